Source: an optimization exercise on an open RTL-to-GDS flow (aim: small area). Production flows keep margins and buffers that such runs may drop.
In this exercise RTL edits were held to simulation tests only and were not proved equivalent to the original.
Order is by start time. A run may have started before the one above it ended, and the first run may already hold edits.
Not every run is shown, and edits may drop behaviour that the tests do not exercise.
No driver is modelled on the clock port, so clock power and skew are understated where the tree is cut down; a real chip needs a root buffer or a tree.
Power is estimated from default activity; no workload was simulated.

==> flow/design.v <==
localparam integer MAP_COLS = 20;
localparam integer MAP_ROWS = 15;
localparam [9:0] TILE_SIZE = 10'd32;
localparam [3:0] TILE_EMPTY  = 4'h0;
localparam [3:0] TILE_SPIKE  = 4'h1;
localparam [3:0] TILE_GATE1  = 4'h2;
localparam [3:0] TILE_GATE2  = 4'h3;
localparam [3:0] TILE_GATE3  = 4'h4;
localparam [3:0] TILE_PLATE1 = 4'h5;
localparam [3:0] TILE_PLATE2 = 4'h6;
localparam [3:0] TILE_PLATE3 = 4'h7;
localparam [3:0] TILE_EXIT   = 4'h8;
localparam [3:0] TILE_WALL   = 4'h9;
localparam [9:0] STEP_PX     = 10'd5;
localparam [9:0] JUMP_HEIGHT = 10'd64;
localparam [9:0] CEILING_Y   = 10'd10;
localparam [9:0] FLOOR_Y     = 10'd416;
localparam [9:0] X_LIMIT     = 10'd603;
localparam [9:0] FOOT_INSET  = 10'd4;
localparam [9:0] P0_START_X = 10'd32;
localparam [9:0] P0_START_Y = 10'd320;
localparam [9:0] P1_START_X = 10'd32;
localparam [9:0] P1_START_Y = 10'd416;
localparam integer SPIKE_TICKS = 8;
localparam [3:0] SPIKE_ON_PHASE = 4'd4;
localparam integer LOSE_TICKS = 40;
localparam [8:0] KEY_START = 9'h16;
localparam [8:0] KEY_LEFT  = 9'h1C;
localparam [8:0] KEY_RIGHT = 9'h23;
localparam [8:0] KEY_JUMP  = 9'h29;
localparam [9:0] JOY_LOW  = 10'd400;
localparam [9:0] JOY_HIGH = 10'd600;
localparam [1:0] SCENE_START = 2'd0;
localparam [1:0] SCENE_PLAY  = 2'd1;
localparam [1:0] SCENE_LOSE  = 2'd2;
module control_decode (
    input  logic [20:0] joy,
    input  logic [9:0]  key,
    input  logic        key_valid,
    output logic [2:0]  cmd0,
    output logic [2:0]  cmd1,
    output logic        start_req
);
localparam integer MAP_COLS = 20;
localparam integer MAP_ROWS = 15;
localparam [9:0] TILE_SIZE = 10'd32;
localparam [3:0] TILE_EMPTY  = 4'h0;
localparam [3:0] TILE_SPIKE  = 4'h1;
localparam [3:0] TILE_GATE1  = 4'h2;
localparam [3:0] TILE_GATE2  = 4'h3;
localparam [3:0] TILE_GATE3  = 4'h4;
localparam [3:0] TILE_PLATE1 = 4'h5;
localparam [3:0] TILE_PLATE2 = 4'h6;
localparam [3:0] TILE_PLATE3 = 4'h7;
localparam [3:0] TILE_EXIT   = 4'h8;
localparam [3:0] TILE_WALL   = 4'h9;
localparam [9:0] STEP_PX     = 10'd5;
localparam [9:0] JUMP_HEIGHT = 10'd64;
localparam [9:0] CEILING_Y   = 10'd10;
localparam [9:0] FLOOR_Y     = 10'd416;
localparam [9:0] X_LIMIT     = 10'd603;
localparam [9:0] FOOT_INSET  = 10'd4;
localparam [9:0] P0_START_X = 10'd32;
localparam [9:0] P0_START_Y = 10'd320;
localparam [9:0] P1_START_X = 10'd32;
localparam [9:0] P1_START_Y = 10'd416;
localparam integer SPIKE_TICKS = 8;
localparam [3:0] SPIKE_ON_PHASE = 4'd4;
localparam integer LOSE_TICKS = 40;
localparam [8:0] KEY_START = 9'h16;
localparam [8:0] KEY_LEFT  = 9'h1C;
localparam [8:0] KEY_RIGHT = 9'h23;
localparam [8:0] KEY_JUMP  = 9'h29;
localparam [9:0] JOY_LOW  = 10'd400;
localparam [9:0] JOY_HIGH = 10'd600;
localparam [1:0] SCENE_START = 2'd0;
localparam [1:0] SCENE_PLAY  = 2'd1;
localparam [1:0] SCENE_LOSE  = 2'd2;
    function automatic logic ge_k(input logic [9:0] v, input logic [9:0] k);
        ge_k = 1'b1;
        for (int b = 0; b < 10; b++) begin
            if (k[b]) ge_k = v[b] & ge_k;
            else      ge_k = v[b] | ge_k;
        end
    endfunction
    logic [9:0] joy_x;
    logic       key_pressed;
    logic [8:0] key_code;
    assign joy_x       = joy[20:11];
    assign key_pressed = key[9];
    assign key_code    = key[8:0];
    assign cmd0 = {!ge_k(joy_x, JOY_LOW), ge_k(joy_x, JOY_HIGH + 10'd1), joy[0]};
    assign cmd1 = {key_pressed && (key_code == KEY_LEFT),
                   key_pressed && (key_code == KEY_RIGHT),
                   key_pressed && (key_code == KEY_JUMP)};
    assign start_req = key_valid && key_pressed && (key_code == KEY_START);
endmodule
module map_upper (
    input  logic [9:0] x,
    input  logic [8:0] y,
    input  logic [2:0] gates,
    output logic       floor_hit,
    output logic       ceil_hit,
    output logic       wall_l,
    output logic       wall_r,
    output logic       on_plate1,
    output logic       on_spike
);
    function automatic logic ge_k(input logic [9:0] v, input logic [9:0] k);
        ge_k = 1'b1;
        for (int b = 0; b < 10; b++) begin
            if (k[b]) ge_k = v[b] & ge_k;
            else      ge_k = v[b] | ge_k;
        end
    endfunction
    logic [4:0] c, o, oy;
    logic [3:0] r;
    logic o_lt5, o_ge28, oy_z, oy_ge16, oy_lt28;
    logic a_m1, a_0, a_1, a_2;
    logic g_m1, g_0, g_1, g_2;
    logic a_span, b_span, g_span;
    logic fr1, fr357, fr910;
    logic ar1, ar357, ar910;
    logic w1, w357, w910;
    logic al, gl, ar_, gr;
    assign c  = x[9:5];
    assign o  = x[4:0];
    assign r  = y[8:5];
    assign oy = y[4:0];
    assign o_lt5   = !ge_k(o, 5);
    assign o_ge28  = ge_k(o, 28);
    assign oy_z    = (oy == 5'd0);
    assign oy_ge16 = oy[4];
    assign oy_lt28 = !ge_k(oy, 28);
    assign a_m1 = ge_k(c, 11);
    assign a_0  = ge_k(c, 10);
    assign a_1  = ge_k(c, 9);
    assign a_2  = ge_k(c, 8);
    assign g_m1 = (c == 5'd8 && !gates[0]) || (c == 5'd13 && !gates[1]) || (c == 5'd18 && !gates[2]);
    assign g_0  = (c == 5'd19) || (c == 5'd7 && !gates[0]) || (c == 5'd12 && !gates[1]) || (c == 5'd17 && !gates[2]);
    assign g_1  = (c == 5'd18) || (c == 5'd6 && !gates[0]) || (c == 5'd11 && !gates[1]) || (c == 5'd16 && !gates[2]);
    assign g_2  = (c == 5'd17) || (c == 5'd5 && !gates[0]) || (c == 5'd10 && !gates[1]) || (c == 5'd15 && !gates[2]);
    assign a_span = (!o_ge28 && a_0) || (!o_lt5 && a_1);
    assign b_span = (!o_ge28 && !a_0) || (!o_lt5 && !a_1);
    assign g_span = (!o_ge28 && g_0) || (!o_lt5 && g_1);
    assign fr1   = (r == 4'd0);
    assign fr357 = (r == 4'd2) || (r == 4'd4) || (r == 4'd6);
    assign fr910 = (r == 4'd8) || (r == 4'd9);
    assign floor_hit = (r == 4'd10) || (fr1 && a_span) || (fr357 && b_span) || (fr910 && g_span);
    assign ar1   = oy_z ? (r == 4'd2) : (r == 4'd1);
    assign ar357 = oy_z ? ((r == 4'd4) || (r == 4'd6) || (r == 4'd8))
                        : ((r == 4'd3) || (r == 4'd5) || (r == 4'd7));
    assign ar910 = oy_z ? (r == 4'd10) : ((r == 4'd9) || (r == 4'd10));
    assign ceil_hit = (ar1 && a_span) || (ar357 && b_span) || (ar910 && g_span);
    assign w1   = (oy_lt28 && (r == 4'd1)) || (oy_ge16 && (r == 4'd0));
    assign w357 = (oy_lt28 && ((r == 4'd3) || (r == 4'd5) || (r == 4'd7)))
               || (oy_ge16 && ((r == 4'd2) || (r == 4'd4) || (r == 4'd6)));
    assign w910 = (oy_lt28 && ((r == 4'd9) || (r == 4'd10)))
               || (oy_ge16 && ((r == 4'd8) || (r == 4'd9)));
    assign al  = o_lt5 ? a_m1 : a_0;
    assign gl  = o_lt5 ? g_m1 : g_0;
    assign ar_ = o_ge28 ? a_2 : a_1;
    assign gr  = o_ge28 ? g_2 : g_1;
    assign wall_l = (c == 5'd0 && o_lt5) || (w1 && al) || (w357 && !al) || (w910 && gl);
    assign wall_r = (w1 && ar_) || (w357 && !ar_) || (w910 && gr);
    assign on_plate1 = (r == 4'd10) && ge_k(x, 60) && !ge_k(x, 156);
    assign on_spike  = ((r == 4'd10 && oy_z) || (r == 4'd9 && !oy_z))
                    && (c == 5'd5 || (c == 5'd4 && o != 5'd0));
endmodule
module map_lower (
    input  logic [9:0] x,
    input  logic       seq,
    input  logic [2:0] i,
    input  logic [2:0] gates,
    output logic       floor_hit,
    output logic       ceil_hit,
    output logic       wall_l,
    output logic       wall_r,
    output logic [2:0] on_plate,
    output logic       on_spike
);
    function automatic logic ge_k(input logic [9:0] v, input logic [9:0] k);
        ge_k = 1'b1;
        for (int b = 0; b < 10; b++) begin
            if (k[b]) ge_k = v[b] & ge_k;
            else      ge_k = v[b] | ge_k;
        end
    endfunction
    logic [4:0] c, o;
    logic o_lt5, o_ge28;
    logic bottom, in_row12, span13, side_l, side_r;
    assign c = x[9:5];
    assign o = x[4:0];
    assign o_lt5  = !ge_k(o, 5);
    assign o_ge28 = ge_k(o, 28);
    assign bottom   = (i == 3'd7);
    assign in_row12 = !seq && (i == 3'd0);
    assign span13 = (!o_ge28 && (ge_k(c, 15) || (c == 5'd4 && !gates[0])))
                 || (!o_lt5  && (ge_k(c, 14) || (c == 5'd3 && !gates[0])));
    assign floor_hit = bottom || (!in_row12 && span13);
    assign ceil_hit = (i == 3'd0);
    assign side_l = o_lt5  ? (ge_k(c, 16) || (c == 5'd5 && !gates[0]))
                           : (ge_k(c, 15) || (c == 5'd4 && !gates[0]));
    assign side_r = o_ge28 ? (ge_k(c, 13) || (c == 5'd2 && !gates[0]))
                           : (ge_k(c, 14) || (c == 5'd3 && !gates[0]));
    assign wall_l = (c == 5'd0 && o_lt5) || (i[2] && side_l);
    assign wall_r = i[2] && side_r;
    assign on_plate[0] = bottom && ge_k(x, 156) && !ge_k(x, 316);
    assign on_plate[1] = bottom && ge_k(x, 316) && !ge_k(x, 476);
    assign on_plate[2] = !bottom && !in_row12 && ge_k(x, 476);
    assign on_spike = (i != 3'd0) && !(seq && bottom) && (c == 5'd2 || (c == 5'd1 && o != 5'd0));
endmodule
module player_upper #(
    parameter logic [9:0] START_X = 10'd32,
    parameter logic [8:0] START_Y = 9'd320
) (
    input  logic        clk,
    input  logic        rst,
    input  logic        tick,
    input  logic [2:0]  cmd,
    input  logic [2:0]  gates,
    output logic [20:0] pos,
    output logic        on_plate1,
    output logic        on_spike
);
    function automatic logic [9:0] step5(input logic [9:0] v, input logic m, input logic d);
        logic cy;
        step5[0] = v[0] ^ m;
        cy       = m & (v[0] ^ d);
        step5[1] = v[1] ^ cy;
        cy       = cy & (v[1] ^ d);
        step5[2] = v[2] ^ m ^ cy;
        cy       = m & ((v[2] ^ d) | cy);
        for (int b = 3; b < 10; b++) begin
            step5[b] = v[b] ^ cy;
            cy       = cy & (v[b] ^ d);
        end
    endfunction
    logic [9:0] x;
    logic [8:0] y;
    logic [9:0] y_step;
    logic       face_left;
    logic       jumping;
    logic       on_ground;
    logic       floor_hit, ceil_hit, wall_l, wall_r;
    logic       at_right_end, jump_end, go_left, go_right, y_move;
    assign pos = {x, 1'b0, y, face_left};
    map_upper u_map (
        .x         (x),
        .y         (y),
        .gates     (gates),
        .floor_hit (floor_hit),
        .ceil_hit  (ceil_hit),
        .wall_l    (wall_l),
        .wall_r    (wall_r),
        .on_plate1 (on_plate1),
        .on_spike  (on_spike)
    );
    assign at_right_end = x[9] && x[6] && x[4] && x[3] && x[0];
    assign go_left  = cmd[2] && !wall_l;
    assign go_right = !go_left && cmd[1] && !at_right_end && !wall_r;
    assign jump_end = ceil_hit || (y[4:0] == 5'd31) || (y[8:4] == 5'd0 && !(y[3] && (y[2] || y[1] && y[0])));
    assign y_move   = jumping ? !jump_end : !floor_hit;
    assign y_step   = step5({1'b0, y}, tick && y_move, jumping);
    always_ff @(posedge clk or posedge rst) begin
        if (rst) begin
            x         <= START_X;
            y         <= START_Y;
            face_left <= 1'b0;
            jumping   <= 1'b0;
            on_ground <= 1'b1;
        end else begin
            x <= step5(x, tick && (go_left || go_right), go_left);
            if (tick && (go_left || go_right)) face_left <= go_left;
            if (tick && !jumping && floor_hit) y <= {y[8:5], 5'd0};
            else                               y <= y_step[8:0];
            if (tick) begin
                jumping   <= jumping ? !jump_end : (cmd[0] && on_ground);
                on_ground <= !jumping && floor_hit && !(cmd[0] && on_ground);
            end
        end
    end
endmodule
module player_lower #(
    parameter logic [9:0] START_X = 10'd32
) (
    input  logic        clk,
    input  logic        rst,
    input  logic        tick,
    input  logic [2:0]  cmd,
    input  logic [2:0]  gates,
    output logic [20:0] pos,
    output logic [2:0]  on_plate,
    output logic        on_spike
);
    function automatic logic [9:0] step5(input logic [9:0] v, input logic m, input logic d);
        logic cy;
        step5[0] = v[0] ^ m;
        cy       = m & (v[0] ^ d);
        step5[1] = v[1] ^ cy;
        cy       = cy & (v[1] ^ d);
        step5[2] = v[2] ^ m ^ cy;
        cy       = m & ((v[2] ^ d) | cy);
        for (int b = 3; b < 10; b++) begin
            step5[b] = v[b] ^ cy;
            cy       = cy & (v[b] ^ d);
        end
    endfunction
    logic [9:0] x;
    logic       seq;
    logic [2:0] i;
    logic [8:0] y;
    logic       face_left;
    logic       jumping;
    logic       on_ground;
    logic       floor_hit, ceil_hit, wall_l, wall_r;
    logic       at_right_end, go_left, go_right;
    logic       bottom;
    assign bottom = (i == 3'd7);
    always_comb begin
        case ({seq, i})
            4'h0: y = 9'd381;  4'h1: y = 9'd386;  4'h2: y = 9'd391;  4'h3: y = 9'd396;
            4'h4: y = 9'd401;  4'h5: y = 9'd406;  4'h6: y = 9'd411;  4'h7: y = 9'd416;
            4'h8: y = 9'd384;  4'h9: y = 9'd389;  4'hA: y = 9'd394;  4'hB: y = 9'd399;
            4'hC: y = 9'd404;  4'hD: y = 9'd409;  4'hE: y = 9'd414;  default: y = 9'd419;
        endcase
    end
    assign pos = {x, 1'b0, y, face_left};
    map_lower u_map (
        .x         (x),
        .seq       (seq),
        .i         (i),
        .gates     (gates),
        .floor_hit (floor_hit),
        .ceil_hit  (ceil_hit),
        .wall_l    (wall_l),
        .wall_r    (wall_r),
        .on_plate  (on_plate),
        .on_spike  (on_spike)
    );
    assign at_right_end = x[9] && x[6] && x[4] && x[3] && x[0];
    assign go_left  = cmd[2] && !wall_l;
    assign go_right = !go_left && cmd[1] && !at_right_end && !wall_r;
    always_ff @(posedge clk or posedge rst) begin
        if (rst) begin
            x         <= START_X;
            seq       <= 1'b0;
            i         <= 3'd7;
            face_left <= 1'b0;
            jumping   <= 1'b0;
            on_ground <= 1'b1;
        end else begin
            x <= step5(x, tick && (go_left || go_right), go_left);
            if (tick && (go_left || go_right)) face_left <= go_left;
            if (tick) begin
                if (jumping) begin
                    if (!ceil_hit) i <= i - 3'd1;
                end else if (floor_hit) begin
                    seq <= !bottom;
                    i   <= bottom ? 3'd7 : 3'd0;
                end else begin
                    i <= i + 3'd1;
                end
                jumping   <= jumping ? !ceil_hit : (cmd[0] && on_ground);
                on_ground <= !jumping && floor_hit && !(cmd[0] && on_ground);
            end
        end
    end
endmodule
module hazard_monitor (
    input  logic clk,
    input  logic rst,
    input  logic tick,
    input  logic contact,
    output logic spike_on,
    output logic spike_hit
);
    logic [6:0] cnt;    
    always_ff @(posedge clk or posedge rst) begin
        if (rst)       cnt <= '0;
        else if (tick) cnt <= cnt + 7'd1;
    end
    assign spike_on  = cnt[6:3] > 4'd4;
    assign spike_hit = spike_on && contact;
endmodule
module scene_fsm (
    input  logic       clk,
    input  logic       rst,
    input  logic       tick,
    input  logic       start_req,
    input  logic       spike_hit,
    output logic [1:0] scene
);
    logic [5:0] s;
    logic       losing;
    assign losing = s[5] || s[4];
    assign scene  = {losing, s[0] && !losing};
    always_ff @(posedge clk or posedge rst) begin
        if (rst) begin
            s <= 6'd0;
        end else if (s[0] && !losing) begin
            if (spike_hit) s <= 6'd24;
        end else if ((losing && tick) || (!losing && start_req)) begin
            s <= s + 6'd1;
        end
    end
endmodule
module platform_game (
    input  logic        clk,
    input  logic        rst,
    input  logic        tick,
    input  logic [20:0] joy,
    input  logic [9:0]  key,
    input  logic        key_valid,
    output logic [20:0] p0,
    output logic [20:0] p1,
    output logic [2:0]  gates,
    output logic        spike_on,
    output logic [1:0]  scene
);
localparam integer MAP_COLS = 20;
localparam integer MAP_ROWS = 15;
localparam [9:0] TILE_SIZE = 10'd32;
localparam [3:0] TILE_EMPTY  = 4'h0;
localparam [3:0] TILE_SPIKE  = 4'h1;
localparam [3:0] TILE_GATE1  = 4'h2;
localparam [3:0] TILE_GATE2  = 4'h3;
localparam [3:0] TILE_GATE3  = 4'h4;
localparam [3:0] TILE_PLATE1 = 4'h5;
localparam [3:0] TILE_PLATE2 = 4'h6;
localparam [3:0] TILE_PLATE3 = 4'h7;
localparam [3:0] TILE_EXIT   = 4'h8;
localparam [3:0] TILE_WALL   = 4'h9;
localparam [9:0] STEP_PX     = 10'd5;
localparam [9:0] JUMP_HEIGHT = 10'd64;
localparam [9:0] CEILING_Y   = 10'd10;
localparam [9:0] FLOOR_Y     = 10'd416;
localparam [9:0] X_LIMIT     = 10'd603;
localparam [9:0] FOOT_INSET  = 10'd4;
localparam [9:0] P0_START_X = 10'd32;
localparam [9:0] P0_START_Y = 10'd320;
localparam [9:0] P1_START_X = 10'd32;
localparam [9:0] P1_START_Y = 10'd416;
localparam integer SPIKE_TICKS = 8;
localparam [3:0] SPIKE_ON_PHASE = 4'd4;
localparam integer LOSE_TICKS = 40;
localparam [8:0] KEY_START = 9'h16;
localparam [8:0] KEY_LEFT  = 9'h1C;
localparam [8:0] KEY_RIGHT = 9'h23;
localparam [8:0] KEY_JUMP  = 9'h29;
localparam [9:0] JOY_LOW  = 10'd400;
localparam [9:0] JOY_HIGH = 10'd600;
localparam [1:0] SCENE_START = 2'd0;
localparam [1:0] SCENE_PLAY  = 2'd1;
localparam [1:0] SCENE_LOSE  = 2'd2;
    logic [2:0] cmd0;
    logic [2:0] cmd1;
    logic       start_req;
    logic       spike_hit;
    logic       plate0;
    logic [2:0] plate1;
    logic       spike0;
    logic       spike1;
    control_decode u_ctrl (
        .joy       (joy),
        .key       (key),
        .key_valid (key_valid),
        .cmd0      (cmd0),
        .cmd1      (cmd1),
        .start_req (start_req)
    );
    player_upper #(
        .START_X (P0_START_X),
        .START_Y (P0_START_Y[8:0])
    ) u_player0 (
        .clk       (clk),
        .rst       (rst),
        .tick      (tick),
        .cmd       (cmd0),
        .gates     (gates),
        .pos       (p0),
        .on_plate1 (plate0),
        .on_spike  (spike0)
    );
    player_lower #(
        .START_X (P1_START_X)
    ) u_player1 (
        .clk       (clk),
        .rst       (rst),
        .tick      (tick),
        .cmd       (cmd1),
        .gates     (gates),
        .pos       (p1),
        .on_plate  (plate1),
        .on_spike  (spike1)
    );
    assign gates = {plate1[2], plate1[1], plate1[0] || plate0};
    hazard_monitor u_hazard (
        .clk       (clk),
        .rst       (rst),
        .tick      (tick),
        .contact   (spike0 || spike1),
        .spike_on  (spike_on),
        .spike_hit (spike_hit)
    );
    scene_fsm u_scene (
        .clk       (clk),
        .rst       (rst),
        .tick      (tick),
        .start_req (start_req),
        .spike_hit (spike_hit),
        .scene     (scene)
    );
endmodule
==> flow/run.sh <==
#!/bin/bash
# synth_recipe.tcl (not shown) runs the flow's synth.tcl, then flattens the netlist and writes it again
# the make line also repeats each setting of config.mk as NAME=value (left out here)
make -C /OpenROAD-flow-scripts/flow DESIGN_CONFIG=/design/flow/config.mk WORK_HOME=/design/flow/orfs CLKGATE_MAP_FILE= SYNTH_SCRIPT=/design/flow/synth_recipe.tcl finish
==> flow/config.mk <==
export PLATFORM = sky130hd
export DESIGN_NAME = platform_game
export DESIGN_NICKNAME = platform_game
export VERILOG_FILES = /design/flow/design.v
export SDC_FILE = /design/flow/constraint.sdc
export NUM_CORES = 4
export LEC_CHECK = 0
export CAP_MARGIN = 20
export CORE_MARGIN = 2
export CORE_UTILIZATION = 40
export SLEW_MARGIN = 20
==> flow/constraint.sdc <==
create_clock -name core_clock -period 7.0 [get_ports {clk}]
set_input_delay 1.4000 -clock core_clock [delete_from_list [all_inputs] [get_ports {clk}]]
set_output_delay 1.4000 -clock core_clock [all_outputs]
set_load 0.01 [all_outputs]
==> impl_metrics.tcl, run 1 <==
set metrics [dict create \
    start_kind "flip-flop" \
    grt_pass1_vias 3848 \
    num_vias 3920 \
    hold_class "flip-flop to flip-flop" \
    hold_viol_final 0 \
    core_area_um2 10300 \
    cts_tree "done" \
    synth_area_um2 4260 \
    grt_max_degree 53 \
    arrival_ns 2.96 \
    fill_cells 990 \
    max_clock_freq_mhz 229 \
    synth_edf_count 0 \
    mostFrequentLayoutCell "clkdlybuf4s50_1" \
    clockBufferDepth 2 \
    gp_congestion 0.860 \
    p_leak_nw 1.99 \
    cts_buffers 5 \
    htree_num_levels 2 \
    fin_setup_tns_ns 0 \
    status "finished clean" \
    cts_hold_buf 0 \
    boundaryPins 83 \
    cts_resized 0 \
    timing.final.crit_share_pct 62.3 \
    slew_headroom_pct 31.7 \
    die_y_um 107 \
    synth_cells 511 \
    cts_root_buf "clkbuf_8" \
    max_stage_delay_ns 0.62 \
    die-area_um2 11500 \
    cts_sinks 52 \
    drt_iter0_drc 159 \
    cpMaxStageDelayCell "dfstp_2" \
    grtUsageTotal_pct 20.1 \
    critical_path_class "flip-flop to output port" \
    fin_area_um2 5050 \
    overflow 0 \
    total_power_mw 1.92 \
    postSynth.asyncResetShare_pct 100 \
    viasPerCell 5.72 \
    yosysSeqAreaShare_pct 30.8 \
    antenna_left 0 \
    worst_pin_slew_ns 1.02 \
    grt_pass1_wl_mm 19.0 \
    synth.distinct_cells 73 \
    final_net_count 594 \
    fin_skew_ns 0.00757 \
    utilization_pct 48.9 \
    final_layout_size_suffix_gt1_share_pct 9.11 \
    rsz0062_at_grt "no" \
    clkLatencyLatePin_ns 0.30 \
    area_delta_synth_final_pct 18.5 \
    worst-r2r-setup-slack_ns 3.20 \
    required_ns 5.60 \
    ys_ff_latch 52 \
    critPathCaptureType "output port" \
    num_rows 37 \
    dpl_cell_area_um2 4940 \
    worstPathMaxFanout 7 \
    clk_pin_slew_ns 0.09 \
    peakVddDrop_mv 0.237 \
    initial_utilization_pct 41.3 \
    fin_crit_ns 4.36 \
    setup_violations 0 \
    first_pass_iters 4 \
    postCtsSetupBuffers 0 \
    diodes 0 \
    final_max_slew_viol_count 0 \
    wire_per_inst_um 16.0 \
    dpl.hpwl_mm 8.03 \
    antenna_found_initial 0 \
    p_per_area_nw_per_um2 381 \
    syn-mean-instance-area_um2 8.34 \
    maxCapViolations 0 \
    path_cells "inv_1 -> ha_1 -> ha_1 -> nor2b_1 -> or4b_4 -> inv_1 -> clkdlybuf4s50_1" \
    final_cell_mix "clkdlybuf4s50_1 (69), nor2_1 (47), nand2_1 (43), dfrtp_1 (43), o21ai_0 (24)" \
    drcViolationCount 0 \
    die_w_um 107 \
    ys_warn_count 7 \
    synthFlopType "dfrtp_1" \
    portBuffers 69 \
    routed_wl_mm 11.0 \
]
[state kept, by name, indices dropped and copies added (netlist names)]
name,flops
u_player0.x,10
u_player1.x,10
u_player0.y,9
u_hazard.cnt,7
u_scene.s,6
u_player1.i,3
u_player0.face_left,1
u_player0.jumping,1
u_player0.on_ground,1
u_player1.face_left,1
u_player1.jumping,1
u_player1.on_ground,1
u_player1.seq,1
[final timing paths]
path | to | startpoint | depth (start not counted)
max in group asynchronous | u_player0.y[4] | rst | 3
hold / removal | u_hazard.cnt[6] | u_hazard.cnt[6] | 1
setup reg to reg | u_player0.x[9] | u_player1.i[0] | 12
min in group asynchronous | u_player1.face_left | rst | 3
hold reg to reg | u_hazard.cnt[6] | u_hazard.cnt[6] | 1
setup / recovery | gates[2] | u_player1.i[0] | 7
[stage by stage]
| stage | std cells | hold slack [ns] | setup slack [ns] |
|---|---|---|---|
| 6_report | 685 | 0.464 | 2.64 |
| 5_1_grt | 685 | 0.489 | 2.48 |
| 4_1_cts | 685 | 0.468 | 2.60 |
| 3_5_place_dp | 677 | 0.454 | 2.54 |
| 3_3_place_gp | 677 | 0.448 | 2.59 |
| 2_1_floorplan | 512 | 0.433 | 3.59 |
[per-layer routing]
metal  vias to the layer above  global-route usage, %  part of all wire [%]
met5                         -                      0                     0
met4                         0                   4.45                  0.99
met3                        12                   2.98                   3.4
met2                        87                   35.1                    50
met1                      1890                   26.2                    45
li1                       1931                      -                     -
[power by group]
group          total (mW)  leakage, nW  switching, mW  internal (mW)
clock               0.206       0.0552          0.100          0.106
sequential          0.649        0.635          0.226          0.423
combinational        1.07         1.30          0.551          0.517
[cell usage after synthesis, types with 4 or more instances]
cell type,instances,share of area [%]
nor2_1,47,4.1
dfrtp_1,43,25
nand2_1,43,3.8
o21ai_0,24,2.8
clkbuf_1,23,2.0
xnor2_1,22,4.5
a21oi_1,19,2.2
inv_1,18,1.6
xor2_1,17,3.5
nand3_1,13,1.5
ha_1,11,3.2
mux2i_1,11,2.6
nand2b_1,11,1.6
buf_4,10,1.8
o211ai_1,10,1.8
or2_2,10,1.5
a211oi_1,9,1.6
dfstp_2,9,5.5
nand4_1,9,1.3
and3_1,7,1.0
nor2b_1,7,1.0
nor3_1,7,0.82
o2111ai_1,6,1.2
a31oi_1,5,0.73
buf_1,5,0.44
buf_2,5,0.59
mux2_2,5,1.3
o21a_1,5,0.88
or3_1,5,0.73
a22o_1,4,0.82
and2_1,4,0.59
nor3b_1,4,0.70
o22ai_1,4,0.59
[cell type report]
class                   count  area [um2]  share of cell area (%)
well taps                 136         170                    3.37
flip-flops and latches     52        1310                    26.0
clock inverters             2        35.0                   0.693
multi-input cells         398        2680                    53.0
inverters                  19        71.3                    1.41
clock buffers               6        72.6                    1.44
repair buffers             72         713                    14.1
[cells by family after synthesis]
group | synth area share [%]
and+or+nand+nor | 23.5
AOI/OAI and AO/OA | 23.9
buffers and inverters | 6.49
DFF | 30.8
xor gates and xnor gates | 8.01
muxes | 3.90
adders and majority gates | 3.23
other | 0.176
[critical path, delay by kind of cell, from the launching register on]
kind | cells | cell delay, ns
and+or+nand+nor | 2 | 0.78
DFF | 1 | 0.62
buffers and inverters | 3 | 0.75
adders and majority gates | 2 | 0.50
==> run 2, diff against run 1 <==
==> flow/flow/run.sh (new file) <==
#!/bin/bash
# Standard ORFS layout (standard.sh) with two changes:
#  - the port buffers are the smallest buffer (buf_1) instead of the cell
#    buffer_ports picks by itself; every port still gets its buffer
#  - CTS does not add dummy loads
# Each tool's output goes to a log file of its own here; ORFS keeps its
# per-step logs under orfs/logs.
set -euo pipefail
export BUFFER_PORTS_ARGS="-buffer_cell sky130_fd_sc_hd__buf_1"
export CTS_ARGS="-sink_clustering_enable -repair_clock_nets -dont_use_dummy_load"
bash standard.sh > standard.log 2>&1
==> flow/standard.sh (new file) <==
#!/bin/bash
# synth_recipe.tcl (not shown) runs the flow's synth.tcl, then flattens the netlist and writes it again
# the make line also repeats each setting of config.mk as NAME=value (left out here)
make -C /OpenROAD-flow-scripts/flow DESIGN_CONFIG=/design/flow/config.mk WORK_HOME=/design/flow/orfs CLKGATE_MAP_FILE= SYNTH_SCRIPT=/design/flow/synth_recipe.tcl "${@:-finish}"
removed: flow/run.sh
==> run 2 against run 1 <==
- sequential power hardly changed
- total power is 9.0% lower
- critical endpoint unchanged
- wire length is 4.0% lower
- still clean
- worst setup slack better by 0.37 ns
- highest routed layer unchanged
- global-route usage is 1.3 points lower
- first-iteration DRC count is 6.3% higher
==> impl_metrics.tcl, run 2 <==
set metrics [dict create \
    arrival_ns 2.60 \
    wire_per_inst_um 15.5 \
    htree_num_levels 2 \
    mostFrequentLayoutCell "buf_1" \
    synth_area_leader_cell "dfrtp_1" \
    cts_root_buf "clkbuf_8" \
    final_layout_size_suffix_gt1_share_pct 8.79 \
    die_w_um 107 \
    yosysSeqAreaShare_pct 30.8 \
    worst_pin_slew_ns 0.970 \
    fin_crit_ns 4.00 \
    cts_tree "done" \
    initial_utilization_pct 41.3 \
    clkLatencyLatePin_ns 0.31 \
    drt_iter0_drc 169 \
    antenna_left 0 \
    cpMaxStageDelayCell "dfstp_2" \
    p_leak_nw 1.79 \
    final_max_slew_viol_count 0 \
    grt_max_degree 53 \
    final_net_count 594 \
    grt_pass1_vias 3630 \
    ys_warn_count 7 \
    startpoint "u_player1.i[0]" \
    final_cell_mix "buf_1 (69), nor2_1 (47), nand2_1 (43), dfrtp_1 (43), o21ai_0 (24)" \
    r2r_start "u_player1.i[0]" \
    hold_class "flip-flop to flip-flop" \
    ys_ff_latch 52 \
    clk_pin_slew_ns 0.09 \
    postCtsSetupBuffers 0 \
    routed_wl_mm 10.5 \
    viasPerCell 5.65 \
    required_ns 5.60 \
    num_vias 3853 \
    gp_congestion 0.859 \
    cts_resized 0 \
    place_ws_ns 2.92 \
    start_kind "flip-flop" \
    critical_path_class "flip-flop to output port" \
    die_y_um 107 \
    critPathCaptureType "output port" \
    drcViolationCount 0 \
    timing.final.crit_share_pct 57.1 \
    syn-mean-instance-area_um2 8.34 \
    overflow 0 \
    setup_violations 0 \
    die-area_um2 11500 \
    seqPwrFrac_pct 37.2 \
    cts_buffers 5 \
    area_delta_synth_final_pct 7.48 \
    synth_edf_count 0 \
    hold_viol_final 0 \
    ys_top_cells_by_count "nor2_1 (47), dfrtp_1 (43), nand2_1 (43), o21ai_0 (24), clkbuf_1 (23)" \
    fin_skew_ns 0.0162 \
    slew_headroom_pct 34.8 \
    grtUsageTotal_pct 18.8 \
    portBuffers 69 \
    peakVddDrop_mv 0.229 \
    first_pass_iters 4 \
    dpl_cell_area_um2 4510 \
    dpl.hpwl_mm 7.58 \
    grt_pass1_wl_mm 17.9 \
    dp_cells 677 \
    synth.distinct_cells 73 \
    yosys.cell_count.top_type "nor2_1" \
    synth_top_cell_area_share_pct 25.2 \
    fin_area_um2 4580 \
    p_switching_uw 873 \
    synth_area_leaders "dfrtp_1 (25%), dfstp_2 (5.5%), xnor2_1 (4.5%)" \
    cts_sinks 52 \
    internal_power_uw 877 \
    synth_area_um2 4260 \
    p_clk_share_pct 9.4 \
    core_area_um2 10300 \
    reg_top3 "u_player0.x: 10 flops, u_player1.x: 10 flops, u_player0.y: 9 flops" \
    postSynth.asyncResetShare_pct 100 \
    boundaryPins 83 \
    synthFlopType "dfrtp_1" \
    fin_setup_tns_ns 0 \
    max_clock_freq_mhz 250 \
    switching_share_pct 49.9 \
    fin_ws_ns 3.00 \
    max_stage_delay_ns 0.63 \
    p_per_area_nw_per_um2 382 \
    clockBufferDepth 2 \
    num_rows 37 \
    synth_cells 511 \
    antenna_found_initial 0 \
    worstPathMaxFanout 7 \
    final_cells 682 \
    status "finished clean" \
    maxCapViolations 0 \
    power_frac_comb_pct 53.4 \
    cts_hold_buf 0 \
    path_cells "inv_1 -> ha_1 -> ha_1 -> nor2b_1 -> or4b_4 -> inv_1 -> buf_1" \
    min_from "u_hazard.cnt[6]" \
    diodes 0 \
    rsz0062_at_grt "no" \
]
-- run 2: per-stage QoR --
| stage | hold WS (ns) | utilization, % | power (mW) |
|---|---|---|---|
| final | 0.461 | 44.4 | 1.75 |
| after global routing | 0.496 | 44.4 | 1.92 |
| after CTS | 0.474 | 44.4 | 1.75 |
| after detailed placement | 0.455 | 43.7 | 1.58 |
| after global placement | 0.449 | 43.7 | 1.57 |
| after floorplan | 0.433 | - | 1.35 |
-- run 2: cell type report --
cell class	count	area [um2]
clock buffer	5	68.8
fill	1043	5740
timing repair buffer	72	282
sequential	52	1310
tap	136	170
inverter	19	71.3
multi-input combinational	398	2680
-- run 2: cell families (layout without fill, tap and decap cells) --
kind of cell               after synthesis  after routing  synth area share (%)
other                                    2              3                 0.176
muxes                                   16             16                  3.90
AOI/OAI and AO/OA                      139            139                  23.9
DFF                                     52             52                  30.8
adders and majority gates               11             11                  3.23
buffers and inverters                   62             96                  6.49
and+or+nand+nor                        190            190                  23.5
xor gates and xnor gates                39             39                  8.01
-- run 2: worst max-delay path: cells and delay by family (launching register included) --
family	cells	cell delay (ns)
DFF	1	0.63
and+or+nand+nor	2	0.79
buffers and inverters	3	0.37
adders and majority gates	2	0.51
-- run 2: layer usage --
metal	part of all wire (%)	up-vias	global-route usage, %
li1	-	1933	-
met1	47	1809	25.7
met2	47	95	31.1
met3	3.5	16	2.67
met4	1.5	0	5.29
met5	0	-	0
-- run 2: power by group through the flow --
stage	logic, mW	registers [mW]	clock network (mW)
after CTS	0.935	0.647	0.172
final	0.935	0.651	0.164
after global placement	0.920	0.648	0
after floorplan	0.818	0.536	0
after detailed placement	0.930	0.652	0
after global routing	1.06	0.680	0.182
-- run 2: worst paths after layout --
kind,endpoint,slack [ns],cells after the start
setup / recovery,gates[2],3.00,7
hold / removal,u_hazard.cnt[6],0.46,1
setup reg to reg,u_player0.x[6],3.30,12
hold reg to reg,u_hazard.cnt[6],0.46,1
max in group asynchronous,u_player0.x[1],5.31,3
min in group asynchronous,u_hazard.cnt[1],1.24,3
==> run 3, diff against run 2 <==
--- a/flow/flow/run.sh
+++ b/flow/flow/run.sh
@@ -7,5 +7,5 @@
 # per-step logs under orfs/logs.
 set -euo pipefail
 export BUFFER_PORTS_ARGS="-buffer_cell sky130_fd_sc_hd__buf_1"
-export CTS_ARGS="-sink_clustering_enable -repair_clock_nets -dont_use_dummy_load"
+export CTS_ARGS="-sink_clustering_enable -repair_clock_nets -dont_use_dummy_load -buf_list sky130_fd_sc_hd__clkbuf_16 -root_buf sky130_fd_sc_hd__clkbuf_16 -sink_clustering_size 64 -sink_clustering_max_diameter 200"
 bash standard.sh > standard.log 2>&1
==> run 3 against run 2 <==
- sequential power is essentially flat
- sequential share of layout area shrank 0.35 points
- cell count is the same
- global-route usage grew 0.14 points
- sequential cell count is the same
- clock-buffer cell count is the same
- critical path type unchanged
- critical endpoint unchanged
==> impl_metrics.tcl, run 3 <==
set metrics [dict create \
    status "finished clean" \
    synth_top_cell_area_share_pct 25.2 \
    cts_resized 0 \
    arrival_ns 2.58 \
    clockBufferDepth 2 \
    switching_share_pct 48.3 \
    rsz0062_at_grt "no" \
    core_area_um2 10300 \
    fin_skew_ns 0.00872 \
    drcViolationCount 0 \
    yosys.cell_count.top_type "nor2_1" \
    antenna_found_initial 0 \
    final_cell_mix "buf_1 (69), nor2_1 (47), nand2_1 (43), dfrtp_1 (43), o21ai_0 (24)" \
    r2r_start "u_player1.i[0]" \
    clk_pin_slew_ns 0.07 \
    fin_crit_ns 3.98 \
    die_y_um 107 \
    cts_hold_buf 0 \
    overflow 0 \
    routed_wl_mm 10.6 \
    dp_cells 677 \
    synth_cells 511 \
    dpl.hpwl_mm 7.58 \
    final_cells 682 \
    synth_area_leader_cell "dfrtp_1" \
    maxCapViolations 0 \
    start_kind "flip-flop" \
    required_ns 5.60 \
    syn-mean-instance-area_um2 8.34 \
    diodes 0 \
    area_delta_synth_final_pct 8.81 \
    mostFrequentLayoutCell "buf_1" \
    num_rows 37 \
    seqPwrFrac_pct 35.9 \
    ys_top_cells_by_count "nor2_1 (47), dfrtp_1 (43), nand2_1 (43), o21ai_0 (24), clkbuf_1 (23)" \
    synth_area_um2 4260 \
    critical_path_class "flip-flop to output port" \
    viasPerCell 5.65 \
    num_vias 3852 \
    synth_edf_count 0 \
    peakVddDrop_mv 0.231 \
    synth.distinct_cells 73 \
    setup_violations 0 \
    ys_ff_latch 52 \
    final_max_slew_viol_count 0 \
    p_clk_share_pct 12.8 \
    hold_viol_final 0 \
    die_w_um 107 \
    critPathCaptureType "output port" \
    power_frac_comb_pct 51.4 \
    utilization_pct 44.9 \
    fin_setup_tns_ns 0 \
    clkLatencyLatePin_ns 0.29 \
    final_net_count 594 \
    synthFlopType "dfrtp_1" \
    antenna_left 0 \
    cts_buffers 5 \
    fin_area_um2 4640 \
    postSynth.asyncResetShare_pct 100 \
    worst-r2r-setup-slack_ns 3.30 \
    fill_cells 1038 \
    wire_per_inst_um 15.5 \
    reg2reg_to "u_player0.x[6]" \
    final_layout_size_suffix_gt1_share_pct 8.79 \
    slew_headroom_pct 34.7 \
    p_per_area_nw_per_um2 392 \
    grtUsageTotal_pct 19.0 \
    initial_utilization_pct 41.3 \
    drt_iter0_drc 174 \
    r2r_cells 12 \
    p_leak_nw 1.81 \
    reg_top3 "u_player0.x: 10 flops, u_player1.x: 10 flops, u_player0.y: 9 flops" \
    gp_congestion 0.859 \
    ys_warn_count 7 \
    grt_pass1_wl_mm 17.9 \
    worst_pin_slew_ns 0.971 \
    grt_max_degree 53 \
    cts_root_buf "clkbuf_16" \
    hold_class "flip-flop to flip-flop" \
    htree_num_levels 2 \
    startpoint "u_player1.i[0]" \
    cts_sinks 52 \
    cts_tree "done" \
    whs_ns 0.458 \
    postCtsSetupBuffers 0 \
    yosysSeqAreaShare_pct 30.8 \
    die-area_um2 11500 \
    boundaryPins 83 \
    p_switching_uw 879 \
    timing.final.crit_share_pct 56.8 \
    internal_power_uw 940 \
    synth_area_leaders "dfrtp_1 (25%), dfstp_2 (5.5%), xnor2_1 (4.5%)" \
    dpl_cell_area_um2 4510 \
    max_clock_freq_mhz 251 \
    crit_path_end "gates[2]" \
    first_pass_iters 4 \
    grt_pass1_vias 3646 \
    worstPathMaxFanout 7 \
    portBuffers 69 \
]
## run 3: cell counts after synthesis
Identical to the previous run, type by type.
## run 3: cells by family (layout without fill, tap and decap cells)
family,count (synthesis),in the layout,share of synthesized area [%]
simple gates,190,190,23.5
compound gates,139,139,23.9
buf+inv,62,96,6.49
flops,52,52,30.8
xor+xnor,39,39,8.01
mux,16,16,3.90
fa+ha+maj,11,11,3.23
other cells,2,3,0.176
## run 3: critical path, cell delays in order (launching register included)
cell     delay [ns]
dfstp_2        0.62
inv_1          0.11
ha_1           0.25
ha_1           0.26
nor2b_1        0.19
or4b_4         0.60
inv_1          0.10
buf_1          0.16
## run 3: worst min path at each step
| stage | end | cells after the start | slack (ns) | from |
|---|---|---|---|---|
| 6_report | u_hazard.cnt[6] | 1 | 0.46 | u_hazard.cnt[6] |
| 5_1_grt | u_hazard.cnt[6] | 1 | 0.49 | u_hazard.cnt[6] |
| 4_1_cts | u_hazard.cnt[6] | 1 | 0.47 | u_hazard.cnt[6] |
| 3_5_place_dp | u_hazard.cnt[6] | 1 | 0.45 | u_hazard.cnt[6] |
| 3_3_place_gp | u_hazard.cnt[6] | 1 | 0.45 | u_hazard.cnt[6] |
| 2_1_floorplan | u_hazard.cnt[6] | 1 | 0.43 | u_hazard.cnt[6] |
## run 3: through the flow
stage          worst slack (ns)  power, mW
5_1_grt                    2.91       1.99
6_report                   3.02       1.82
3_3_place_gp               2.95       1.57
2_1_floorplan              3.59       1.35
3_5_place_dp               2.92       1.58
4_1_cts                    3.02       1.82
## run 3: area by class of cell
type / instances / area, um2 / area share [%]
well taps: 136 / 170 / 3.67
multi-input cells: 398 / 2680 / 57.7
flip-flops and latches: 52 / 1310 / 28.3
inverters: 19 / 71.3 / 1.54
repair buffers: 72 / 282 / 6.07
clock buffers: 5 / 125 / 2.70
## run 3: power by group through the flow
stage               sequential (mW)  combinational [mW]  clock [mW]
global route                  0.681                1.06       0.251
global placement              0.648               0.920           0
floorplan                     0.536               0.818           0
CTS                           0.649               0.935       0.240
detailed placement            0.652               0.930           0
finish                        0.652               0.934       0.232
## run 3: per-layer routing
layer	routed length, um	share of wire [%]	track usage (%)	vias to the layer above
met1	5050	48	25.8	1822
li1	-	-	-	1927
met4	108	1.0	5.19	0
met5	0	0	0	-
met2	5010	47	31.4	95
met3	436	4.1	2.74	8
==> run 4, diff against run 3 <==
--- a/flow/design.v
+++ b/flow/design.v
@@ -375,12 +375,20 @@
     output logic spike_on,
     output logic spike_hit
 );
-    logic [6:0] cnt;    
+    logic [6:0] cnt, n;    
+    logic cy;
+    always_comb begin
+        cy = tick;
+        for (int b = 0; b < 7; b++) begin
+            n[b] = cnt[b] ^ cy;
+            cy   = cy & cnt[b];
+        end
+    end
     always_ff @(posedge clk or posedge rst) begin
-        if (rst)       cnt <= '0;
-        else if (tick) cnt <= cnt + 7'd1;
+        if (rst) cnt <= '0;
+        else     cnt <= n;
     end
-    assign spike_on  = cnt[6:3] > 4'd4;
+    assign spike_on  = cnt[6] || (cnt[5] && (cnt[4] || cnt[3]));
     assign spike_hit = spike_on && contact;
 endmodule
 module scene_fsm (
@@ -391,18 +399,22 @@
     input  logic       spike_hit,
     output logic [1:0] scene
 );
-    logic [5:0] s;
-    logic       losing;
-    assign losing = s[5] || s[4];
+    logic [5:0] s, n;
+    logic       losing, inc, cy;
+    assign losing = s[5] || s[3];
     assign scene  = {losing, s[0] && !losing};
-    always_ff @(posedge clk or posedge rst) begin
-        if (rst) begin
-            s <= 6'd0;
-        end else if (s[0] && !losing) begin
-            if (spike_hit) s <= 6'd24;
-        end else if ((losing && tick) || (!losing && start_req)) begin
-            s <= s + 6'd1;
+    assign inc = losing ? tick : (s[0] ? spike_hit : start_req);
+    always_comb begin
+        cy = inc;
+        for (int b = 0; b < 6; b++) begin
+            n[b] = s[b] ^ cy;
+            cy   = cy & s[b];
         end
+        n = n | {1'b0, cy, 1'b0, cy, cy, 1'b0};
+    end
+    always_ff @(posedge clk or posedge rst) begin
+        if (rst) s <= 6'd22;
+        else     s <= n;
     end
 endmodule
 module platform_game (
--- a/flow/flow/run.sh
+++ b/flow/flow/run.sh
@@ -7,5 +7,5 @@
 # per-step logs under orfs/logs.
 set -euo pipefail
 export BUFFER_PORTS_ARGS="-buffer_cell sky130_fd_sc_hd__buf_1"
-export CTS_ARGS="-sink_clustering_enable -repair_clock_nets -dont_use_dummy_load -buf_list sky130_fd_sc_hd__clkbuf_16 -root_buf sky130_fd_sc_hd__clkbuf_16 -sink_clustering_size 64 -sink_clustering_max_diameter 200"
+export CTS_ARGS="-sink_clustering_enable -repair_clock_nets -dont_use_dummy_load"
 bash standard.sh > standard.log 2>&1
==> run 4 against run 3 <==
- register-to-register slack hardly changed
- critical endpoint unchanged
- die area is 2.0% lower
- worst setup slack better by 0.14 ns
- via count is 0.99% lower
==> impl_metrics.tcl, run 4 <==
set metrics [dict create \
    hold_class "flip-flop to flip-flop" \
    fin_skew_ns 0.0306 \
    arrival_ns 2.44 \
    synthFlopType "dfrtp_1" \
    fill_cells 1051 \
    postCtsSetupBuffers 0 \
    num_vias 3814 \
    viasPerCell 5.69 \
    routed_wl_mm 10.3 \
    portBuffers 69 \
    clk_pin_slew_ns 0.11 \
    grtUsageTotal_pct 19.0 \
    status "finished clean" \
    worst_pin_slew_ns 0.873 \
    place_ws_ns 3.11 \
    wire_per_inst_um 15.4 \
    diodes 0 \
    final_max_slew_viol_count 0 \
    first_pass_iters 4 \
    cts_resized 0 \
    dpl.hpwl_mm 7.76 \
    ys_warn_count 7 \
    fin_setup_tns_ns 0 \
    final_layout_size_suffix_gt1_share_pct 7.49 \
    worstPathMaxFanout 9 \
    cts_buffers 5 \
    area_delta_synth_final_pct 7.77 \
    yosysSeqAreaShare_pct 31.5 \
    clockBufferDepth 2 \
    drcViolationCount 0 \
    initial_utilization_pct 40.8 \
    ys_top_cells_by_count "nand2_1 (45), dfrtp_1 (40), nor2_1 (38), a21oi_1 (25), o21ai_0 (25)" \
    final_net_count 592 \
    synth_cells 495 \
    synth_edf_count 0 \
    die_w_um 106 \
    cts_sinks 52 \
    cts_tree "done" \
    grt_pass1_vias 3531 \
    utilization_pct 44.0 \
    clkLatencyLatePin_ns 0.32 \
    synth_top_cell_area_share_pct 24.0 \
    whs_ns 0.474 \
    core_area_um2 10200 \
    p_per_area_nw_per_um2 337 \
    synth.distinct_cells 72 \
    dpl_cell_area_um2 4430 \
    synth_area_um2 4170 \
    fin_crit_ns 3.84 \
    required_ns 5.60 \
    drt_iter0_drc 149 \
    cts_root_buf "clkbuf_8" \
    mostFrequentLayoutCell "buf_1" \
    die-area_um2 11300 \
    slew_headroom_pct 41.6 \
    antenna_left 0 \
    dp_cells 665 \
    hold_viol_final 0 \
    syn-mean-instance-area_um2 8.43 \
    overflow 0 \
    fin_ws_ns 3.16 \
    synth_area_leaders "dfrtp_1 (24%), dfstp_2 (7.6%), ha_1 (6.3%)" \
    start_kind "flip-flop" \
    synth_area_leader_cell "dfrtp_1" \
    yosys.cell_count.top_type "nand2_1" \
    htree_num_levels 2 \
    final_cells 670 \
    timing.final.crit_share_pct 54.9 \
    rsz0062_at_grt "no" \
    grt_max_degree 53 \
    reg_top3 "u_player0.x: 10 flops, u_player1.x: 10 flops, u_player0.y: 9 flops" \
    max_clock_freq_mhz 260 \
    fin_area_um2 4500 \
    gp_congestion 0.837 \
    total_power_mw 1.51 \
    boundaryPins 83 \
    grt_pass1_wl_mm 17.6 \
    p_leak_nw 1.87 \
    critical_path_class "flip-flop to output port" \
    die_y_um 106 \
    postSynth.asyncResetShare_pct 100 \
    peakVddDrop_mv 0.201 \
    maxCapViolations 0 \
    ys_ff_latch 52 \
    num_rows 37 \
    final_cell_mix "buf_1 (69), nand2_1 (45), dfrtp_1 (40), nor2_1 (38)" \
    setup_violations 0 \
    critPathCaptureType "output port" \
    cts_hold_buf 0 \
    antenna_found_initial 0 \
]
[run 4: changes by cell type in the layout (fill, tap and decap cells not counted), sizes merged, moves of 6 or more]
cell     change
a21oi        +6
ha          +10
o211ai       -6
o21ai        +8
nor2         -9
o2111ai      -6
nor3         +6
[run 4: kinds of logic (layout without fill, tap and decap cells)]
group	count (synthesis)	count (layout)	synth area share [%]
compound gates	140	140	24.0
xor+xnor	33	33	6.93
fa+ha+maj	21	21	6.30
buf+inv	54	92	5.97
flops	52	52	31.5
mux	9	9	2.25
other cells	2	3	0.180
simple gates	184	184	22.8
[run 4: worst paths after layout]
| path | from | to | slack, ns | cells past startpoint |
|---|---|---|---|---|
| hold / removal | u_hazard.cnt[6] | u_hazard.cnt[6] | 0.47 | 1 |
| max in group asynchronous | rst | u_player0.x[1] | 5.29 | 3 |
| min in group asynchronous | rst | u_scene.s[5] | 1.22 | 3 |
| setup reg to reg | u_player1.i[0] | u_player0.y[3] | 3.29 | 11 |
| setup / recovery | u_player1.i[0] | gates[2] | 3.16 | 7 |
| hold reg to reg | u_hazard.cnt[6] | u_hazard.cnt[6] | 0.47 | 1 |
[run 4: cell type report]
| cell class | instances | area, um2 | share of cell area [%] |
|---|---|---|---|
| Tap cell | 136 | 170 | 3.78 |
| Multi-Input combinational cell | 390 | 2610 | 58.1 |
| Clock buffer | 5 | 68.8 | 1.53 |
| Timing Repair Buffer | 70 | 267 | 5.93 |
| Inverter | 17 | 63.8 | 1.42 |
| Sequential cell | 52 | 1320 | 29.3 |
[run 4: where the power goes]
part | internal [mW] | leakage (nW) | switching (mW)
Clock | 0.0649 | 0.0359 | 0.0973
Sequential | 0.402 | 0.640 | 0.186
Combinational | 0.316 | 1.20 | 0.449
Total | 0.782 | 1.87 | 0.732
[run 4: worst max-delay path: stages, from the launching register on]
cell and delay (ns):
dfstp_2 0.64, inv_1 0.09, ha_1 0.25, ha_1 0.25, nor2b_1 0.18, or4_4 0.47, inv_1 0.09, buf_1 0.15
[run 4: layer usage]
layer / GRT usage, % / vias to the layer above / share of wire (%)
met5: 0 / - / 0
met4: 4.32 / 0 / 0.82
met2: 29.6 / 102 / 46
li1: - / 1875 / -
met1: 27.7 / 1831 / 48
met3: 2.94 / 6 / 4.9
==> run 5, diff against run 4 <==
==> flow/flow/run.sh (replaced) <==
#!/bin/bash
# Standard ORFS layout (standard.sh) with these changes:
#  - the port buffers are the smallest buffer (buf_1) instead of the cell
#    buffer_ports picks by itself; every port still gets its buffer
#  - CTS adds no dummy loads and uses a small root buffer
#  - before repair_design, combinational cells start from their smallest
#    drive strength (flow/downsize.tcl)
# standard.sh's output goes to standard.log here; ORFS keeps each step's
# log under orfs/logs.
set -euo pipefail
here=$(pwd)
export BUFFER_PORTS_ARGS="-buffer_cell sky130_fd_sc_hd__buf_1"
export CTS_ARGS="-sink_clustering_enable -repair_clock_nets -dont_use_dummy_load -root_buf sky130_fd_sc_hd__clkbuf_2 -buf_list sky130_fd_sc_hd__clkbuf_8"
export PRE_RESIZE_TCL="$here/flow/downsize.tcl"
bash standard.sh > standard.log 2>&1
==> flow/flow/downsize.tcl (new file) <==
# Before repair_design: give every combinational cell the smallest-area
# variant of its own function (same cell family, other drive strength).
# repair_design and the later timing repairs size up again where needed.
set n 0
set saved 0.0
foreach inst [get_cells *] {
  set lc [get_lib_cells -of_objects $inst]
  set name [get_property $lc name]
  if { ![regexp {^(sky130_fd_sc_hd__[a-z0-9]+)_([0-9]+)$} $name -> base drive] } { continue }
  # keep registers, clock cells, buffers and ties as they are
  if { [regexp {__(df|edf|sdf|dl|clk|buf|conb|tap|fill|decap|diode)} $base] } { continue }
  set best $name
  set best_area [get_property $lc area]
  foreach cand [get_lib_cells ${base}_*] {
    set cn [get_property $cand name]
    if { ![regexp "^${base}_\[0-9\]+\$" $cn] } { continue }
    if { [get_property $cand dont_use] } { continue }
    set a [get_property $cand area]
    if { $a < $best_area } { set best $cn; set best_area $a }
  }
  if { $best ne $name } {
    set saved [expr { $saved + [get_property $lc area] - $best_area }]
    replace_cell $inst $best
    incr n
  }
}
puts "downsize: resized $n cells, [format %.1f $saved] um2 less"
==> run 5 against run 4 <==
- the flow now stops in placement repair
- area after synthesis unchanged
- synthesized cell count unchanged
==> impl_metrics.tcl, run 5 <==
set metrics [dict create \
    synth_area_leader_cell "dfrtp_1" \
    ys_ff_latch 52 \
    yosysSeqAreaShare_pct 31.5 \
    portBuffers 69 \
    ys_top_cells_by_count "nand2_1 (45), dfrtp_1 (40), nor2_1 (38), a21oi_1 (25), o21ai_0 (25)" \
    die_y_um 106 \
    syn-mean-instance-area_um2 8.43 \
    ys_warn_count 7 \
    boundaryPins 83 \
    num_rows 37 \
    synth_area_leaders "dfrtp_1 (24%), dfstp_2 (7.6%), ha_1 (6.3%)" \
    haltStage "placement repair" \
    synth.distinct_cells 72 \
    synthFlopType "dfrtp_1" \
    initial_utilization_pct 40.8 \
    synth_edf_count 0 \
    gp_congestion 0.837 \
    synth_top_cell_area_share_pct 24.0 \
    firstError "[ERROR STA-2201] get_property -object_type must be specified with object name argument." \
    synth_cells 495 \
    synth_area_um2 4170 \
    postSynth.asyncResetShare_pct 100 \
    yosys.cell_count.top_type "nand2_1" \
    status "stopped before the end" \
    die_w_um 106 \
]
-- run 5: cell counts after synthesis --
Identical to the previous run, type by type.
-- run 5: worst max-delay path by stage --
stage / to / from / cells past startpoint
after floorplan: u_scene.s[4] / key[7] / 12
after global placement: u_player1.x[9] / key[7] / 9
-- run 5: cells by family after synthesis --
family / synth area share, %
AND/OR/NAND/NOR: 22.8
XOR/XNOR: 6.93
buffers and inverters: 5.97
flip-flops: 31.5
multiplexers: 2.25
adder cells (fa/ha/maj): 6.30
AO/OA/AOI/OAI: 24.0
other: 0.180
-- run 5: power groups by stage --
| stage | Sequential [mW] | Combinational (mW) | Clock [mW] |
|---|---|---|---|
| after floorplan | 0.499 | 0.662 | 0 |
| after global placement | 0.589 | 0.750 | 0 |
-- run 5: through the flow --
step / hold WS, ns / setup slack [ns] / std cells / area, um2 / power (mW)
floorplan: 0.433 / 3.41 / 496 / 4180 / 1.16
global placement: 0.448 / 3.11 / 665 / 4430 / 1.34
==> run 6, diff against run 5 <==
==> flow/flow/run.sh (replaced) <==
#!/bin/bash
# Standard ORFS layout (standard.sh) with these changes:
#  - the port buffers are the smallest buffer (buf_1) instead of the cell
#    buffer_ports picks by itself; every port still gets its buffer
#  - CTS adds no dummy loads
#  - before repair_design, combinational cells start from their smallest
#    drive strength (flow/downsize.tcl)
# standard.sh's output goes to standard.log here; ORFS keeps each step's
# log under orfs/logs.
set -euo pipefail
here=$(pwd)
export BUFFER_PORTS_ARGS="-buffer_cell sky130_fd_sc_hd__buf_1"
export CTS_ARGS="-sink_clustering_enable -repair_clock_nets -dont_use_dummy_load"
export PRE_RESIZE_TCL="$here/flow/downsize.tcl"
bash standard.sh > standard.log 2>&1
--- a/flow/flow/downsize.tcl
+++ b/flow/flow/downsize.tcl
@@ -4,7 +4,8 @@
 set n 0
 set saved 0.0
 foreach inst [get_cells *] {
-  set lc [get_lib_cells -of_objects $inst]
+  set lc [get_lib_cells -quiet -of_objects $inst]
+  if { [llength $lc] != 1 || $lc eq "NULL" } { continue }
   set name [get_property $lc name]
   if { ![regexp {^(sky130_fd_sc_hd__[a-z0-9]+)_([0-9]+)$} $name -> base drive] } { continue }
   # keep registers, clock cells, buffers and ties as they are
==> run 6 against run 5 <==
- now clean on timing, DRC and antenna
- area after synthesis stayed put
- synthesized cell count unchanged
==> impl_metrics.tcl, run 6 <==
set metrics [dict create \
    num_rows 37 \
    rsz0062_at_grt "no" \
    internal_power_uw 770 \
    clockBufferDepth 2 \
    worst_pin_slew_ns 1.03 \
    clkLatencyLatePin_ns 0.32 \
    arrival_ns 4.31 \
    start_kind "flip-flop" \
    critical_path_class "flip-flop to flip-flop" \
    drt_iter0_drc 190 \
    max_stage_delay_ns 0.64 \
    gp_congestion 0.837 \
    cts_sinks 52 \
    synthFlopType "dfrtp_1" \
    crit_buf_inv 1 \
    ys_ff_latch 52 \
    die-area_um2 11300 \
    diodes 0 \
    die_w_um 106 \
    reg_top3 "u_player0.x: 10 flops, u_player1.x: 10 flops, u_player0.y: 9 flops" \
    grt_pass1_vias 3531 \
    fin_skew_ns 0.0278 \
    antenna_left 0 \
    synth_area_um2 4170 \
    viasPerCell 5.72 \
    overflow 0 \
    final_net_count 593 \
    total_power_mw 1.49 \
    synth.distinct_cells 72 \
    synth_top_cell_area_share_pct 24.0 \
    slew_headroom_pct 31.5 \
    first_pass_iters 5 \
    synth_area_leader_cell "dfrtp_1" \
    dpl.hpwl_mm 7.73 \
    yosysSeqAreaShare_pct 31.5 \
    dpl_cell_area_um2 4360 \
    hold_class "flip-flop to flip-flop" \
    routed_wl_mm 10.4 \
    critPathCaptureType "flip-flop" \
    cts_resized 0 \
    status "finished clean" \
    synth_cells 495 \
    wire_per_inst_um 15.5 \
    grt_pass1_wl_mm 17.5 \
    crit_family "simple AND/OR/NAND/NOR gates" \
    mostFrequentLayoutCell "buf_1" \
    maxCapViolations 0 \
    final_layout_size_suffix_gt1_share_pct 5.98 \
    grt_max_degree 53 \
    portBuffers 69 \
    synth_area_leaders "dfrtp_1 (24%), dfstp_2 (7.6%), ha_1 (6.3%)" \
    postCtsSetupBuffers 0 \
    path_cells "inv_1 -> ha_1 -> ha_1 -> nor2b_1 -> or4_1 -> o21a_1 -> or2_0 -> a311oi_1 -> a32oi_1 -> or3_1 -> a21oi_1" \
    power_frac_comb_pct 49.8 \
    cts_tree "done" \
    setup_violations 0 \
    cts_buffers 5 \
    core_area_um2 10200 \
    cts_hold_buf 0 \
    cpMaxStageDelayCell "dfstp_2" \
    critPathMostFrequentCell "ha_1" \
    p_leak_nw 1.87 \
    synth_edf_count 0 \
    timing.final.crit_share_pct 58.3 \
    hold_viol_final 0 \
    drcViolationCount 0 \
    seqPwrFrac_pct 39.4 \
    final_cell_mix "buf_1 (69), nand2_1 (45), dfrtp_1 (40), nor2_1 (38)" \
    die_y_um 106 \
    worstPathMaxFanout 13 \
    p_clk_share_pct 10.8 \
    fin_area_um2 4440 \
    peakVddDrop_mv 0.176 \
    syn-mean-instance-area_um2 8.43 \
    antenna_found_initial 0 \
    postSynth.asyncResetShare_pct 100 \
    ys_top_cells_by_count "nand2_1 (45), dfrtp_1 (40), nor2_1 (38), a21oi_1 (25), o21ai_0 (25)" \
    p_per_area_nw_per_um2 336 \
    cts_root_buf "clkbuf_8" \
    required_ns 7.22 \
    ys_warn_count 7 \
    htree_num_levels 2 \
    boundaryPins 83 \
    fin_setup_tns_ns 0 \
    switching_share_pct 48.4 \
    initial_utilization_pct 40.8 \
    clk_pin_slew_ns 0.11 \
    max_clock_freq_mhz 245 \
    final_max_slew_viol_count 0 \
    grtUsageTotal_pct 18.9 \
    area_delta_synth_final_pct 6.36 \
    fin_crit_ns 4.08 \
    yosys.cell_count.top_type "nand2_1" \
    num_vias 3837 \
    p_switching_uw 721 \
]
==> run 6: cell counts after synthesis <==
Identical to the previous run, type by type.
==> run 6: final cells by class <==
class,count,area [um2]
Fill cell,1045,5790
Timing Repair Buffer,71,272
Clock buffer,5,68.8
Sequential cell,52,1320
Multi-Input combinational cell,390,2550
Tap cell,136,170
Inverter,17,63.8
==> run 6: power groups by stage <==
stage,logic (mW),registers [mW],clock network [mW]
after CTS,0.744,0.585,0.168
after detailed placement,0.742,0.590,0
after floorplan,0.662,0.499,0
final,0.742,0.588,0.161
after global routing,0.843,0.611,0.180
after global placement,0.750,0.589,0
==> run 6: worst reg2reg max path, stage by stage, from the launching register on <==
cell and delay [ns]:
dfstp_2 0.64, inv_1 0.10, ha_1 0.26, ha_1 0.26
nor2b_1 0.19, or4_1 0.51, o21a_1 0.23, or2_0 0.27
a311oi_1 0.46, a32oi_1 0.46, or3_1 0.50, a21oi_1 0.14
==> run 6: cell families after synthesis <==
group           after synthesis  synth area share [%]
other cells                   2                 0.180
fa+ha+maj                    21                  6.30
compound gates              140                  24.0
buf+inv                      54                  5.97
xor+xnor                     33                  6.93
simple gates                184                  22.8
mux                           9                  2.25
flops                        52                  31.5
==> run 6: path summary, 6_finish.rpt <==
check,from,end,slack [ns],cells after the start
setup / recovery,u_player1.i[0],u_player0.y[3],2.92,11
hold / removal,u_hazard.cnt[6],u_hazard.cnt[6],0.48,1
setup reg to reg,u_player1.i[0],u_player0.y[3],2.92,11
hold reg to reg,u_hazard.cnt[6],u_hazard.cnt[6],0.48,1
max in group asynchronous,rst,u_player0.x[3],5.29,3
min in group asynchronous,rst,u_scene.s[5],1.23,3
==> run 6: metrics by stage <==
step	hold WS (ns)	worst slack [ns]	instances	utilization (%)
after CTS	0.479	2.93	670	43.3
after global routing	0.488	2.62	671	43.4
after detailed placement	0.459	2.83	665	42.7
after floorplan	0.433	3.41	496	-
after global placement	0.448	3.11	665	43.3
final	0.476	2.92	671	43.4
==> run 6: layer usage <==
metal	share of wire, %	wire length (um)	track usage (%)	up-vias
met5	0	0	0	-
met4	1.6	170	5.83	0
met3	5.4	564	2.82	14
met2	45	4690	28.9	137
met1	48	4960	27.3	1810
li1	-	-	-	1876
==> run 7, diff against run 6 <==
--- a/flow/flow/run.sh
+++ b/flow/flow/run.sh
@@ -1,5 +1,7 @@
 #!/bin/bash
 # Standard ORFS layout (standard.sh) with these changes:
+#  - after floorplanning, the combinational logic is re-mapped for area by
+#    OpenROAD's restructure (flow/restructure.tcl); registers are untouched
 #  - the port buffers are the smallest buffer (buf_1) instead of the cell
 #    buffer_ports picks by itself; every port still gets its buffer
 #  - CTS adds no dummy loads
@@ -9,6 +11,7 @@
 # log under orfs/logs.
 set -euo pipefail
 here=$(pwd)
+export POST_FLOORPLAN_TCL="$here/flow/restructure.tcl"
 export BUFFER_PORTS_ARGS="-buffer_cell sky130_fd_sc_hd__buf_1"
 export CTS_ARGS="-sink_clustering_enable -repair_clock_nets -dont_use_dummy_load"
 export PRE_RESIZE_TCL="$here/flow/downsize.tcl"
==> flow/flow/restructure.tcl (new file) <==
# After floorplanning: re-map the combinational logic for area with
# OpenROAD's restructure (ABC).  Registers are not touched.
set lib [lindex $::env(LIB_FILES) 0]
set tielo "[lindex $::env(TIELO_CELL_AND_PORT) 0]/[lindex $::env(TIELO_CELL_AND_PORT) 1]"
set tiehi "[lindex $::env(TIEHI_CELL_AND_PORT) 0]/[lindex $::env(TIEHI_CELL_AND_PORT) 1]"
set wd $::env(OBJECTS_DIR)/rmp
file mkdir $wd
report_design_area
restructure -target area -liberty_file $lib -tielo_port $tielo -tiehi_port $tiehi \
  -work_dir $wd -abc_logfile $wd/abc.log
report_design_area
==> run 7 against run 6 <==
- die area unchanged
- largest power group unchanged
- core utilization down 4.0 points
- still clean
- critical path depth up 6
- critical endpoint is now u_player0.y[7]
==> impl_metrics.tcl, run 7 <==
set metrics [dict create \
    final_layout_size_suffix_gt1_share_pct 3.78 \
    holdPathStages 2 \
    routed_wl_mm 9.75 \
    drt_iter0_drc 213 \
    synth.distinct_cells 72 \
    num_rows 37 \
    postCtsSetupBuffers 0 \
    cts_root_buf "clkbuf_8" \
    required_ns 7.18 \
    fin_setup_tns_ns 0 \
    clk_pin_slew_ns 0.09 \
    hold_viol_final 0 \
    antenna_found_initial 0 \
    fin_crit_ns 4.69 \
    portBuffers 69 \
    diodes 0 \
    p_leak_nw 1.34 \
    ys_top_cells_by_count "nand2_1 (45), dfrtp_1 (40), nor2_1 (38), a21oi_1 (25), o21ai_0 (25)" \
    cts_buffers 5 \
    htree_num_levels 2 \
    fin_skew_ns 0.0206 \
    setup_violations 0 \
    critPathCaptureType "flip-flop" \
    mostFrequentLayoutCell "nor2_1" \
    syn-mean-instance-area_um2 8.43 \
    clockBufferDepth 2 \
    worst-r2r-setup-slack_ns 2.31 \
    clkLatencyLatePin_ns 0.31 \
    reg2reg_to "u_player0.y[7]" \
    final_net_count 566 \
    fill_cells 1084 \
    whs_ns 0.489 \
    p_per_area_nw_per_um2 317 \
    boundaryPins 83 \
    die-area_um2 11300 \
    peakVddDrop_mv 0.126 \
    viasPerCell 5.55 \
    synth_area_leader_cell "dfrtp_1" \
    min_from "u_player0.on_ground" \
    synth_cells 495 \
    rsz0062_at_grt "no" \
    yosysSeqAreaShare_pct 31.5 \
    timing.final.crit_share_pct 67.0 \
    grtUsageTotal_pct 17.9 \
    final_max_slew_viol_count 0 \
    yosys.cell_count.top_type "nand2_1" \
    reg_top3 "u_player0.x: 10 flops, u_player1.x: 10 flops, u_player0.y: 9 flops" \
    initial_utilization_pct 40.8 \
    num_vias 3690 \
    die_w_um 106 \
    cts_sinks 52 \
    overflow 0 \
    r2r_cells 17 \
    min_to "u_player0.on_ground" \
    synth_edf_count 0 \
    core_area_um2 10200 \
    gp_congestion 0.935 \
    synth_area_leaders "dfrtp_1 (24%), dfstp_2 (7.6%), ha_1 (6.3%)" \
    antenna_left 0 \
    max_clock_freq_mhz 213 \
    grt_pass1_vias 3529 \
    grt_pass1_wl_mm 16.5 \
    start_kind "flip-flop" \
    area_delta_synth_final_pct -3.36 \
    final_cell_mix "nor2_1 (73), clkinv_1 (71), buf_1 (69), dfrtp_1 (40), o21ai_0 (29)" \
    arrival_ns 4.87 \
    grt_max_degree 53 \
    worst_pin_slew_ns 0.889 \
    wire_per_inst_um 14.7 \
    multi_input_area_um2 1930 \
    postSynth.asyncResetShare_pct 100 \
    path_cells "clkinv_1 -> nor2_1 -> clkinv_1 -> nor2_1 -> clkinv_1 -> nor4_1 -> nor3_1 -> a22oi_1 -> a2111oi_0 -> a31oi_1 -> nor2_1 -> nor4_1 -> nand3_1 -> nand2_1 -> o221ai_1 -> or4_1 -> xnor2_1" \
    slew_headroom_pct 39.9 \
    synth_area_um2 4170 \
    maxCapViolations 0 \
    critical_path_class "flip-flop to flip-flop" \
    dpl.hpwl_mm 7.47 \
    hold_class "flip-flop to flip-flop" \
    drcViolationCount 0 \
    first_pass_iters 4 \
    synthFlopType "dfrtp_1" \
    die_y_um 106 \
    r2r_start "u_player1.i[1]" \
    cts_resized 0 \
    worstPathMaxFanout 6 \
    status "finished clean" \
    synth_top_cell_area_share_pct 24.0 \
    seq_area_um2 1320 \
    max_stage_delay_ns 0.60 \
    cts_hold_buf 0 \
    ys_warn_count 7 \
    cpMaxStageDelayCell "nor4_1" \
    ys_ff_latch 52 \
    cts_tree "done" \
]
==> run 7: cell counts after synthesis <==
No cell type changed its count.
==> run 7: power by group <==
group | switching, mW | internal (mW) | total (mW)
clock | 0.0954 | 0.0649 | 0.160
combinational | 0.378 | 0.219 | 0.597
sequential | 0.125 | 0.398 | 0.523
==> run 7: metrics by stage <==
stage / total power, mW / std cells / util, % / setup slack, ns / instance area, um2
3_5_place_dp: 1.12 / 660 / 38.7 / 2.49 / 3960
6_report: 1.28 / 665 / 39.4 / 2.31 / 4030
4_1_cts: 1.29 / 665 / 39.4 / 2.44 / 4030
3_3_place_gp: 1.12 / 660 / 38.7 / 2.52 / 3960
2_1_floorplan: 1.16 / 496 / - / 3.41 / 4180
5_1_grt: 1.40 / 665 / 39.4 / 1.79 / 4030
==> run 7: worst max-delay path by stage <==
| stage | slack [ns] | endpoint | start |
|---|---|---|---|
| 6_report | 2.31 | u_player0.y[7] | u_player1.i[1] |
| 5_1_grt | 1.79 | u_player0.y[7] | u_player1.i[1] |
| 4_1_cts | 2.44 | u_player0.y[7] | u_player1.i[0] |
| 3_5_place_dp | 2.49 | u_player0.y[7] | u_player1.i[0] |
| 3_3_place_gp | 2.52 | u_player0.y[7] | u_player1.i[0] |
| 2_1_floorplan | 3.41 | u_scene.s[4] | key[7] |
==> run 7: final cells by class <==
cell class	count	share of cell area (%)
multi-input combinational	329	47.9
sequential	52	32.6
timing repair buffer	71	6.79
inverter	72	6.70
tap	136	4.22
clock buffer	5	1.71
==> run 7: worst max-delay path: cells and delay by family (launching register included) <==
kind / cells / cell delay [ns]
AND/OR/NAND/NOR: 9 / 2.41
AO/OA/AOI/OAI: 4 / 0.86
buffers and inverters: 3 / 0.59
flip-flops: 1 / 0.55
XOR/XNOR: 1 / 0.15
==> run 7: per-layer routing <==
layer	track usage, %	part of all wire [%]
met3	3.19	5.1
met2	29.2	48
met4	5.36	1.4
met5	0	0
met1	24.2	46
==> run 7: cell families after synthesis <==
| family | synth area share [%] |
|---|---|
| adder cells (fa/ha/maj) | 6.30 |
| flip-flops | 31.5 |
| other | 0.180 |
| multiplexers | 2.25 |
| buffers and inverters | 5.97 |
| XOR/XNOR | 6.93 |
| AND/OR/NAND/NOR | 22.8 |
| AO/OA/AOI/OAI | 24.0 |
==> run 8, diff against run 7 <==
--- a/flow/design.v
+++ b/flow/design.v
@@ -113,59 +113,37 @@
             else      ge_k = v[b] | ge_k;
         end
     endfunction
-    logic [4:0] c, o, oy;
-    logic [3:0] r;
-    logic o_lt5, o_ge28, oy_z, oy_ge16, oy_lt28;
-    logic a_m1, a_0, a_1, a_2;
-    logic g_m1, g_0, g_1, g_2;
-    logic a_span, b_span, g_span;
-    logic fr1, fr357, fr910;
-    logic ar1, ar357, ar910;
-    logic w1, w357, w910;
-    logic al, gl, ar_, gr;
-    assign c  = x[9:5];
-    assign o  = x[4:0];
-    assign r  = y[8:5];
-    assign oy = y[4:0];
-    assign o_lt5   = !ge_k(o, 5);
-    assign o_ge28  = ge_k(o, 28);
-    assign oy_z    = (oy == 5'd0);
-    assign oy_ge16 = oy[4];
-    assign oy_lt28 = !ge_k(oy, 28);
-    assign a_m1 = ge_k(c, 11);
-    assign a_0  = ge_k(c, 10);
-    assign a_1  = ge_k(c, 9);
-    assign a_2  = ge_k(c, 8);
-    assign g_m1 = (c == 5'd8 && !gates[0]) || (c == 5'd13 && !gates[1]) || (c == 5'd18 && !gates[2]);
-    assign g_0  = (c == 5'd19) || (c == 5'd7 && !gates[0]) || (c == 5'd12 && !gates[1]) || (c == 5'd17 && !gates[2]);
-    assign g_1  = (c == 5'd18) || (c == 5'd6 && !gates[0]) || (c == 5'd11 && !gates[1]) || (c == 5'd16 && !gates[2]);
-    assign g_2  = (c == 5'd17) || (c == 5'd5 && !gates[0]) || (c == 5'd10 && !gates[1]) || (c == 5'd15 && !gates[2]);
-    assign a_span = (!o_ge28 && a_0) || (!o_lt5 && a_1);
-    assign b_span = (!o_ge28 && !a_0) || (!o_lt5 && !a_1);
-    assign g_span = (!o_ge28 && g_0) || (!o_lt5 && g_1);
-    assign fr1   = (r == 4'd0);
-    assign fr357 = (r == 4'd2) || (r == 4'd4) || (r == 4'd6);
-    assign fr910 = (r == 4'd8) || (r == 4'd9);
-    assign floor_hit = (r == 4'd10) || (fr1 && a_span) || (fr357 && b_span) || (fr910 && g_span);
-    assign ar1   = oy_z ? (r == 4'd2) : (r == 4'd1);
-    assign ar357 = oy_z ? ((r == 4'd4) || (r == 4'd6) || (r == 4'd8))
-                        : ((r == 4'd3) || (r == 4'd5) || (r == 4'd7));
-    assign ar910 = oy_z ? (r == 4'd10) : ((r == 4'd9) || (r == 4'd10));
-    assign ceil_hit = (ar1 && a_span) || (ar357 && b_span) || (ar910 && g_span);
-    assign w1   = (oy_lt28 && (r == 4'd1)) || (oy_ge16 && (r == 4'd0));
-    assign w357 = (oy_lt28 && ((r == 4'd3) || (r == 4'd5) || (r == 4'd7)))
-               || (oy_ge16 && ((r == 4'd2) || (r == 4'd4) || (r == 4'd6)));
-    assign w910 = (oy_lt28 && ((r == 4'd9) || (r == 4'd10)))
-               || (oy_ge16 && ((r == 4'd8) || (r == 4'd9)));
-    assign al  = o_lt5 ? a_m1 : a_0;
-    assign gl  = o_lt5 ? g_m1 : g_0;
-    assign ar_ = o_ge28 ? a_2 : a_1;
-    assign gr  = o_ge28 ? g_2 : g_1;
-    assign wall_l = (c == 5'd0 && o_lt5) || (w1 && al) || (w357 && !al) || (w910 && gl);
-    assign wall_r = (w1 && ar_) || (w357 && !ar_) || (w910 && gr);
-    assign on_plate1 = (r == 4'd10) && ge_k(x, 60) && !ge_k(x, 156);
-    assign on_spike  = ((r == 4'd10 && oy_z) || (r == 4'd9 && !oy_z))
-                    && (c == 5'd5 || (c == 5'd4 && o != 5'd0));
+    function automatic logic in_k(input logic [9:0] v, input logic [9:0] lo, input logic [9:0] hi);
+        in_k = ge_k(v, lo) && !ge_k(v, hi);
+    endfunction
+    logic [3:0] r, ar;
+    logic       foot_a, foot_b, foot_g;
+    logic       fl1, fl357, fl910, fl11;
+    assign r = y[8:5];
+    assign foot_a = ge_k(x, 296);
+    assign foot_b = !ge_k(x, 316);
+    assign foot_g = ge_k(x, 580) || (in_k(x, 196, 248) && !gates[0])
+                 || (in_k(x, 356, 408) && !gates[1]) || (in_k(x, 516, 568) && !gates[2]);
+    assign fl11  = y[8] && y[6];
+    assign fl1   = (y[8:5] == 4'd0);
+    assign fl357 = !y[8] && !y[5] && (y[7] || y[6]);
+    assign fl910 = y[8] && !y[6];
+    assign floor_hit = fl11 || (fl1 && foot_a) || (fl357 && foot_b) || (fl910 && foot_g);
+    assign ar = (y[4:0] == 5'd0) ? r - 4'd1 : r;
+    assign ceil_hit = ((ar == 4'd1) && foot_a)
+                   || ((ar == 4'd3 || ar == 4'd5 || ar == 4'd7) && foot_b)
+                   || ((ar == 4'd9 || ar == 4'd10) && foot_g);
+    assign wall_l = !ge_k(x, 4)
+                 || ((in_k({1'b0, y}, 80, 124) || in_k({1'b0, y}, 144, 188) || in_k({1'b0, y}, 208, 252))
+                     && !ge_k(x, 324))
+                 || (ge_k({1'b0, y}, 272) && ((in_k(x, 232, 260) && !gates[0])
+                     || (in_k(x, 392, 420) && !gates[1]) || (in_k(x, 552, 580) && !gates[2])));
+    assign wall_r = (in_k({1'b0, y}, 16, 60) && ge_k(x, 284))
+                 || (ge_k({1'b0, y}, 272) && (ge_k(x, 568) || (in_k(x, 192, 220) && !gates[0])
+                     || (in_k(x, 352, 380) && !gates[1]) || (in_k(x, 512, 540) && !gates[2])));
+    assign on_plate1 = (r == 4'd10) && in_k(x, 60, 156);
+    assign on_spike  = ((r == 4'd10 && y[4:0] == 5'd0) || (r == 4'd9 && y[4:0] != 5'd0))
+                    && in_k(x, 128, 192);
 endmodule
 module map_lower (
     input  logic [9:0] x,
--- a/flow/flow/run.sh
+++ b/flow/flow/run.sh
@@ -1,7 +1,8 @@
 #!/bin/bash
 # Standard ORFS layout (standard.sh) with these changes:
 #  - after floorplanning, the combinational logic is re-mapped for area by
-#    OpenROAD's restructure (flow/restructure.tcl); registers are untouched
+#    OpenROAD's restructure, repeated while it gains (flow/restructure.tcl);
+#    registers are untouched
 #  - the port buffers are the smallest buffer (buf_1) instead of the cell
 #    buffer_ports picks by itself; every port still gets its buffer
 #  - CTS adds no dummy loads
==> flow/flow/restructure.tcl (replaced) <==
# After floorplanning: re-map the combinational logic for area with
# OpenROAD's restructure (ABC), repeated while it still gains area.
# Registers are not touched.
set lib [lindex $::env(LIB_FILES) 0]
set tielo_cell [lindex $::env(TIELO_CELL_AND_PORT) 0]
set tielo "$tielo_cell/[lindex $::env(TIELO_CELL_AND_PORT) 1]"
set tiehi "[lindex $::env(TIEHI_CELL_AND_PORT) 0]/[lindex $::env(TIEHI_CELL_AND_PORT) 1]"
set wd $::env(OBJECTS_DIR)/rmp
file mkdir $wd
set block [ord::get_db_block]

proc comb_area { } {
  set a 0.0
  foreach inst [get_cells *] {
    set lc [get_lib_cells -quiet -of_objects $inst]
    if { [llength $lc] != 1 || $lc eq "NULL" } { continue }
    set a [expr { $a + [get_property $lc area] }]
  }
  return $a
}

proc net_driver { net } {
  foreach it [$net getITerms] {
    if { [$it isOutputSignal] } { return $it }
  }
  return ""
}

# Output ports tied to a constant (through buffers or inverters): restructure
# drops those drivers, so note the constants and tie the ports again after.
proc constant_outputs { block } {
  set res {}
  foreach bt [$block getBTerms] {
    if { [$bt getIoType] ne "OUTPUT" } { continue }
    set net [$bt getNet]
    set inv 0
    for { set k 0 } { $k < 8 } { incr k } {
      set drv [net_driver $net]
      if { $drv eq "" } { break }
      set inst [$drv getInst]
      set m [[$inst getMaster] getName]
      if { [string match "*__conb_*" $m] } {
        set hi [expr { [[$drv getMTerm] getName] eq "HI" }]
        lappend res [list [$bt getName] [expr { $hi ^ $inv }]]
        break
      } elseif { [regexp {__(buf|clkbuf)_[0-9]+$} $m] } {
        set net [[$inst findITerm A] getNet]
      } elseif { [regexp {__(inv|clkinv)_[0-9]+$} $m] } {
        set inv [expr { !$inv }]
        set net [[$inst findITerm A] getNet]
      } else {
        break
      }
    }
  }
  return $res
}

set consts [constant_outputs $block]
puts "restructure: constant outputs $consts"

set before [comb_area]
puts "restructure: cell area [format %.1f $before] before"
for { set pass 1 } { $pass <= 6 } { incr pass } {
  restructure -target area -liberty_file $lib -tielo_port $tielo -tiehi_port $tiehi \
    -work_dir $wd -abc_logfile $wd/abc_$pass.log
  set after [comb_area]
  puts "restructure: cell area [format %.1f $after] after pass $pass"
  if { $after > $before * 0.998 } { break }
  set before $after
}

# tie the constant outputs that lost their driver
set master [[ord::get_db] findMaster $tielo_cell]
set k 0
foreach c $consts {
  lassign $c port val
  set net [[$block findBTerm $port] getNet]
  if { [net_driver $net] ne "" } { continue }
  set inst [odb::dbInst_create $block $master "const_tie_$k"]
  incr k
  [$inst findITerm [expr { $val ? "HI" : "LO" }]] connect $net
  puts "restructure: tied $port to $val"
}

# every net with a load must still have a driver
foreach net [$block getNets] {
  if { [$net getSigType] eq "POWER" || [$net getSigType] eq "GROUND" } { continue }
  set loads 0
  foreach it [$net getITerms] { if { ![$it isOutputSignal] } { incr loads } }
  foreach bt [$net getBTerms] { if { [$bt getIoType] eq "OUTPUT" } { incr loads } }
  set driven [expr { [net_driver $net] ne "" }]
  foreach bt [$net getBTerms] { if { [$bt getIoType] eq "INPUT" } { set driven 1 } }
  if { $loads > 0 && !$driven } {
    error "restructure: net [$net getName] has loads but no driver"
  }
}
--- a/flow/config.mk
+++ b/flow/config.mk
@@ -5,6 +5,7 @@
 export SDC_FILE = /design/flow/constraint.sdc
 export NUM_CORES = 4
 export LEC_CHECK = 0
+export ABC_AREA = 1
 export CAP_MARGIN = 20
 export CORE_MARGIN = 2
 export CORE_UTILIZATION = 40
==> run 8 against run 7 <==
- via count shrank 6.5%
- area after synthesis is 1.3% higher
- non-clock buffer count is the same
- still clean on timing, DRC and antenna
- fmax down 24%
- largest cell class unchanged
- wire length shrank 8.8%
- sequential share of layout area increased by 1.6 points
- sequential cell count did not move
- design area fell by 4.6%
- hold slack is essentially flat
- largest power group unchanged
- critical path type unchanged
- clock skew is essentially flat
- core utilization shrank 2.0 points
- register-to-register slack lost 1.5 ns
==> impl_metrics.tcl, run 8 <==
set metrics [dict create \
    synth_area_leaders "dfrtp_1 (24%), nand2_1 (9.5%), dfstp_2 (7.5%)" \
    critical_path_class "flip-flop to flip-flop" \
    hold_class "flip-flop to flip-flop" \
    initial_utilization_pct 41.1 \
    p_switching_uw 708 \
    worstPathMaxFanout 11 \
    ys_warn_count 7 \
    maxCapViolations 0 \
    critPathMostFrequentCell "clkinv_1" \
    viasPerCell 5.49 \
    gp_congestion 0.896 \
    cts_resized 0 \
    reg_top3 "u_player0.x: 10 flops, u_player1.x: 10 flops, u_player0.y: 9 flops" \
    p_clk_share_pct 10.7 \
    postSynth.asyncResetShare_pct 100 \
    cts_buffers 5 \
    internal_power_uw 758 \
    worst_pin_slew_ns 0.986 \
    cts_hold_buf 0 \
    synth_area_leader_cell "dfrtp_1" \
    die_w_um 107 \
    switching_share_pct 48.3 \
    boundaryPins 83 \
    rsz0062_at_grt "no" \
    routed_wl_mm 8.89 \
    first_pass_iters 7 \
    final_max_slew_viol_count 0 \
    clk_pin_slew_ns 0.10 \
    whs_ns 0.488 \
    grt_max_degree 53 \
    setup_violations 0 \
    ys_ff_latch 52 \
    drt_iter0_drc 198 \
    final_net_count 533 \
    synth.distinct_cells 51 \
    num_vias 3451 \
    antenna_found_initial 0 \
    postCtsSetupBuffers 0 \
    area_delta_synth_final_pct -8.97 \
    core_area_um2 10300 \
    grtUsageTotal_pct 15.9 \
    diodes 0 \
    grt_pass1_vias 3224 \
    fill_cells 1131 \
    synth_edf_count 0 \
    cts_root_buf "clkbuf_8" \
    fin_skew_ns 0.0210 \
    fin_crit_ns 6.15 \
    final_cells 629 \
    power_frac_comb_pct 50.8 \
    slew_headroom_pct 33.6 \
    hold_viol_final 0 \
    dpl_cell_area_um2 3780 \
    max_stage_delay_ns 0.62 \
    clockBufferDepth 2 \
    synth_area_um2 4230 \
    synth_top_cell_area_share_pct 23.7 \
    critPathCaptureType "flip-flop" \
    path_cells "clkinv_1 -> nor2_1 -> clkinv_1 -> nor2_1 -> clkinv_1 -> nand2_1 -> nor2_1 -> nor2_1 -> a222oi_1 -> o221ai_1 -> clkinv_1 -> nand2_1 -> o211ai_1 -> a211oi_1 -> o21ai_0 -> a211oi_1 -> o21ai_0 -> a221oi_1 -> clkinv_1 -> a21oi_1 -> o211ai_1 -> a221o_1 -> xnor2_1" \
    p_per_area_nw_per_um2 381 \
    final_cell_mix "buf_1 (69), clkinv_1 (69), nor2_1 (57), dfrtp_1 (40), o21ai_0 (34)" \
    dpl.hpwl_mm 6.75 \
    fin_area_um2 3850 \
    syn-mean-instance-area_um2 7.55 \
    clkLatencyLatePin_ns 0.30 \
    p_leak_nw 1.32 \
    yosysSeqAreaShare_pct 31.2 \
    die-area_um2 11400 \
    die_y_um 107 \
    status "finished clean" \
    num_rows 37 \
    antenna_left 0 \
    final_layout_size_suffix_gt1_share_pct 4.06 \
    cts_tree "done" \
    peakVddDrop_mv 0.206 \
    overflow 0 \
    grt_pass1_wl_mm 15.0 \
    start_kind "flip-flop" \
    required_ns 7.16 \
    portBuffers 69 \
    synthFlopType "dfrtp_1" \
    seqPwrFrac_pct 38.6 \
    yosys.cell_count.top_type "nand2_1" \
    arrival_ns 6.31 \
    synth_cells 560 \
    timing.final.crit_share_pct 87.9 \
    ys_top_cells_by_count "nand2_1 (107), inv_1 (56), nor2_1 (56), dfrtp_1 (40), nand3_1 (38)" \
    max_clock_freq_mhz 163 \
    fin_setup_tns_ns 0 \
    wire_per_inst_um 14.1 \
    cpMaxStageDelayCell "o221ai_1" \
    cts_sinks 52 \
    utilization_pct 37.4 \
    dp_cells 624 \
    drcViolationCount 0 \
    htree_num_levels 2 \
]
==> run 8: cell types whose count changed in the layout (fill, tap and decap cells not counted), sizes merged, moves of 4 or more <==
cell,change
a21oi,-5
a221oi,+4
nand2,+6
nor2,-16
nor3,-11
nor4,-8
o21ai,+5
o221ai,-4
o22ai,+8
o2bb2ai,+9
o32ai,+6
xnor2,-10
==> run 8: through the flow <==
step / power [mW] / worst slack [ns]
floorplan: 1.15 / 3.79
global placement: 1.30 / 1.09
detailed placement: 1.31 / 1.01
CTS: 1.48 / 0.922
global route: 1.61 / 0.238
finish: 1.47 / 0.850
==> run 8: final cells by class <==
type | count | area, um2 | area share, %
well taps | 136 | 170 | 4.42
inverters | 70 | 263 | 6.83
clock buffers | 5 | 68.8 | 1.79
multi-input cells | 295 | 1750 | 45.6
flip-flops and latches | 52 | 1320 | 34.2
repair buffers | 71 | 274 | 7.12
==> run 8: path summary, 6_finish.rpt <==
kind / from / end / slack (ns) / depth (start not counted)
min in group asynchronous: rst / u_hazard.cnt[6] / 1.25 / 3
max: u_player1.i[0] / u_player0.x[9] / 0.85 / 23
min: u_hazard.cnt[6] / u_hazard.cnt[6] / 0.49 / 1
max in group asynchronous: rst / u_player0.x[1] / 5.29 / 3
max reg2reg: u_player1.i[0] / u_player0.x[9] / 0.85 / 23
min reg2reg: u_hazard.cnt[6] / u_hazard.cnt[6] / 0.49 / 1
==> run 8: critical path: cells and delay by family, from the launching register on <==
family,cells,cell delay (ns)
AO/OA/AOI/OAI,11,2.94
buffers and inverters,5,1.16
AND/OR/NAND/NOR,6,1.19
XOR/XNOR,1,0.12
flip-flops,1,0.60
==> run 8: kinds of logic after synthesis <==
| logic type | Yosys count | share of synthesized area (%) |
|---|---|---|
| xor+xnor | 31 | 6.78 |
| other cells | 2 | 0.178 |
| flops | 52 | 31.2 |
| buf+inv | 93 | 9.68 |
| compound gates | 71 | 10.7 |
| fa+ha+maj | 24 | 7.11 |
| simple gates | 287 | 34.4 |
==> run 8: layer usage <==
layer	global-route usage, %	up-vias	wire [um]
li1	-	1714	-
met1	21.0	1619	4100
met2	27.4	110	4230
met3	2.67	8	485
met4	3.71	0	74
met5	0	-	0
==> run 8: power groups by stage <==
stage	registers, mW	clock network [mW]	logic, mW
floorplan	0.499	0	0.649
global placement	0.567	0	0.729
detailed placement	0.571	0	0.736
CTS	0.565	0.170	0.740
global route	0.588	0.181	0.839
finish	0.565	0.156	0.744
==> run 9, diff against run 8 <==
--- a/flow/design.v
+++ b/flow/design.v
@@ -96,7 +96,7 @@
     assign start_req = key_valid && key_pressed && (key_code == KEY_START);
 endmodule
 module map_upper (
-    input  logic [9:0] x,
+    input  logic [6:0] k,
     input  logic [8:0] y,
     input  logic [2:0] gates,
     output logic       floor_hit,
@@ -106,24 +106,26 @@
     output logic       on_plate1,
     output logic       on_spike
 );
-    function automatic logic ge_k(input logic [9:0] v, input logic [9:0] k);
+    function automatic logic ge_k(input logic [9:0] v, input logic [9:0] c);
         ge_k = 1'b1;
         for (int b = 0; b < 10; b++) begin
-            if (k[b]) ge_k = v[b] & ge_k;
+            if (c[b]) ge_k = v[b] & ge_k;
             else      ge_k = v[b] | ge_k;
         end
     endfunction
     function automatic logic in_k(input logic [9:0] v, input logic [9:0] lo, input logic [9:0] hi);
         in_k = ge_k(v, lo) && !ge_k(v, hi);
     endfunction
+    logic [9:0] kk;
     logic [3:0] r, ar;
     logic       foot_a, foot_b, foot_g;
     logic       fl1, fl357, fl910, fl11;
-    assign r = y[8:5];
-    assign foot_a = ge_k(x, 296);
-    assign foot_b = !ge_k(x, 316);
-    assign foot_g = ge_k(x, 580) || (in_k(x, 196, 248) && !gates[0])
-                 || (in_k(x, 356, 408) && !gates[1]) || (in_k(x, 516, 568) && !gates[2]);
+    assign kk = {3'b000, k};
+    assign r  = y[8:5];
+    assign foot_a = ge_k(kk, 59);
+    assign foot_b = !ge_k(kk, 63);
+    assign foot_g = ge_k(kk, 116) || (in_k(kk, 39, 50) && !gates[0])
+                 || (in_k(kk, 71, 82) && !gates[1]) || (in_k(kk, 103, 114) && !gates[2]);
     assign fl11  = y[8] && y[6];
     assign fl1   = (y[8:5] == 4'd0);
     assign fl357 = !y[8] && !y[5] && (y[7] || y[6]);
@@ -133,20 +135,20 @@
     assign ceil_hit = ((ar == 4'd1) && foot_a)
                    || ((ar == 4'd3 || ar == 4'd5 || ar == 4'd7) && foot_b)
                    || ((ar == 4'd9 || ar == 4'd10) && foot_g);
-    assign wall_l = !ge_k(x, 4)
+    assign wall_l = (k == 7'd0)
                  || ((in_k({1'b0, y}, 80, 124) || in_k({1'b0, y}, 144, 188) || in_k({1'b0, y}, 208, 252))
-                     && !ge_k(x, 324))
-                 || (ge_k({1'b0, y}, 272) && ((in_k(x, 232, 260) && !gates[0])
-                     || (in_k(x, 392, 420) && !gates[1]) || (in_k(x, 552, 580) && !gates[2])));
-    assign wall_r = (in_k({1'b0, y}, 16, 60) && ge_k(x, 284))
-                 || (ge_k({1'b0, y}, 272) && (ge_k(x, 568) || (in_k(x, 192, 220) && !gates[0])
-                     || (in_k(x, 352, 380) && !gates[1]) || (in_k(x, 512, 540) && !gates[2])));
-    assign on_plate1 = (r == 4'd10) && in_k(x, 60, 156);
+                     && !ge_k(kk, 65))
+                 || (ge_k({1'b0, y}, 272) && ((in_k(kk, 46, 52) && !gates[0])
+                     || (in_k(kk, 78, 84) && !gates[1]) || (in_k(kk, 110, 116) && !gates[2])));
+    assign wall_r = (in_k({1'b0, y}, 16, 60) && ge_k(kk, 57))
+                 || (ge_k({1'b0, y}, 272) && (ge_k(kk, 114) || (in_k(kk, 38, 44) && !gates[0])
+                     || (in_k(kk, 70, 76) && !gates[1]) || (in_k(kk, 102, 108) && !gates[2])));
+    assign on_plate1 = (r == 4'd10) && in_k(kk, 12, 31);
     assign on_spike  = ((r == 4'd10 && y[4:0] == 5'd0) || (r == 4'd9 && y[4:0] != 5'd0))
-                    && in_k(x, 128, 192);
+                    && in_k(kk, 26, 38);
 endmodule
 module map_lower (
-    input  logic [9:0] x,
+    input  logic [6:0] k,
     input  logic       seq,
     input  logic [2:0] i,
     input  logic [2:0] gates,
@@ -157,36 +159,29 @@
     output logic [2:0] on_plate,
     output logic       on_spike
 );
-    function automatic logic ge_k(input logic [9:0] v, input logic [9:0] k);
+    function automatic logic ge_k(input logic [9:0] v, input logic [9:0] c);
         ge_k = 1'b1;
         for (int b = 0; b < 10; b++) begin
-            if (k[b]) ge_k = v[b] & ge_k;
+            if (c[b]) ge_k = v[b] & ge_k;
             else      ge_k = v[b] | ge_k;
         end
     endfunction
-    logic [4:0] c, o;
-    logic o_lt5, o_ge28;
-    logic bottom, in_row12, span13, side_l, side_r;
-    assign c = x[9:5];
-    assign o = x[4:0];
-    assign o_lt5  = !ge_k(o, 5);
-    assign o_ge28 = ge_k(o, 28);
+    function automatic logic in_k(input logic [9:0] v, input logic [9:0] lo, input logic [9:0] hi);
+        in_k = ge_k(v, lo) && !ge_k(v, hi);
+    endfunction
+    logic [9:0] kk;
+    logic       bottom, in_row12;
+    assign kk = {3'b000, k};
     assign bottom   = (i == 3'd7);
     assign in_row12 = !seq && (i == 3'd0);
-    assign span13 = (!o_ge28 && (ge_k(c, 15) || (c == 5'd4 && !gates[0])))
-                 || (!o_lt5  && (ge_k(c, 14) || (c == 5'd3 && !gates[0])));
-    assign floor_hit = bottom || (!in_row12 && span13);
+    assign floor_hit = bottom || (!in_row12 && (ge_k(kk, 91) || (in_k(kk, 20, 31) && !gates[0])));
     assign ceil_hit = (i == 3'd0);
-    assign side_l = o_lt5  ? (ge_k(c, 16) || (c == 5'd5 && !gates[0]))
-                           : (ge_k(c, 15) || (c == 5'd4 && !gates[0]));
-    assign side_r = o_ge28 ? (ge_k(c, 13) || (c == 5'd2 && !gates[0]))
-                           : (ge_k(c, 14) || (c == 5'd3 && !gates[0]));
-    assign wall_l = (c == 5'd0 && o_lt5) || (i[2] && side_l);
-    assign wall_r = i[2] && side_r;
-    assign on_plate[0] = bottom && ge_k(x, 156) && !ge_k(x, 316);
-    assign on_plate[1] = bottom && ge_k(x, 316) && !ge_k(x, 476);
-    assign on_plate[2] = !bottom && !in_row12 && ge_k(x, 476);
-    assign on_spike = (i != 3'd0) && !(seq && bottom) && (c == 5'd2 || (c == 5'd1 && o != 5'd0));
+    assign wall_l = (k == 7'd0) || (i[2] && in_k(kk, 27, 33) && !gates[0]);
+    assign wall_r = i[2] && (ge_k(kk, 89) || (in_k(kk, 18, 25) && !gates[0]));
+    assign on_plate[0] = bottom && in_k(kk, 31, 63);
+    assign on_plate[1] = bottom && in_k(kk, 63, 95);
+    assign on_plate[2] = !bottom && !in_row12 && ge_k(kk, 95);
+    assign on_spike = (i != 3'd0) && !(seq && bottom) && in_k(kk, 7, 19);
 endmodule
 module player_upper #(
     parameter logic [9:0] START_X = 10'd32,
@@ -214,6 +209,28 @@
             cy       = cy & (v[b] ^ d);
         end
     endfunction
+    function automatic logic [6:0] step1(input logic [6:0] v, input logic m, input logic d);
+        logic cy;
+        cy = m;
+        for (int b = 0; b < 7; b++) begin
+            step1[b] = v[b] ^ cy;
+            cy       = cy & (v[b] ^ d);
+        end
+    endfunction
+    function automatic logic [9:0] x_of(input logic [6:0] v);
+        logic cy, a, b;
+        x_of[0] = v[0];
+        x_of[1] = !v[1];
+        cy      = v[1];
+        for (int n = 2; n < 10; n++) begin
+            a       = (n - 2 < 7) ? v[n - 2] : 1'b0;
+            b       = (n < 7) ? v[n] : 1'b0;
+            x_of[n] = a ^ b ^ cy;
+            cy      = (a & b) | (cy & (a ^ b));
+        end
+    endfunction
+    localparam logic [6:0] K_START = (START_X - 10'd2) / 10'd5;
+    logic [6:0] k;           
     logic [9:0] x;
     logic [8:0] y;
     logic [9:0] y_step;
@@ -222,9 +239,10 @@
     logic       on_ground;
     logic       floor_hit, ceil_hit, wall_l, wall_r;
     logic       at_right_end, jump_end, go_left, go_right, y_move;
+    assign x   = x_of(k);
     assign pos = {x, 1'b0, y, face_left};
     map_upper u_map (
-        .x         (x),
+        .k         (k),
         .y         (y),
         .gates     (gates),
         .floor_hit (floor_hit),
@@ -234,7 +252,7 @@
         .on_plate1 (on_plate1),
         .on_spike  (on_spike)
     );
-    assign at_right_end = x[9] && x[6] && x[4] && x[3] && x[0];
+    assign at_right_end = (k == 7'd121);
     assign go_left  = cmd[2] && !wall_l;
     assign go_right = !go_left && cmd[1] && !at_right_end && !wall_r;
     assign jump_end = ceil_hit || (y[4:0] == 5'd31) || (y[8:4] == 5'd0 && !(y[3] && (y[2] || y[1] && y[0])));
@@ -242,13 +260,13 @@
     assign y_step   = step5({1'b0, y}, tick && y_move, jumping);
     always_ff @(posedge clk or posedge rst) begin
         if (rst) begin
-            x         <= START_X;
+            k         <= K_START;
             y         <= START_Y;
             face_left <= 1'b0;
             jumping   <= 1'b0;
             on_ground <= 1'b1;
         end else begin
-            x <= step5(x, tick && (go_left || go_right), go_left);
+            k <= step1(k, tick && (go_left || go_right), go_left);
             if (tick && (go_left || go_right)) face_left <= go_left;
             if (tick && !jumping && floor_hit) y <= {y[8:5], 5'd0};
             else                               y <= y_step[8:0];
@@ -271,19 +289,28 @@
     output logic [2:0]  on_plate,
     output logic        on_spike
 );
-    function automatic logic [9:0] step5(input logic [9:0] v, input logic m, input logic d);
+    function automatic logic [6:0] step1(input logic [6:0] v, input logic m, input logic d);
         logic cy;
-        step5[0] = v[0] ^ m;
-        cy       = m & (v[0] ^ d);
-        step5[1] = v[1] ^ cy;
-        cy       = cy & (v[1] ^ d);
-        step5[2] = v[2] ^ m ^ cy;
-        cy       = m & ((v[2] ^ d) | cy);
-        for (int b = 3; b < 10; b++) begin
-            step5[b] = v[b] ^ cy;
+        cy = m;
+        for (int b = 0; b < 7; b++) begin
+            step1[b] = v[b] ^ cy;
             cy       = cy & (v[b] ^ d);
         end
     endfunction
+    function automatic logic [9:0] x_of(input logic [6:0] v);
+        logic cy, a, b;
+        x_of[0] = v[0];
+        x_of[1] = !v[1];
+        cy      = v[1];
+        for (int n = 2; n < 10; n++) begin
+            a       = (n - 2 < 7) ? v[n - 2] : 1'b0;
+            b       = (n < 7) ? v[n] : 1'b0;
+            x_of[n] = a ^ b ^ cy;
+            cy      = (a & b) | (cy & (a ^ b));
+        end
+    endfunction
+    localparam logic [6:0] K_START = (START_X - 10'd2) / 10'd5;
+    logic [6:0] k;           
     logic [9:0] x;
     logic       seq;
     logic [2:0] i;
@@ -303,9 +330,10 @@
             4'hC: y = 9'd404;  4'hD: y = 9'd409;  4'hE: y = 9'd414;  default: y = 9'd419;
         endcase
     end
+    assign x   = x_of(k);
     assign pos = {x, 1'b0, y, face_left};
     map_lower u_map (
-        .x         (x),
+        .k         (k),
         .seq       (seq),
         .i         (i),
         .gates     (gates),
@@ -316,19 +344,19 @@
         .on_plate  (on_plate),
         .on_spike  (on_spike)
     );
-    assign at_right_end = x[9] && x[6] && x[4] && x[3] && x[0];
+    assign at_right_end = (k == 7'd121);
     assign go_left  = cmd[2] && !wall_l;
     assign go_right = !go_left && cmd[1] && !at_right_end && !wall_r;
     always_ff @(posedge clk or posedge rst) begin
         if (rst) begin
-            x         <= START_X;
+            k         <= K_START;
             seq       <= 1'b0;
             i         <= 3'd7;
             face_left <= 1'b0;
             jumping   <= 1'b0;
             on_ground <= 1'b1;
         end else begin
-            x <= step5(x, tick && (go_left || go_right), go_left);
+            k <= step1(k, tick && (go_left || go_right), go_left);
             if (tick && (go_left || go_right)) face_left <= go_left;
             if (tick) begin
                 if (jumping) begin
--- a/flow/flow/run.sh
+++ b/flow/flow/run.sh
@@ -1,7 +1,7 @@
 #!/bin/bash
 # Standard ORFS layout (standard.sh) with these changes:
 #  - after floorplanning, the combinational logic is re-mapped for area by
-#    OpenROAD's restructure, repeated while it gains (flow/restructure.tcl);
+#    OpenROAD's restructure, RMP_PASSES times (flow/restructure.tcl);
 #    registers are untouched
 #  - the port buffers are the smallest buffer (buf_1) instead of the cell
 #    buffer_ports picks by itself; every port still gets its buffer
@@ -13,6 +13,7 @@
 set -euo pipefail
 here=$(pwd)
 export POST_FLOORPLAN_TCL="$here/flow/restructure.tcl"
+export RMP_PASSES=2
 export BUFFER_PORTS_ARGS="-buffer_cell sky130_fd_sc_hd__buf_1"
 export CTS_ARGS="-sink_clustering_enable -repair_clock_nets -dont_use_dummy_load"
 export PRE_RESIZE_TCL="$here/flow/downsize.tcl"
--- a/flow/flow/restructure.tcl
+++ b/flow/flow/restructure.tcl
@@ -1,12 +1,36 @@
 # After floorplanning: re-map the combinational logic for area with
-# OpenROAD's restructure (ABC), repeated while it still gains area.
-# Registers are not touched.
-set lib [lindex $::env(LIB_FILES) 0]
+# OpenROAD's restructure (ABC), RMP_PASSES times (a pass that gains
+# nothing ends it early).  Registers are not touched.
+# restructure maps onto every cell of the liberty file it is given, so give
+# it a copy without the platform's don't-use cells
+proc filtered_lib { src dst dont_use } {
+  set in [open $src r]
+  set out [open $dst w]
+  set skip 0
+  while { [gets $in line] >= 0 } {
+    if { !$skip && [regexp {^    cell \("([^"]+)"\) \{} $line -> name] } {
+      foreach pat $dont_use {
+        if { [string match $pat $name] } { set skip 1; break }
+      }
+    }
+    if { !$skip } {
+      puts $out $line
+    } elseif { $line eq "    \}" } {
+      set skip 0
+    }
+  }
+  close $in
+  close $out
+}
+
+set wd $::env(OBJECTS_DIR)/rmp
+file mkdir $wd
+set dont_use $::env(DONT_USE_CELLS)
+set lib $wd/restructure.lib
+filtered_lib [lindex $::env(LIB_FILES) 0] $lib $dont_use
 set tielo_cell [lindex $::env(TIELO_CELL_AND_PORT) 0]
 set tielo "$tielo_cell/[lindex $::env(TIELO_CELL_AND_PORT) 1]"
 set tiehi "[lindex $::env(TIEHI_CELL_AND_PORT) 0]/[lindex $::env(TIEHI_CELL_AND_PORT) 1]"
-set wd $::env(OBJECTS_DIR)/rmp
-file mkdir $wd
 set block [ord::get_db_block]
 
 proc comb_area { } {
@@ -61,12 +85,13 @@
 
 set before [comb_area]
 puts "restructure: cell area [format %.1f $before] before"
-for { set pass 1 } { $pass <= 6 } { incr pass } {
+set passes [expr { [info exists ::env(RMP_PASSES)] ? $::env(RMP_PASSES) : 1 }]
+for { set pass 1 } { $pass <= $passes } { incr pass } {
   restructure -target area -liberty_file $lib -tielo_port $tielo -tiehi_port $tiehi \
     -work_dir $wd -abc_logfile $wd/abc_$pass.log
   set after [comb_area]
   puts "restructure: cell area [format %.1f $after] after pass $pass"
-  if { $after > $before * 0.998 } { break }
+  if { $after >= $before } { break }
   set before $after
 }
 
@@ -95,3 +120,11 @@
     error "restructure: net [$net getName] has loads but no driver"
   }
 }
+
+# and no don't-use cell may have come in
+foreach inst [$block getInsts] {
+  set m [[$inst getMaster] getName]
+  foreach pat $dont_use {
+    if { [string match $pat $m] } { error "restructure: [$inst getName] is a don't-use $m" }
+  }
+}
==> run 9 against run 8 <==
- still clean on timing, DRC and antenna
- sequential share of layout area down 3.2 points
- core utilization up 0.89 points
- global-route usage rose by 0.25 points
- combinational power fell by 6.9%
- largest power group unchanged
- highest routed layer unchanged
==> impl_metrics.tcl, run 9 <==
set metrics [dict create \
    status "finished clean" \
    wire_per_inst_um 13.6 \
    required_ns 5.60 \
    peakVddDrop_mv 0.121 \
    die-area_um2 11000 \
    gp_congestion 0.867 \
    power_frac_comb_pct 52.1 \
    p_clk_share_pct 11.3 \
    die_y_um 105 \
    drt_iter0_drc 179 \
    postCtsSetupBuffers 0 \
    overflow 0 \
    utilization_pct 38.3 \
    grt_max_degree 47 \
    internal_power_uw 681 \
    hold_class "flip-flop to flip-flop" \
    p_leak_nw 1.31 \
    seqPwrFrac_pct 36.5 \
    cts_resized 0 \
    fin_skew_ns 0.0129 \
    synth_area_um2 4080 \
    yosys.cell_count.top_type "nand2_1" \
    synth.distinct_cells 49 \
    max_clock_freq_mhz 196 \
    rsz0062_at_grt "no" \
    final_layout_size_suffix_gt1_share_pct 4.16 \
    multi_input_area_um2 1880 \
    cts_buffers 5 \
    cts_hold_buf 0 \
    area_delta_synth_final_pct -7.79 \
    synth_edf_count 0 \
    synth_area_leader_cell "dfrtp_1" \
    worstPathMaxFanout 8 \
    p_switching_uw 647 \
    synth_cells 548 \
    cts_tree "done" \
    antenna_left 0 \
    yosysSeqAreaShare_pct 28.6 \
    fin_setup_tns_ns 0 \
    maxCapViolations 0 \
    switching_share_pct 48.7 \
    grt_pass1_wl_mm 14.9 \
    whs_ns 0.484 \
    critPathCaptureType "output port" \
    clockBufferDepth 2 \
    boundaryPins 83 \
    antenna_found_initial 0 \
    p_per_area_nw_per_um2 353 \
    ys_warn_count 7 \
    mostFrequentLayoutCell "buf_1" \
    timing.final.crit_share_pct 72.8 \
    start_kind "flip-flop" \
    diodes 0 \
    die_w_um 105 \
    viasPerCell 5.39 \
    clkLatencyLatePin_ns 0.30 \
    arrival_ns 3.70 \
    seq_area_um2 1170 \
    synth_area_leaders "dfrtp_1 (20%), nand2_1 (11%), dfstp_2 (9.0%)" \
    drcViolationCount 0 \
    initial_utilization_pct 41.6 \
    clk_pin_slew_ns 0.08 \
    synth_top_cell_area_share_pct 19.6 \
    critical_path_class "flip-flop to output port" \
    postSynth.asyncResetShare_pct 100 \
    largest-register "u_player0.y" \
    num_vias 3440 \
    routed_wl_mm 8.69 \
    grt_pass1_vias 3180 \
    grtUsageTotal_pct 16.2 \
    final_max_slew_viol_count 0 \
    num_rows 36 \
    synthFlopType "dfrtp_1" \
    setup_violations 0 \
    ys_top_cells_by_count "nand2_1 (122), inv_1 (64), nor2_1 (58), nand3_1 (36), dfrtp_1 (32)" \
    fill_cells 1079 \
    cts_sinks 46 \
    syn-mean-instance-area_um2 7.45 \
    largest_reg_flops 9 \
    hold_viol_final 0 \
    ys_ff_latch 46 \
    fin_crit_ns 5.10 \
    cts_root_buf "clkbuf_8" \
    final_cell_mix "buf_1 (69), nor2_1 (62), clkinv_1 (56), o21ai_0 (45), dfrtp_1 (32)" \
    dpl.hpwl_mm 6.73 \
    first_pass_iters 5 \
    core_area_um2 9820 \
    final_net_count 543 \
    worst_pin_slew_ns 0.812 \
    portBuffers 69 \
    htree_num_levels 2 \
    slew_headroom_pct 45.8 \
]
-- run 9: changes by cell type in the layout (fill, tap and decap cells not counted), moves of 8 or more --
cell | previous run | this run
o2bb2ai_1 | 11 | 2
clkinv_1 | 69 | 56
a21oi_1 | 15 | 25
xnor2_1 | 5 | 13
o21ai_0 | 34 | 45
dfrtp_1 | 40 | 32
nor4_1 | 2 | 10
-- run 9: cell type report --
cell class / instances / area share [%]
inverters: 57 / 5.72
clock buffers: 5 / 1.83
flip-flops and latches: 46 / 31.1
well taps: 133 / 4.42
repair buffers: 70 / 7.08
multi-input cells: 327 / 49.9
-- run 9: final timing paths --
| check | cells after the start | endpoint | from | slack (ns) |
|---|---|---|---|---|
| setup / recovery | 15 | p0[19] | u_player0.k[2] | 1.90 |
| hold / removal | 2 | u_player1.on_ground | u_player1.on_ground | 0.48 |
| setup reg to reg | 20 | u_player0.k[6] | u_player1.i[0] | 2.41 |
| hold reg to reg | 2 | u_player1.on_ground | u_player1.on_ground | 0.48 |
| max in group asynchronous | 2 | u_player0.k[4] | rst | 5.31 |
| min in group asynchronous | 2 | u_scene.s[5] | rst | 1.20 |
-- run 9: kinds of logic after synthesis --
logic type	synth area share [%]
AOI/OAI and AO/OA	10.3
xor gates and xnor gates	4.29
adders and majority gates	13.5
buffers and inverters	9.90
DFF	28.6
other	0.184
and+or+nand+nor	33.2
-- run 9: power groups by stage --
| stage | registers (mW) | clock network, mW | logic (mW) |
|---|---|---|---|
| global route | 0.504 | 0.170 | 0.784 |
| finish | 0.485 | 0.150 | 0.693 |
| detailed placement | 0.488 | 0 | 0.691 |
| global placement | 0.484 | 0 | 0.675 |
| floorplan | 0.464 | 0 | 0.760 |
| CTS | 0.483 | 0.156 | 0.695 |
-- run 9: critical path, cell delays in order, from the launching register on --
cell	delay, ns
dfstp_2	0.61
clkinv_1	0.22
nor2_1	0.33
o21ai_0	0.20
nor2b_1	0.18
o22ai_1	0.20
nor2_1	0.08
o21ai_0	0.29
nor2_1	0.09
o21ai_0	0.28
nor2b_1	0.21
o22ai_1	0.10
or2_0	0.27
nor2_1	0.14
a21oi_1	0.05
buf_1	0.14
-- run 9: layer usage --
metal | up-vias | GRT usage, % | part of all wire, %
met3 | 10 | 2.50 | 4.5
met1 | 1604 | 22.8 | 48
met2 | 88 | 25.9 | 46
met4 | 0 | 4.10 | 1.2
li1 | 1738 | - | -
met5 | - | 0 | 0
-- run 9: metrics by stage --
| step | std cells | cell area [um2] | setup WS [ns] | power [mW] |
|---|---|---|---|---|
| after detailed placement | 633 | 3690 | 2.28 | 1.18 |
| after floorplan | 549 | 4080 | 2.48 | 1.22 |
| after global routing | 638 | 3760 | 1.50 | 1.46 |
| after global placement | 633 | 3690 | 2.40 | 1.16 |
| final | 638 | 3760 | 1.90 | 1.33 |
| after CTS | 638 | 3760 | 1.94 | 1.33 |
==> run 10, diff against run 9 <==
--- a/flow/flow/run.sh
+++ b/flow/flow/run.sh
@@ -5,7 +5,9 @@
 #    registers are untouched
 #  - the port buffers are the smallest buffer (buf_1) instead of the cell
 #    buffer_ports picks by itself; every port still gets its buffer
-#  - CTS adds no dummy loads
+#  - CTS adds no dummy loads, and the root buffer it puts on the clock port
+#    is dropped when the port can feed the leaf buffers itself
+#    (flow/clock_root.tcl)
 #  - before repair_design, combinational cells start from their smallest
 #    drive strength (flow/downsize.tcl)
 # standard.sh's output goes to standard.log here; ORFS keeps each step's
@@ -17,4 +19,6 @@
 export BUFFER_PORTS_ARGS="-buffer_cell sky130_fd_sc_hd__buf_1"
 export CTS_ARGS="-sink_clustering_enable -repair_clock_nets -dont_use_dummy_load"
 export PRE_RESIZE_TCL="$here/flow/downsize.tcl"
+export POST_CTS_TCL="$here/flow/clock_root.tcl"
+export CLK_PORT=clk
 bash standard.sh > standard.log 2>&1
==> flow/flow/clock_root.tcl (new file) <==
set block [ord::get_db_block]
set port_net [[$block findBTerm $::env(CLK_PORT)] getNet]
set loads {}
foreach it [$port_net getITerms] { lappend loads $it }
if { [llength $loads] == 1 } {
  set root [[lindex $loads 0] getInst]
  set m [[$root getMaster] getName]
  set out_net [[$root findITerm X] getNet]
  set sinks {}
  set all_buffers 1
  foreach it [$out_net getITerms] {
    if { [$it isOutputSignal] } { continue }
    lappend sinks $it
    if { ![string match "*__clkbuf_*" [[[$it getInst] getMaster] getName]] } { set all_buffers 0 }
  }
  if { [string match "*__clkbuf_*" $m] && $all_buffers && [llength $sinks] <= 4 } {
    foreach it $sinks { $it disconnect; $it connect $port_net }
    [$root findITerm A] disconnect
    [$root findITerm X] disconnect
    odb::dbInst_destroy $root
    odb::dbNet_destroy $out_net
    puts "clock_root: removed root buffer $m, the port now feeds [llength $sinks] buffers"
  } else {
    puts "clock_root: tree kept ($m feeds [llength $sinks] cells)"
  }
}
==> run 10 against run 9 <==
- still clean on timing, DRC and antenna
- clock skew increased by 0.0033 ns
- core utilization shrank 0.14 points
- die area did not move
- worst setup slack better by 0.16 ns
- combinational power is essentially flat
- critical path depth unchanged
- design area down 0.37%
- area after synthesis is the same
- synthesized cell count is the same
- sequential power about the same
- via count grew 0.32%
- sequential cell count did not move
==> impl_metrics.tcl, run 10 <==
set metrics [dict create \
    fin_setup_tns_ns 0 \
    dpl.hpwl_mm 6.73 \
    antenna_found_initial 0 \
    worst_pin_slew_ns 0.810 \
    grt_max_degree 47 \
    synth_area_um2 4080 \
    fin_skew_ns 0.0162 \
    rsz0062_at_grt "no" \
    peakVddDrop_mv 0.121 \
    clk_pin_slew_ns 0.08 \
    overflow 0 \
    p_leak_nw 1.30 \
    die-area_um2 11000 \
    clkLatencyLatePin_ns 0.15 \
    first_pass_iters 5 \
    largest_reg_flops 9 \
    die_w_um 105 \
    ys_top_cells_by_count "nand2_1 (122), inv_1 (64), nor2_1 (58), nand3_1 (36), dfrtp_1 (32)" \
    hold_class "flip-flop to flip-flop" \
    num_vias 3451 \
    core_area_um2 9820 \
    timing.final.crit_share_pct 70.6 \
    synth_area_leaders "dfrtp_1 (20%), nand2_1 (11%), dfstp_2 (9.0%)" \
    drt_iter0_drc 135 \
    yosysSeqAreaShare_pct 28.6 \
    initial_utilization_pct 41.6 \
    synth_edf_count 0 \
    final_net_count 542 \
    mostFrequentLayoutCell "buf_1" \
    grt_pass1_wl_mm 14.9 \
    diodes 0 \
    final_cells 637 \
    synth_cells 548 \
    max_clock_freq_mhz 202 \
    grt_pass1_vias 3164 \
    fin_crit_ns 4.94 \
    grtUsageTotal_pct 16.1 \
    antenna_left 0 \
    yosys.cell_count.top_type "nand2_1" \
    start_kind "flip-flop" \
    die_y_um 105 \
    arrival_ns 3.54 \
    wire_per_inst_um 13.6 \
    routed_wl_mm 8.69 \
    postSynth.asyncResetShare_pct 100 \
    ys_ff_latch 46 \
    synth_top_cell_area_share_pct 19.6 \
    dp_cells 633 \
    drcViolationCount 0 \
    synth_area_leader_cell "dfrtp_1" \
    num_rows 36 \
    worstPathMaxFanout 8 \
    required_ns 5.60 \
    critical_path_class "flip-flop to output port" \
    whs_ns 0.484 \
    cts_sinks 46 \
    slew_headroom_pct 45.9 \
    boundaryPins 83 \
    viasPerCell 5.42 \
    fin_ws_ns 2.06 \
    ys_warn_count 7 \
    final_cell_mix "buf_1 (69), nor2_1 (62), clkinv_1 (56), o21ai_0 (45), dfrtp_1 (32)" \
    largest-register "u_player0.y" \
    final_layout_size_suffix_gt1_share_pct 3.97 \
    area_delta_synth_final_pct -8.13 \
    worst-r2r-setup-slack_ns 2.42 \
    synth.distinct_cells 49 \
    portBuffers 69 \
    hold_viol_final 0 \
    status "finished clean" \
    final_max_slew_viol_count 0 \
    syn-mean-instance-area_um2 7.45 \
    p_per_area_nw_per_um2 348 \
    synthFlopType "dfrtp_1" \
    place_ws_ns 2.28 \
    maxCapViolations 0 \
    gp_congestion 0.867 \
    total_power_mw 1.30 \
    setup_violations 0 \
    critPathCaptureType "output port" \
]
[run 10: cell count changes in the layout (fill, tap and decap cells not counted)]
cell and delta:
clkbuf_8 -1
[run 10: power by group]
part           internal [mW]  leakage (nW)  switching, mW  total, mW
registers              0.362         0.520          0.124      0.485
logic                  0.255         0.750          0.439      0.694
clock network         0.0524        0.0288         0.0714      0.124
total                  0.669          1.30          0.634       1.30
[run 10: cell families after synthesis]
kind of cell / synth area share, %
other: 0.184
XOR/XNOR: 4.29
flip-flops: 28.6
buffers and inverters: 9.90
adder cells (fa/ha/maj): 13.5
AND/OR/NAND/NOR: 33.2
AO/OA/AOI/OAI: 10.3
[run 10: area by class of cell, without the clock buffers]
class	count	area (um2)
Fill cell	1080	6070
Inverter	57	215
Multi-Input combinational cell	327	1880
Sequential cell	46	1170
Tap cell	133	166
Timing Repair Buffer	70	267
[run 10: metrics by stage]
step,instance area [um2],utilization [%]
6_report,3750,38.2
5_1_grt,3750,38.2
3_5_place_dp,3690,37.6
3_3_place_gp,3690,37.6
2_1_floorplan,4080,-
[run 10: layer usage]
metal | GRT usage [%] | wire, um | vias up | part of all wire (%)
li1 | - | - | 1733 | -
met4 | 2.67 | 78 | 0 | 0.90
met1 | 22.9 | 4150 | 1615 | 48
met3 | 2.87 | 441 | 7 | 5.1
met2 | 25.9 | 4020 | 96 | 46
met5 | 0 | 0 | - | 0
[run 10: worst max-delay path, cell delays in order (launching register included)]
cell and delay (ns):
dfstp_2 0.61, clkinv_1 0.22, nor2_1 0.33, o21ai_0 0.21
nor2b_1 0.19, o22ai_1 0.20, nor2_1 0.08, o21ai_0 0.29
nor2_1 0.09, o21ai_0 0.28, nor2b_1 0.21, o22ai_1 0.10
or2_0 0.26, nor2_1 0.14, a21oi_1 0.05, buf_1 0.14
[run 10: final timing paths]
path	start	end	cells past startpoint
max in group asynchronous	rst	u_player0.k[4]	2
min in group asynchronous	rst	u_scene.s[5]	2
worst max register to register	u_player1.i[0]	u_player0.k[6]	20
worst min-delay path	u_player1.on_ground	u_player1.on_ground	2
worst max-delay path	u_player0.k[2]	p0[19]	15
worst min register to register	u_player1.on_ground	u_player1.on_ground	2

afterwards: timing with drivers on the ports:
The flow's constraints put no driver on any port. The routed layouts listed below were extracted and timed again, unchanged, in two steps.
Step 1 (the two cells are an assumption about what drives the block):
set clk [get_ports {clk}]
set_driving_cell -lib_cell sky130_fd_sc_hd__clkbuf_16 $clk
set_driving_cell -lib_cell sky130_fd_sc_hd__buf_2 [delete_from_list [all_inputs] $clk]
Step 2 moves the port delays by t, midway between the first and last clock arrival at a register: inputs arrive t later, outputs are due t later. That takes back most of the time a late clock gives input paths.
Three values: ideal ports, drivers, drivers and shift; two values: the first two.
| run | t, ns | setup slack, ns | latest minus earliest clock arrival (ns) | worst register clock-pin slew, ns |
|---|---|---|---|---|
| run 1 | 0.332 | 2.637 / 2.605 / 2.542 | 0.007 / 0.007 | 0.10 / 0.10 |
| run 2 | 0.335 | 3.003 / 2.970 / 2.837 | 0.016 / 0.016 | 0.10 / 0.10 |
| run 3 | 0.324 | 3.022 / 2.985 / 2.874 | 0.008 / 0.008 | 0.07 / 0.07 |
| run 4 | 0.338 | 3.160 / 3.128 / 3.107 | 0.031 / 0.031 | 0.11 / 0.11 |
| run 6 | 0.336 | 2.918 / 2.918 / 2.806 | 0.028 / 0.028 | 0.11 / 0.11 |
| run 7 | 0.332 | 2.308 / 2.308 / 2.308 | 0.021 / 0.021 | 0.10 / 0.10 |
| run 8 | 0.327 | 0.850 / 0.850 / 0.850 | 0.021 / 0.021 | 0.10 / 0.10 |
| run 9 | 0.328 | 1.904 / 1.875 / 2.202 | 0.013 / 0.013 | 0.09 / 0.09 |
| run 10 | 0.201 | 2.060 / 2.002 / 2.202 | 0.016 / 0.017 | 0.09 / 0.09 |
After both steps every run listed still meets setup and hold. The setup slack of run 2, which loses most, moves by -0.033 ns with the drivers and by -0.166 ns with both steps.
